Source: an optimization exercise on an open RTL-to-GDS flow (aim: small area). Production flows keep margins and buffers that such runs may drop.
Function was checked by simulation only, so behaviour that the tests miss may differ from the original.
The runs stand in the order in which they began. Some may have run side by side, so a run need not build on the results above it, and the first need not be the original design.
The series may have gaps, and a smaller design here may also do less where the tests do not look.
Power is estimated from default activity; no workload was simulated.

==> flow/design.v <==
localparam CHAN_NUM   = 42;  
localparam GROUP_NUM  = 3;   
localparam GROUP_CHAN = 14;  
localparam CHA_W      = 4;   
localparam DATA_W     = 32;  
localparam ADDR_W     = 4;   
localparam REP_W      = 7;   
localparam STA_W      = 9;   
localparam CTL_W      = 5;   
localparam [DATA_W-1:0] VERSION_VAL = 32'h0000_0102;  
localparam [DATA_W-1:0] DATE_VAL    = 32'h2021_0719;
localparam [ADDR_W-1:0] ADDR_VERSION = 4'd0;   
localparam [ADDR_W-1:0] ADDR_DATE    = 4'd1;   
localparam [ADDR_W-1:0] ADDR_CFG     = 4'd2;   
localparam [ADDR_W-1:0] ADDR_CTRL    = 4'd3;   
localparam [ADDR_W-1:0] ADDR_STA     = 4'd4;   
localparam [ADDR_W-1:0] ADDR_LOS_LO  = 4'd5;   
localparam [ADDR_W-1:0] ADDR_LOS_HI  = 4'd6;   
localparam [ADDR_W-1:0] ADDR_TSF_LO  = 4'd7;
localparam [ADDR_W-1:0] ADDR_TSF_HI  = 4'd8;
localparam [ADDR_W-1:0] ADDR_WFUL_LO = 4'd9;   
localparam [ADDR_W-1:0] ADDR_WFUL_HI = 4'd10;
localparam [ADDR_W-1:0] ADDR_REMP_LO = 4'd11;  
localparam [ADDR_W-1:0] ADDR_REMP_HI = 4'd12;
localparam [ADDR_W-1:0] ADDR_LCK_LO  = 4'd13;  
localparam [ADDR_W-1:0] ADDR_LCK_HI  = 4'd14;
function automatic [CHAN_NUM-1:0] stickyNext(input [CHAN_NUM-1:0] old,
                                             input [CHAN_NUM-1:0] live, input clrLo,
                                             input clrHi);
  reg [CHAN_NUM-1:0] nxt;
  begin
    nxt = old | live;
    if (clrLo)
      nxt[DATA_W-1:0] = live[DATA_W-1:0];
    if (clrHi)
      nxt[CHAN_NUM-1:DATA_W] = live[CHAN_NUM-1:DATA_W];
    stickyNext = nxt;
  end
endfunction
`timescale 1ns/1ps
module lineAlarmCapture
(
  input  logic        Ck_77,
  input  logic        Rs,           
  input  logic        sel_i,        
  input  logic [41:0] los_i,        
  input  logic [41:0] tsfA_i,       
  input  logic [41:0] tsfB_i,       
  input  logic [3:0]  clr_i,        
  output logic [41:0] losSticky_o,
  output logic [41:0] tsfSticky_o
);
localparam CHAN_NUM   = 42;  
localparam GROUP_NUM  = 3;   
localparam GROUP_CHAN = 14;  
localparam CHA_W      = 4;   
localparam DATA_W     = 32;  
localparam ADDR_W     = 4;   
localparam REP_W      = 7;   
localparam STA_W      = 9;   
localparam CTL_W      = 5;   
localparam [DATA_W-1:0] VERSION_VAL = 32'h0000_0102;  
localparam [DATA_W-1:0] DATE_VAL    = 32'h2021_0719;
localparam [ADDR_W-1:0] ADDR_VERSION = 4'd0;   
localparam [ADDR_W-1:0] ADDR_DATE    = 4'd1;   
localparam [ADDR_W-1:0] ADDR_CFG     = 4'd2;   
localparam [ADDR_W-1:0] ADDR_CTRL    = 4'd3;   
localparam [ADDR_W-1:0] ADDR_STA     = 4'd4;   
localparam [ADDR_W-1:0] ADDR_LOS_LO  = 4'd5;   
localparam [ADDR_W-1:0] ADDR_LOS_HI  = 4'd6;   
localparam [ADDR_W-1:0] ADDR_TSF_LO  = 4'd7;
localparam [ADDR_W-1:0] ADDR_TSF_HI  = 4'd8;
localparam [ADDR_W-1:0] ADDR_WFUL_LO = 4'd9;   
localparam [ADDR_W-1:0] ADDR_WFUL_HI = 4'd10;
localparam [ADDR_W-1:0] ADDR_REMP_LO = 4'd11;  
localparam [ADDR_W-1:0] ADDR_REMP_HI = 4'd12;
localparam [ADDR_W-1:0] ADDR_LCK_LO  = 4'd13;  
localparam [ADDR_W-1:0] ADDR_LCK_HI  = 4'd14;
function automatic [CHAN_NUM-1:0] stickyNext(input [CHAN_NUM-1:0] old,
                                             input [CHAN_NUM-1:0] live, input clrLo,
                                             input clrHi);
  reg [CHAN_NUM-1:0] nxt;
  begin
    nxt = old | live;
    if (clrLo)
      nxt[DATA_W-1:0] = live[DATA_W-1:0];
    if (clrHi)
      nxt[CHAN_NUM-1:DATA_W] = live[CHAN_NUM-1:DATA_W];
    stickyNext = nxt;
  end
endfunction
  logic [CHAN_NUM-1:0] tsfSel;  
  assign tsfSel = sel_i ? tsfB_i : tsfA_i;
  always_ff @(posedge Ck_77 or posedge Rs)
  begin
    if (Rs)
    begin
      losSticky_o <= '0;
      tsfSticky_o <= '0;
    end
    else
    begin
      losSticky_o <= stickyNext(losSticky_o, los_i, clr_i[3], clr_i[2]);
      tsfSticky_o <= stickyNext(tsfSticky_o, tsfSel, clr_i[1], clr_i[0]);
    end
  end
endmodule
`timescale 1ns/1ps
module channelAlarmCollect
(
  input  logic        Ck_77,
  input  logic        Rs,
  input  logic [20:0] rep_i,   
  input  logic [5:0]  clr_i,   
  output logic [41:0] wFulSticky_o,
  output logic [41:0] rEmpSticky_o,
  output logic [41:0] lckSticky_o
);
localparam CHAN_NUM   = 42;  
localparam GROUP_NUM  = 3;   
localparam GROUP_CHAN = 14;  
localparam CHA_W      = 4;   
localparam DATA_W     = 32;  
localparam ADDR_W     = 4;   
localparam REP_W      = 7;   
localparam STA_W      = 9;   
localparam CTL_W      = 5;   
localparam [DATA_W-1:0] VERSION_VAL = 32'h0000_0102;  
localparam [DATA_W-1:0] DATE_VAL    = 32'h2021_0719;
localparam [ADDR_W-1:0] ADDR_VERSION = 4'd0;   
localparam [ADDR_W-1:0] ADDR_DATE    = 4'd1;   
localparam [ADDR_W-1:0] ADDR_CFG     = 4'd2;   
localparam [ADDR_W-1:0] ADDR_CTRL    = 4'd3;   
localparam [ADDR_W-1:0] ADDR_STA     = 4'd4;   
localparam [ADDR_W-1:0] ADDR_LOS_LO  = 4'd5;   
localparam [ADDR_W-1:0] ADDR_LOS_HI  = 4'd6;   
localparam [ADDR_W-1:0] ADDR_TSF_LO  = 4'd7;
localparam [ADDR_W-1:0] ADDR_TSF_HI  = 4'd8;
localparam [ADDR_W-1:0] ADDR_WFUL_LO = 4'd9;   
localparam [ADDR_W-1:0] ADDR_WFUL_HI = 4'd10;
localparam [ADDR_W-1:0] ADDR_REMP_LO = 4'd11;  
localparam [ADDR_W-1:0] ADDR_REMP_HI = 4'd12;
localparam [ADDR_W-1:0] ADDR_LCK_LO  = 4'd13;  
localparam [ADDR_W-1:0] ADDR_LCK_HI  = 4'd14;
function automatic [CHAN_NUM-1:0] stickyNext(input [CHAN_NUM-1:0] old,
                                             input [CHAN_NUM-1:0] live, input clrLo,
                                             input clrHi);
  reg [CHAN_NUM-1:0] nxt;
  begin
    nxt = old | live;
    if (clrLo)
      nxt[DATA_W-1:0] = live[DATA_W-1:0];
    if (clrHi)
      nxt[CHAN_NUM-1:DATA_W] = live[CHAN_NUM-1:DATA_W];
    stickyNext = nxt;
  end
endfunction
  logic [CHAN_NUM-1:0] wFulLive;  
  logic [CHAN_NUM-1:0] rEmpLive;
  logic [CHAN_NUM-1:0] lckLive;
  always_ff @(posedge Ck_77 or posedge Rs)
  begin
    if (Rs)
    begin
      wFulLive <= '0;
      rEmpLive <= '0;
      lckLive  <= '0;
    end
    else
    begin
      for (int g = 0; g < GROUP_NUM; g++)
      begin
        for (int c = 0; c < GROUP_CHAN; c++)
        begin
          if (rep_i[g*REP_W+3 +: CHA_W] == CHA_W'(c))  
          begin
            wFulLive[g*GROUP_CHAN+c] <= rep_i[g*REP_W+2];
            rEmpLive[g*GROUP_CHAN+c] <= rep_i[g*REP_W+1];
            lckLive[g*GROUP_CHAN+c]  <= rep_i[g*REP_W+0];
          end
        end
      end
    end
  end
  always_ff @(posedge Ck_77 or posedge Rs)
  begin
    if (Rs)
    begin
      wFulSticky_o <= '0;
      rEmpSticky_o <= '0;
      lckSticky_o  <= '0;
    end
    else
    begin
      wFulSticky_o <= stickyNext(wFulSticky_o, wFulLive, clr_i[5], clr_i[4]);
      rEmpSticky_o <= stickyNext(rEmpSticky_o, rEmpLive, clr_i[3], clr_i[2]);
      lckSticky_o  <= stickyNext(lckSticky_o, lckLive, clr_i[1], clr_i[0]);
    end
  end
endmodule
`timescale 1ns/1ps
module regBank
(
  input  logic        Ck_77,
  input  logic        Rs,
  input  logic        req_cs,        
  input  logic        req_wr,        
  input  logic [3:0]  req_addr,
  input  logic [31:0] req_wdata,
  input  logic [8:0]  staA_i,
  input  logic [8:0]  staB_i,
  input  logic [41:0] losSticky_i,
  input  logic [41:0] tsfSticky_i,
  input  logic [41:0] wFulSticky_i,
  input  logic [41:0] rEmpSticky_i,
  input  logic [41:0] lckSticky_i,
  output logic        rsp_ack,       
  output logic [31:0] rsp_rdata,     
  output logic [4:0]  ctrlA_o,
  output logic [4:0]  ctrlB_o,
  output logic [3:0]  lineClr_o,     
  output logic [5:0]  chanClr_o      
);
localparam CHAN_NUM   = 42;  
localparam GROUP_NUM  = 3;   
localparam GROUP_CHAN = 14;  
localparam CHA_W      = 4;   
localparam DATA_W     = 32;  
localparam ADDR_W     = 4;   
localparam REP_W      = 7;   
localparam STA_W      = 9;   
localparam CTL_W      = 5;   
localparam [DATA_W-1:0] VERSION_VAL = 32'h0000_0102;  
localparam [DATA_W-1:0] DATE_VAL    = 32'h2021_0719;
localparam [ADDR_W-1:0] ADDR_VERSION = 4'd0;   
localparam [ADDR_W-1:0] ADDR_DATE    = 4'd1;   
localparam [ADDR_W-1:0] ADDR_CFG     = 4'd2;   
localparam [ADDR_W-1:0] ADDR_CTRL    = 4'd3;   
localparam [ADDR_W-1:0] ADDR_STA     = 4'd4;   
localparam [ADDR_W-1:0] ADDR_LOS_LO  = 4'd5;   
localparam [ADDR_W-1:0] ADDR_LOS_HI  = 4'd6;   
localparam [ADDR_W-1:0] ADDR_TSF_LO  = 4'd7;
localparam [ADDR_W-1:0] ADDR_TSF_HI  = 4'd8;
localparam [ADDR_W-1:0] ADDR_WFUL_LO = 4'd9;   
localparam [ADDR_W-1:0] ADDR_WFUL_HI = 4'd10;
localparam [ADDR_W-1:0] ADDR_REMP_LO = 4'd11;  
localparam [ADDR_W-1:0] ADDR_REMP_HI = 4'd12;
localparam [ADDR_W-1:0] ADDR_LCK_LO  = 4'd13;  
localparam [ADDR_W-1:0] ADDR_LCK_HI  = 4'd14;
function automatic [CHAN_NUM-1:0] stickyNext(input [CHAN_NUM-1:0] old,
                                             input [CHAN_NUM-1:0] live, input clrLo,
                                             input clrHi);
  reg [CHAN_NUM-1:0] nxt;
  begin
    nxt = old | live;
    if (clrLo)
      nxt[DATA_W-1:0] = live[DATA_W-1:0];
    if (clrHi)
      nxt[CHAN_NUM-1:DATA_W] = live[CHAN_NUM-1:DATA_W];
    stickyNext = nxt;
  end
endfunction
  logic                 ackQ;
  logic [DATA_W-1:0]    rdQ;         
  logic [DATA_W-1:0]    rdNext;
  logic [DATA_W-1:0]    cfgQ;        
  logic [2*CTL_W-1:0]   ctrlQ;       
  logic [2*STA_W-1:0]   staLive;
  logic [2*STA_W-1:0]   staStickyQ;  
  logic                 staClr;
  logic                 accept;
  logic                 wrAcc;
  logic                 rdAcc;
  assign accept  = req_cs & ~ackQ;  
  assign wrAcc   = accept & req_wr;
  assign rdAcc   = accept & ~req_wr;
  assign staLive = {staB_i, staA_i};
  always_comb
  begin
    case (req_addr)
      ADDR_VERSION: rdNext = VERSION_VAL;
      ADDR_DATE:    rdNext = DATE_VAL;
      ADDR_CFG:     rdNext = cfgQ;
      ADDR_CTRL:    rdNext = DATA_W'(ctrlQ);            
      ADDR_STA:     rdNext = DATA_W'(staStickyQ);
      ADDR_LOS_LO:  rdNext = losSticky_i[DATA_W-1:0];
      ADDR_LOS_HI:  rdNext = DATA_W'(losSticky_i[CHAN_NUM-1:DATA_W]);
      ADDR_TSF_LO:  rdNext = tsfSticky_i[DATA_W-1:0];
      ADDR_TSF_HI:  rdNext = DATA_W'(tsfSticky_i[CHAN_NUM-1:DATA_W]);
      ADDR_WFUL_LO: rdNext = wFulSticky_i[DATA_W-1:0];
      ADDR_WFUL_HI: rdNext = DATA_W'(wFulSticky_i[CHAN_NUM-1:DATA_W]);
      ADDR_REMP_LO: rdNext = rEmpSticky_i[DATA_W-1:0];
      ADDR_REMP_HI: rdNext = DATA_W'(rEmpSticky_i[CHAN_NUM-1:DATA_W]);
      ADDR_LCK_LO:  rdNext = lckSticky_i[DATA_W-1:0];
      ADDR_LCK_HI:  rdNext = DATA_W'(lckSticky_i[CHAN_NUM-1:DATA_W]);
      default:      rdNext = '0;                        
    endcase
  end
  assign staClr    = rdAcc && (req_addr == ADDR_STA);
  assign lineClr_o = {rdAcc && (req_addr == ADDR_LOS_LO), rdAcc && (req_addr == ADDR_LOS_HI),
                      rdAcc && (req_addr == ADDR_TSF_LO), rdAcc && (req_addr == ADDR_TSF_HI)};
  assign chanClr_o = {rdAcc && (req_addr == ADDR_WFUL_LO), rdAcc && (req_addr == ADDR_WFUL_HI),
                      rdAcc && (req_addr == ADDR_REMP_LO), rdAcc && (req_addr == ADDR_REMP_HI),
                      rdAcc && (req_addr == ADDR_LCK_LO), rdAcc && (req_addr == ADDR_LCK_HI)};
  always_ff @(posedge Ck_77 or posedge Rs)
  begin
    if (Rs)
    begin
      ackQ       <= 1'b0;
      cfgQ       <= '0;
      ctrlQ      <= '0;        
      staStickyQ <= '0;
    end
    else
    begin
      ackQ <= accept;  
      if (wrAcc && req_addr == ADDR_CFG)
        cfgQ <= req_wdata;
      if (wrAcc && req_addr == ADDR_CTRL)
        ctrlQ <= req_wdata[2*CTL_W-1:0];  
      if (staClr)
        staStickyQ <= staLive;               
      else
        staStickyQ <= staStickyQ | staLive;
    end
  end
  always_ff @(posedge Ck_77)
  begin
    if (accept)
      rdQ <= rdNext;  
  end
  assign rsp_ack   = ackQ;
  assign rsp_rdata = rdQ;
  assign ctrlA_o   = ctrlQ[CTL_W-1:0];       
  assign ctrlB_o   = ctrlQ[2*CTL_W-1:CTL_W];
endmodule
`timescale 1ns/1ps
module e1AlarmTop
(
  input  logic        Ck_77,
  input  logic        Rs,
  input  logic        req_cs,
  input  logic        req_wr,
  input  logic [3:0]  req_addr,
  input  logic [31:0] req_wdata,
  input  logic        sel_i,       
  input  logic [41:0] los_i,
  input  logic [41:0] tsfA_i,
  input  logic [41:0] tsfB_i,
  input  logic [20:0] rep_i,       
  input  logic [8:0]  staA_i,
  input  logic [8:0]  staB_i,
  output logic        rsp_ack,
  output logic [31:0] rsp_rdata,
  output logic [4:0]  ctrlA_o,
  output logic [4:0]  ctrlB_o
);
  logic [41:0] losSticky;   
  logic [41:0] tsfSticky;
  logic [41:0] wFulSticky;  
  logic [41:0] rEmpSticky;
  logic [41:0] lckSticky;
  logic [3:0]  lineClr;
  logic [5:0]  chanClr;
  lineAlarmCapture lineCap0
  (
    .Ck_77       (Ck_77),
    .Rs          (Rs),
    .sel_i       (sel_i),
    .los_i       (los_i),
    .tsfA_i      (tsfA_i),
    .tsfB_i      (tsfB_i),
    .clr_i       (lineClr),
    .losSticky_o (losSticky),
    .tsfSticky_o (tsfSticky)
  );
  channelAlarmCollect chanCol0
  (
    .Ck_77        (Ck_77),
    .Rs           (Rs),
    .rep_i        (rep_i),
    .clr_i        (chanClr),
    .wFulSticky_o (wFulSticky),
    .rEmpSticky_o (rEmpSticky),
    .lckSticky_o  (lckSticky)
  );
  regBank regBank0
  (
    .Ck_77        (Ck_77),
    .Rs           (Rs),
    .req_cs       (req_cs),
    .req_wr       (req_wr),
    .req_addr     (req_addr),
    .req_wdata    (req_wdata),
    .staA_i       (staA_i),
    .staB_i       (staB_i),
    .losSticky_i  (losSticky),
    .tsfSticky_i  (tsfSticky),
    .wFulSticky_i (wFulSticky),
    .rEmpSticky_i (rEmpSticky),
    .lckSticky_i  (lckSticky),
    .rsp_ack      (rsp_ack),
    .rsp_rdata    (rsp_rdata),
    .ctrlA_o      (ctrlA_o),
    .ctrlB_o      (ctrlB_o),
    .lineClr_o    (lineClr),
    .chanClr_o    (chanClr)
  );
endmodule
==> flow/run.sh <==
#!/bin/bash
# synth_recipe.tcl (not shown) runs the flow's synth.tcl, then flattens the netlist and writes it again
# the make line also repeats each setting of config.mk as NAME=value (left out here)
make -C /OpenROAD-flow-scripts/flow DESIGN_CONFIG=/design/flow/config.mk WORK_HOME=/design/flow/orfs CLKGATE_MAP_FILE= SYNTH_SCRIPT=/design/flow/synth_recipe.tcl finish
==> flow/config.mk <==
export PLATFORM = sky130hd
export DESIGN_NAME = e1AlarmTop
export DESIGN_NICKNAME = e1AlarmTop
export VERILOG_FILES = /design/flow/design.v
export SDC_FILE = /design/flow/constraint.sdc
export NUM_CORES = 4
export LEC_CHECK = 0
export CAP_MARGIN = 20
export CORE_MARGIN = 2
export CORE_UTILIZATION = 40
export SLEW_MARGIN = 20
==> flow/constraint.sdc <==
create_clock -name core_clock -period 10.0 [get_ports {Ck_77}]
set_input_delay 2.0000 -clock core_clock [delete_from_list [all_inputs] [get_ports {Ck_77}]]
set_output_delay 2.0000 -clock core_clock [all_outputs]
set_load 0.01 [all_outputs]
==> implementation parameters, run 1 <==
Parameter                              Value

Outcome
  Result of the run  no timing/DRC/antenna violations

Place
  Worst slack at placement    4.85 ns
  Hpwl dp    37.0 mm
  Total cell area at the placement stage    0.0207 sq mm
  Gpl congestion    0.856
  Port buffer count    248

Critical path
  Required time of the critical path    10.47 ns
  Arrival time at the worst endpoint    5.04 ns
  Start point of the critical path    req_addr[0]
  Type of the worst setup path    input port to flip-flop
  Worst reg2reg startpoint    regBank0.ackQ$_DFF_PP0_
  Maximum net fanout on the critical path    42
  Crit. End Element    flip-flop
  Critical Path Source Type    input port

Floorplan
  Initial standard-cell utilization of the core    40.7%
  Floorplan die area    between 0.04 and 0.05 sq mm
  Height of the chip    approximately 210 um
  Core area    0.0434 sq mm
  Rows    76
  Number of top-level pins    249
  Horiz. Die Dim    214 um

Clocking
  Buffer cell driving the clock tree root    sky130_fd_sc_hd__clkbuf_16
  Number of buffers created by CTS    45
  Clock sink total    429
  Clock slew at reported path FFs    0.06 ns
  Post-CTS setup buffer count    0
  Clock tree from TritonCTS    built
  Clock latency on the worst-skew pair    0.58 ns
  Post-CTS Hold Buffers    0
  Post-cts resize count    0
  Maximum clock insertion buffer count    3
  CTS HTree Levels    2

Synth
  Proportion of synthesized flip-flops having asynchronous set or reset    92.5%
  Sequential element share of the synthesized area    61.7%
  Flip-flop and latch count after synthesis    429
  Number of flops mapped to enable cells by yosys    32
  Synth Warn #    3
  Synthesized area    about 0.018 sq mm
  Dominant synthesized flop cell    sky130_fd_sc_hd__dfrtp_1
  Synthesized netlist net count    1494
  Number of cells produced by synthesis    about 1300
  Post-synthesis area per instance    13.7 sq um
  Count of different cell masters after synthesis    59

Route
  Post-Route WL    54.8 mm
  # DRC    0
  Average wire length per cell after detail routing    25.5 um
  Antenna viol nets, final    0
  Vias    approximately 12000
  Number of detailed-route iterations in the first pass    7
  Iter 0 DRT Violations    1111
  Via-to-Cell Ratio    5.69

Timing
  Period Utilization, post-route    between 40% and 50%
  Final hold violation count    0
  Setup repair after global routing missed its margin    no
  Worst-case setup margin in the final layout    around 5.4 ns
  Worst setup skew after layout    0.0229 ns
  Number of max-slew violations in the final report    0
  Slew headroom    22.6%
  Worst hold slack after final layout    roughly 0.44 ns
  Setup TNS after final layout    0 ns
  Worst slew pin tran    1.16 ns
  Final-report setup violation count    0
  Max Fclk    219 MHz
  Min cycle time layout    4.57 ns

Pwr
  Power density cells    188 mW/mm^2
  Leakage power figure    8.32 nW
  Worst supply voltage drop on vdd    0.000108 V

Layout
  Number of fill cells    between 3000 and 4000
  Final Instance Area    approximately 0.022 sq mm
  Core utilization of the finished layout    51.2%
  Count of nets after finishing    1732
  Multi-input combinational cell area    between 0.006 and 0.007 sq mm
  Area used by sequential logic in the layout    between 0.01 and 0.015 sq mm
  Synth-to-layout area growth    25.6%
  Diode insertion count for antenna repair    0
  Share of layout cells above drive strength 1    18.7%

Flow run
  Number of maximum-capacitance violations    0

GRT
  Pin count of the biggest net entering global routing    between 150 and 200
  Total GRT Usage    23.8%
  Wire length of the first global-routing pass    82.2 mm
  Vias in the first global route    12600
  Leftover overflow at the end of global routing    0
  Antenna violations before repair    1

Worst hold path
  Hold_sp    chanCol0.lckLive[21]$_DFFE_PP0N_
  Worst hold path class    flip-flop to flip-flop
==> cells by family (layout without fill, tap and decap cells) <==
family / count (synthesis) / count (layout) / synth area share, %
multiplexers: 189 / 189 / 12.7
flip-flops: 429 / 429 / 61.7
buffers and inverters: 82 / 354 / 2.20
AO/OA/AOI/OAI: 370 / 370 / 16.5
AND/OR/NAND/NOR: 218 / 218 / 6.98
==> where the power goes <==
part | leakage, nW | switching [mW] | internal (mW) | total, mW
combinational | 3.21 | 0.206 | 0.273 | 0.479
clock | 0.716 | 0.702 | 0.962 | 1.66
sequential | 4.40 | 0.0997 | 1.93 | 2.03
total | 8.32 | 1.01 | 3.16 | 4.17
==> cells in the mapped netlist (4+ instances only) <==
cell type                  count  share of area, %
sky130_fd_sc_hd__dfrtp_1     397                56
sky130_fd_sc_hd__nor3b_1       6              0.25
sky130_fd_sc_hd__nor3_1       20              0.57
sky130_fd_sc_hd__buf_6         5              0.32
sky130_fd_sc_hd__nor2b_1      52               1.8
sky130_fd_sc_hd__and3_1        6              0.21
sky130_fd_sc_hd__mux2_2      145               9.2
sky130_fd_sc_hd__mux2i_1      13              0.74
sky130_fd_sc_hd__a21oi_1       8              0.23
sky130_fd_sc_hd__a22oi_1      64               2.7
sky130_fd_sc_hd__nor4_1        6              0.21
sky130_fd_sc_hd__a32oi_1       9              0.45
sky130_fd_sc_hd__o21ai_0       9              0.25
sky130_fd_sc_hd__edfxtp_1     32               5.4
sky130_fd_sc_hd__or2_2         9              0.32
sky130_fd_sc_hd__nand3_1      27              0.76
sky130_fd_sc_hd__buf_2        22              0.62
sky130_fd_sc_hd__clkbuf_1     46              0.98
sky130_fd_sc_hd__nand2_1      29              0.62
sky130_fd_sc_hd__buf_4         4              0.17
sky130_fd_sc_hd__a221o_1      43               2.4
sky130_fd_sc_hd__o221ai_1      4              0.20
sky130_fd_sc_hd__nand3b_1      5              0.21
sky130_fd_sc_hd__a21o_1      188               8.0
sky130_fd_sc_hd__a22o_1        6              0.30
sky130_fd_sc_hd__mux2_4       30               2.5
sky130_fd_sc_hd__nand2b_1     18              0.64
sky130_fd_sc_hd__a31oi_1       4              0.14
sky130_fd_sc_hd__inv_1         4             0.085
sky130_fd_sc_hd__a222oi_1     10              0.57
sky130_fd_sc_hd__nor2_1       23              0.49
==> path summary, 6_finish.rpt <==
path | slack [ns] | to | cells after the start
max in group asynchronous | 6.48 | lineCap0.tsfSticky_o[23]$_DFF_PP0_ | 5
worst max-delay path | 5.43 | lineCap0.losSticky_o[5]$_DFF_PP0_ | 7
worst max register to register | 7.52 | lineCap0.losSticky_o[5]$_DFF_PP0_ | 4
worst min register to register | 0.44 | chanCol0.lckSticky_o[21]$_DFF_PP0_ | 1
min in group asynchronous | 2.02 | chanCol0.lckLive[40]$_DFFE_PP0N_ | 3
worst min-delay path | 0.44 | chanCol0.lckSticky_o[21]$_DFF_PP0_ | 1
==> through the flow <==
stage | power (mW) | std cells
floorplan | 2.30 | 1288
global placement | 2.52 | 2063
detailed placement | 2.54 | 2063
CTS | 4.21 | 2144
global route | 4.33 | 2145
finish | 4.17 | 2145
==> sequential cells by signal (all words and copies together), names as in the netlist <==
name                   flops
chanCol0.rEmpLive         42
chanCol0.lckSticky_o      42
chanCol0.lckLive          42
lineCap0.tsfSticky_o      42
chanCol0.wFulSticky_o     42
regBank0.ctrlQ            10
regBank0.rdQ              32
chanCol0.wFulLive         42
chanCol0.rEmpSticky_o     42
regBank0.ackQ              1
regBank0.cfgQ             32
regBank0.staStickyQ       18
lineCap0.losSticky_o      42
==> critical path, stage by stage <==
cell                              delay [ns]
sky130_fd_sc_hd__clkdlybuf4s50_1        0.46
sky130_fd_sc_hd__buf_4                  0.40
sky130_fd_sc_hd__nor4bb_4               0.28
sky130_fd_sc_hd__buf_4                  0.42
sky130_fd_sc_hd__nand2_1                0.76
sky130_fd_sc_hd__buf_4                  0.47
sky130_fd_sc_hd__a21o_1                 0.19
==> final cells by class <==
class | instances | area share [%]
clock inverter | 12 | 0.445
timing repair buffer | 269 | 12.0
tap | 585 | 3.30
sequential | 429 | 49.1
clock buffer | 69 | 6.12
multi-input combinational | 777 | 28.9
inverter | 4 | 0.0846
==> cell usage in the layout, fill, tap and decap left out, types with 5 or more instances in the layout <==
cell type                         count
sky130_fd_sc_hd__dfrtp_1            397
sky130_fd_sc_hd__clkdlybuf4s50_1    245
sky130_fd_sc_hd__a21o_1             188
sky130_fd_sc_hd__mux2_2             145
sky130_fd_sc_hd__a22oi_1             64
sky130_fd_sc_hd__nor2b_1             51
sky130_fd_sc_hd__clkbuf_16           47
sky130_fd_sc_hd__a221o_1             43
sky130_fd_sc_hd__edfxtp_1            32
sky130_fd_sc_hd__mux2_4              30
sky130_fd_sc_hd__nand2_1             28
sky130_fd_sc_hd__nand3_1             27
sky130_fd_sc_hd__nor2_1              22
sky130_fd_sc_hd__nor3_1              20
sky130_fd_sc_hd__buf_4               19
sky130_fd_sc_hd__nand2b_1            18
sky130_fd_sc_hd__mux2i_1             13
sky130_fd_sc_hd__clkbuf_1            12
sky130_fd_sc_hd__a222oi_1            10
sky130_fd_sc_hd__clkbuf_8            10
sky130_fd_sc_hd__o21ai_0              9
sky130_fd_sc_hd__a32oi_1              9
sky130_fd_sc_hd__or2_2                9
sky130_fd_sc_hd__a21oi_1              8
sky130_fd_sc_hd__nor3b_1              6
sky130_fd_sc_hd__a22o_1               6
sky130_fd_sc_hd__nor4_1               6
sky130_fd_sc_hd__clkinv_2             6
sky130_fd_sc_hd__and3_1               5
sky130_fd_sc_hd__nand3b_1             5
==> metal layers <==
metal / GRT usage (%) / vias to the layer above / part of all wire, %
li1: - / 5307 / -
met4: 9.03 / 2 / 3.7
met2: 36.3 / 449 / 45
met5: 0 / - / 0.027
met3: 4.78 / 99 / 6.2
met1: 33.7 / 6351 / 45
==> run 2: changes to the inputs <==
--- a/flow/design.v
+++ b/flow/design.v
@@ -24,17 +24,22 @@
 localparam [ADDR_W-1:0] ADDR_REMP_HI = 4'd12;
 localparam [ADDR_W-1:0] ADDR_LCK_LO  = 4'd13;  
 localparam [ADDR_W-1:0] ADDR_LCK_HI  = 4'd14;
-function automatic [CHAN_NUM-1:0] stickyNext(input [CHAN_NUM-1:0] old,
-                                             input [CHAN_NUM-1:0] live, input clrLo,
-                                             input clrHi);
-  reg [CHAN_NUM-1:0] nxt;
-  begin
-    nxt = old | live;
-    if (clrLo)
-      nxt[DATA_W-1:0] = live[DATA_W-1:0];
-    if (clrHi)
-      nxt[CHAN_NUM-1:DATA_W] = live[CHAN_NUM-1:DATA_W];
-    stickyNext = nxt;
+function automatic [CHAN_NUM-1:0] stickyNextR(input [CHAN_NUM-1:0] old,
+                                              input [CHAN_NUM-1:0] live, input clrLo,
+                                              input clrHi, input rst);
+  reg [CHAN_NUM-1:0] keep;
+  begin
+    keep = {{(CHAN_NUM-DATA_W){~clrHi & ~rst}}, {DATA_W{~clrLo & ~rst}}};
+    stickyNextR = (live & {CHAN_NUM{~rst}}) | (old & keep);
+  end
+endfunction
+function automatic [CHAN_NUM-1:0] stickyNextL(input [CHAN_NUM-1:0] old,
+                                              input [CHAN_NUM-1:0] live, input clrLo,
+                                              input clrHi, input rst);
+  reg [CHAN_NUM-1:0] keep;
+  begin
+    keep = {{(CHAN_NUM-DATA_W){~clrHi & ~rst}}, {DATA_W{~clrLo & ~rst}}};
+    stickyNextL = live | (old & keep);
   end
 endfunction
 `timescale 1ns/1ps
@@ -76,33 +81,30 @@
 localparam [ADDR_W-1:0] ADDR_REMP_HI = 4'd12;
 localparam [ADDR_W-1:0] ADDR_LCK_LO  = 4'd13;  
 localparam [ADDR_W-1:0] ADDR_LCK_HI  = 4'd14;
-function automatic [CHAN_NUM-1:0] stickyNext(input [CHAN_NUM-1:0] old,
-                                             input [CHAN_NUM-1:0] live, input clrLo,
-                                             input clrHi);
-  reg [CHAN_NUM-1:0] nxt;
-  begin
-    nxt = old | live;
-    if (clrLo)
-      nxt[DATA_W-1:0] = live[DATA_W-1:0];
-    if (clrHi)
-      nxt[CHAN_NUM-1:DATA_W] = live[CHAN_NUM-1:DATA_W];
-    stickyNext = nxt;
+function automatic [CHAN_NUM-1:0] stickyNextR(input [CHAN_NUM-1:0] old,
+                                              input [CHAN_NUM-1:0] live, input clrLo,
+                                              input clrHi, input rst);
+  reg [CHAN_NUM-1:0] keep;
+  begin
+    keep = {{(CHAN_NUM-DATA_W){~clrHi & ~rst}}, {DATA_W{~clrLo & ~rst}}};
+    stickyNextR = (live & {CHAN_NUM{~rst}}) | (old & keep);
+  end
+endfunction
+function automatic [CHAN_NUM-1:0] stickyNextL(input [CHAN_NUM-1:0] old,
+                                              input [CHAN_NUM-1:0] live, input clrLo,
+                                              input clrHi, input rst);
+  reg [CHAN_NUM-1:0] keep;
+  begin
+    keep = {{(CHAN_NUM-DATA_W){~clrHi & ~rst}}, {DATA_W{~clrLo & ~rst}}};
+    stickyNextL = live | (old & keep);
   end
 endfunction
   logic [CHAN_NUM-1:0] tsfSel;  
   assign tsfSel = sel_i ? tsfB_i : tsfA_i;
-  always_ff @(posedge Ck_77 or posedge Rs)
+  always_ff @(posedge Ck_77)
   begin
-    if (Rs)
-    begin
-      losSticky_o <= '0;
-      tsfSticky_o <= '0;
-    end
-    else
-    begin
-      losSticky_o <= stickyNext(losSticky_o, los_i, clr_i[3], clr_i[2]);
-      tsfSticky_o <= stickyNext(tsfSticky_o, tsfSel, clr_i[1], clr_i[0]);
-    end
+    losSticky_o <= stickyNextR(losSticky_o, los_i, clr_i[3], clr_i[2], Rs);
+    tsfSticky_o <= stickyNextR(tsfSticky_o, tsfSel, clr_i[1], clr_i[0], Rs);
   end
 endmodule
 `timescale 1ns/1ps
@@ -142,60 +144,57 @@
 localparam [ADDR_W-1:0] ADDR_REMP_HI = 4'd12;
 localparam [ADDR_W-1:0] ADDR_LCK_LO  = 4'd13;  
 localparam [ADDR_W-1:0] ADDR_LCK_HI  = 4'd14;
-function automatic [CHAN_NUM-1:0] stickyNext(input [CHAN_NUM-1:0] old,
-                                             input [CHAN_NUM-1:0] live, input clrLo,
-                                             input clrHi);
-  reg [CHAN_NUM-1:0] nxt;
-  begin
-    nxt = old | live;
-    if (clrLo)
-      nxt[DATA_W-1:0] = live[DATA_W-1:0];
-    if (clrHi)
-      nxt[CHAN_NUM-1:DATA_W] = live[CHAN_NUM-1:DATA_W];
-    stickyNext = nxt;
+function automatic [CHAN_NUM-1:0] stickyNextR(input [CHAN_NUM-1:0] old,
+                                              input [CHAN_NUM-1:0] live, input clrLo,
+                                              input clrHi, input rst);
+  reg [CHAN_NUM-1:0] keep;
+  begin
+    keep = {{(CHAN_NUM-DATA_W){~clrHi & ~rst}}, {DATA_W{~clrLo & ~rst}}};
+    stickyNextR = (live & {CHAN_NUM{~rst}}) | (old & keep);
+  end
+endfunction
+function automatic [CHAN_NUM-1:0] stickyNextL(input [CHAN_NUM-1:0] old,
+                                              input [CHAN_NUM-1:0] live, input clrLo,
+                                              input clrHi, input rst);
+  reg [CHAN_NUM-1:0] keep;
+  begin
+    keep = {{(CHAN_NUM-DATA_W){~clrHi & ~rst}}, {DATA_W{~clrLo & ~rst}}};
+    stickyNextL = live | (old & keep);
   end
 endfunction
   logic [CHAN_NUM-1:0] wFulLive;  
   logic [CHAN_NUM-1:0] rEmpLive;
   logic [CHAN_NUM-1:0] lckLive;
-  always_ff @(posedge Ck_77 or posedge Rs)
+  logic [CHAN_NUM-1:0] load;      
+  logic [CHAN_NUM-1:0] hold;      
+  logic [CHAN_NUM-1:0] wFulNew;   
+  logic [CHAN_NUM-1:0] rEmpNew;
+  logic [CHAN_NUM-1:0] lckNew;
+  always_comb
   begin
-    if (Rs)
+    for (int g = 0; g < GROUP_NUM; g++)
     begin
-      wFulLive <= '0;
-      rEmpLive <= '0;
-      lckLive  <= '0;
-    end
-    else
-    begin
-      for (int g = 0; g < GROUP_NUM; g++)
+      for (int c = 0; c < GROUP_CHAN; c++)
       begin
-        for (int c = 0; c < GROUP_CHAN; c++)
-        begin
-          if (rep_i[g*REP_W+3 +: CHA_W] == CHA_W'(c))  
-          begin
-            wFulLive[g*GROUP_CHAN+c] <= rep_i[g*REP_W+2];
-            rEmpLive[g*GROUP_CHAN+c] <= rep_i[g*REP_W+1];
-            lckLive[g*GROUP_CHAN+c]  <= rep_i[g*REP_W+0];
-          end
-        end
+        load[g*GROUP_CHAN+c]    = (rep_i[g*REP_W+3 +: CHA_W] == CHA_W'(c)) | Rs;
+        hold[g*GROUP_CHAN+c]    = (rep_i[g*REP_W+3 +: CHA_W] != CHA_W'(c)) & ~Rs;
+        wFulNew[g*GROUP_CHAN+c] = rep_i[g*REP_W+2] & ~Rs;
+        rEmpNew[g*GROUP_CHAN+c] = rep_i[g*REP_W+1] & ~Rs;
+        lckNew[g*GROUP_CHAN+c]  = rep_i[g*REP_W+0] & ~Rs;
       end
     end
   end
-  always_ff @(posedge Ck_77 or posedge Rs)
+  always_ff @(posedge Ck_77)
   begin
-    if (Rs)
-    begin
-      wFulSticky_o <= '0;
-      rEmpSticky_o <= '0;
-      lckSticky_o  <= '0;
-    end
-    else
-    begin
-      wFulSticky_o <= stickyNext(wFulSticky_o, wFulLive, clr_i[5], clr_i[4]);
-      rEmpSticky_o <= stickyNext(rEmpSticky_o, rEmpLive, clr_i[3], clr_i[2]);
-      lckSticky_o  <= stickyNext(lckSticky_o, lckLive, clr_i[1], clr_i[0]);
-    end
+    wFulLive <= (load & wFulNew) | (hold & wFulLive);
+    rEmpLive <= (load & rEmpNew) | (hold & rEmpLive);
+    lckLive  <= (load & lckNew)  | (hold & lckLive);
+  end
+  always_ff @(posedge Ck_77)
+  begin
+    wFulSticky_o <= stickyNextL(wFulSticky_o, wFulLive, clr_i[5], clr_i[4], Rs);
+    rEmpSticky_o <= stickyNextL(rEmpSticky_o, rEmpLive, clr_i[3], clr_i[2], Rs);
+    lckSticky_o  <= stickyNextL(lckSticky_o, lckLive, clr_i[1], clr_i[0], Rs);
   end
 endmodule
 `timescale 1ns/1ps
@@ -247,17 +246,22 @@
 localparam [ADDR_W-1:0] ADDR_REMP_HI = 4'd12;
 localparam [ADDR_W-1:0] ADDR_LCK_LO  = 4'd13;  
 localparam [ADDR_W-1:0] ADDR_LCK_HI  = 4'd14;
-function automatic [CHAN_NUM-1:0] stickyNext(input [CHAN_NUM-1:0] old,
-                                             input [CHAN_NUM-1:0] live, input clrLo,
-                                             input clrHi);
-  reg [CHAN_NUM-1:0] nxt;
-  begin
-    nxt = old | live;
-    if (clrLo)
-      nxt[DATA_W-1:0] = live[DATA_W-1:0];
-    if (clrHi)
-      nxt[CHAN_NUM-1:DATA_W] = live[CHAN_NUM-1:DATA_W];
-    stickyNext = nxt;
+function automatic [CHAN_NUM-1:0] stickyNextR(input [CHAN_NUM-1:0] old,
+                                              input [CHAN_NUM-1:0] live, input clrLo,
+                                              input clrHi, input rst);
+  reg [CHAN_NUM-1:0] keep;
+  begin
+    keep = {{(CHAN_NUM-DATA_W){~clrHi & ~rst}}, {DATA_W{~clrLo & ~rst}}};
+    stickyNextR = (live & {CHAN_NUM{~rst}}) | (old & keep);
+  end
+endfunction
+function automatic [CHAN_NUM-1:0] stickyNextL(input [CHAN_NUM-1:0] old,
+                                              input [CHAN_NUM-1:0] live, input clrLo,
+                                              input clrHi, input rst);
+  reg [CHAN_NUM-1:0] keep;
+  begin
+    keep = {{(CHAN_NUM-DATA_W){~clrHi & ~rst}}, {DATA_W{~clrLo & ~rst}}};
+    stickyNextL = live | (old & keep);
   end
 endfunction
   logic                 ackQ;
@@ -302,32 +306,27 @@
   assign chanClr_o = {rdAcc && (req_addr == ADDR_WFUL_LO), rdAcc && (req_addr == ADDR_WFUL_HI),
                       rdAcc && (req_addr == ADDR_REMP_LO), rdAcc && (req_addr == ADDR_REMP_HI),
                       rdAcc && (req_addr == ADDR_LCK_LO), rdAcc && (req_addr == ADDR_LCK_HI)};
-  always_ff @(posedge Ck_77 or posedge Rs)
+  always_ff @(posedge Ck_77)
   begin
+    ackQ <= accept & ~Rs;  
+    if (Rs)
+      cfgQ <= '0;
+    else if (wrAcc && req_addr == ADDR_CFG)
+      cfgQ <= req_wdata;
+    if (Rs)
+      ctrlQ <= '0;
+    else if (wrAcc && req_addr == ADDR_CTRL)
+      ctrlQ <= req_wdata[2*CTL_W-1:0];  
     if (Rs)
-    begin
-      ackQ       <= 1'b0;
-      cfgQ       <= '0;
-      ctrlQ      <= '0;        
       staStickyQ <= '0;
-    end
+    else if (staClr)
+      staStickyQ <= staLive;               
     else
-    begin
-      ackQ <= accept;  
-      if (wrAcc && req_addr == ADDR_CFG)
-        cfgQ <= req_wdata;
-      if (wrAcc && req_addr == ADDR_CTRL)
-        ctrlQ <= req_wdata[2*CTL_W-1:0];  
-      if (staClr)
-        staStickyQ <= staLive;               
-      else
-        staStickyQ <= staStickyQ | staLive;
-    end
+      staStickyQ <= staStickyQ | staLive;
   end
   always_ff @(posedge Ck_77)
   begin
-    if (accept)
-      rdQ <= rdNext;  
+    rdQ <= rdNext;
   end
   assign rsp_ack   = ackQ;
   assign rsp_rdata = rdQ;
==> implementation parameters, run 2 <==
Parameter                              Value

Clocking
  Clock latency on the worst-skew pair    0.55 ns
  Post-CTS setup buffer count    0
  CTS HTree Levels    2
  Post-CTS Hold Buffers    0
  Buffer cell driving the clock tree root    sky130_fd_sc_hd__clkbuf_16
  Maximum clock insertion buffer count    3
  Clock slew at reported path FFs    0.06 ns
  Clock tree from TritonCTS    built
  Post-cts resize count    0
  Clock sink total    429
  Number of buffers created by CTS    44

Synth
  Number of cells produced by synthesis    ~1300
  Number of flops mapped to enable cells by yosys    126
  Dominant cell by count in the synthesized netlist    sky130_fd_sc_hd__dfxtp_1
  Sequential element share of the synthesized area    63.1%
  Proportion of synthesized flip-flops having asynchronous set or reset    0%
  Flip-flop and latch count after synthesis    429
  Cell type with the highest aggregate area in the netlist    sky130_fd_sc_hd__dfxtp_1
  Most frequent cells after synthesis    sky130_fd_sc_hd__dfxtp_1, sky130_fd_sc_hd__a21o_1, sky130_fd_sc_hd__edfxtp_1, sky130_fd_sc_hd__a21oi_1, sky130_fd_sc_hd__nand2_1
  Synthesized netlist net count    ~1500
  Post-synthesis area per instance    11.8 sq um
  Share of the synthesized area in the top cell type    38.8%
  Count of different cell masters after synthesis    58
  Synth Warn #    3
  Cell types occupying the most area after synthesis    sky130_fd_sc_hd__dfxtp_1, sky130_fd_sc_hd__edfxtp_1, sky130_fd_sc_hd__a21o_1, sky130_fd_sc_hd__mux2i_1, sky130_fd_sc_hd__a21oi_1
  Synthesized area    0.0156 sq mm
  Dominant synthesized flop cell    sky130_fd_sc_hd__dfxtp_1

Floorplan
  Initial standard-cell utilization of the core    40.5%
  Horiz. Die Dim    around 200 um
  Rows    72
  Number of top-level pins    249
  Height of the chip    202 um
  Floorplan die area    about 0.041 sq mm
  Core area    slightly below 0.04 sq mm

Timing
  Min cycle time layout    4.37 ns
  Worst setup skew after layout    0.0120 ns
  Setup repair after global routing missed its margin    no
  Slew headroom    24.2%
  Final hold violation count    0
  Period Utilization, post-route    between 40% and 50%
  Number of max-slew violations in the final report    0
  Final-report setup violation count    0
  Worst slew pin tran    1.13 ns
  Max Fclk    ~230 MHz
  Setup TNS after final layout    0 ns

Worst hold path
  Worst hold path class    flip-flop to flip-flop
  Number of stages on the worst hold path    1
  Hold Path Sink    chanCol0.lckSticky_o[31]$_DFF_P_

GRT
  Vias in the first global route    11108
  Wire length of the first global-routing pass    73.4 mm
  Total GRT Usage    about a quarter
  Antenna violations before repair    0
  Leftover overflow at the end of global routing    0
  Pin count of the biggest net entering global routing    126

Critical path
  FF-to-FF End    regBank0.ctrlQ[9]$_SDFFE_PP0P_
  Reg-to-reg setup timing slack    7.91 ns
  Crit. End Element    flip-flop
  Worst-case reg-to-reg path depth    4
  Critical Path Source Type    input port
  Worst reg2reg startpoint    regBank0.ackQ$_DFF_P_
  Required time of the critical path    approximately 10 ns
  Arrival time at the worst endpoint    approximately 4.8 ns
  Type of the worst setup path    input port to flip-flop
  Maximum net fanout on the critical path    40

Route
  Via-to-Cell Ratio    ~5.5
  Average wire length per cell after detail routing    23.5 um
  Iter 0 DRT Violations    approximately 1200
  # DRC    0
  Vias    between 10000 and 15000
  Post-Route WL    slightly below 50 mm
  Antenna viol nets, final    0
  Number of detailed-route iterations in the first pass    7

Layout
  Synth-to-layout area growth    28.6%
  Share of layout cells above drive strength 1    8.81%
  Highest-count cells in the layout ignoring fill and taps    sky130_fd_sc_hd__dfxtp_1, sky130_fd_sc_hd__clkdlybuf4s50_1, sky130_fd_sc_hd__a21o_1
  Most frequent standard cell in the layout excluding fill and tap cells    sky130_fd_sc_hd__dfxtp_1
  Count of nets after finishing    1763
  Diode insertion count for antenna repair    0
  Core utilization of the finished layout    52.1%

Pwr
  Worst supply voltage drop on vdd    0.000118 V
  Leakage power figure    roughly 8 nW
  Power density cells    206 mW/mm^2
  Total Power    4.14 mW

Place
  Hpwl dp    34.5 mm
  Port buffer count    248
  Gpl congestion    0.888

Flow run
  Number of maximum-capacitance violations    0

Outcome
  Result of the run  no timing/DRC/antenna violations
[run 2: cell types whose count changed in the layout (fill, tap and decap cells not counted), sizes merged, moves of 34 or more]
cell	before	now
a21oi	8	108
dfrtp	397	0
nand2	29	87
mux2	175	7
dfxtp	0	303
o2bb2ai	2	38
edfxtp	32	126
a21o	188	154
nor2	23	85
mux2i	13	70
a221o	43	1
[run 2: worst max path at each step]
stage	start	endpoint	slack, ns	cells past startpoint
final	req_addr[0]	lineCap0.tsfSticky_o[9]$_DFF_P_	5.63	7
after global routing	req_addr[0]	lineCap0.tsfSticky_o[3]$_DFF_P_	5.53	7
after CTS	req_addr[0]	lineCap0.tsfSticky_o[4]$_DFF_P_	5.69	7
after detailed placement	req_addr[0]	lineCap0.tsfSticky_o[6]$_DFF_P_	5.14	7
after global placement	req_addr[0]	lineCap0.losSticky_o[6]$_DFF_P_	5.13	6
after floorplan	Rs	flip-flop	6.58	5
[run 2: cell type report]
class | count | area (sq um)
clock buffer | 60 | 1250
sequential | 429 | 9850
timing repair buffer | 271 | 2670
inverter | 6 | 22.5
fill | 3431 | 18500
multi-input combinational | 805 | 5380
clock inverter | 19 | 254
tap | 518 | 648
[run 2: logic make-up after synthesis]
group           after synthesis  synth area share (%)
compound gates              459                  21.0
flops                       429                  63.1
simple gates                269                  8.12
buf+inv                      95                  2.80
mux                          77                  4.99
[run 2: worst max-delay path, cell delays in order]
cell and delay [ns]:
sky130_fd_sc_hd__clkdlybuf4s50_1 0.46, sky130_fd_sc_hd__buf_4 0.42, sky130_fd_sc_hd__inv_2 0.20, sky130_fd_sc_hd__nor3_4 0.81, sky130_fd_sc_hd__a21oi_2 0.35, sky130_fd_sc_hd__buf_4 0.33
sky130_fd_sc_hd__o2bb2ai_1 0.15
[run 2: stage by stage]
step	area (sq um)	std cells	setup WS (ns)	hold WS (ns)
finish	20100	2108	5.63	0.412
global route	20100	2108	5.53	0.420
CTS	20100	2108	5.69	0.412
detailed placement	18600	2029	5.14	0.405
global placement	18500	2027	5.13	0.401
floorplan	15600	1329	6.58	0.398
[run 2: where the power goes]
part	switching (mW)	internal, mW	total [mW]	leakage, nW
registers	0.0866	1.95	2.04	3.76
clock network	0.670	1.03	1.70	0.746
logic	0.197	0.202	0.399	3.48
[run 2: per-layer routing]
layer	vias up	share of wire (%)	global-route usage, %
met5	-	0	0
met4	0	2.5	6.75
met3	78	8.9	4.70
met2	524	42	34.3
met1	5710	47	36.7
li1	5387	-	-
==> run 3: changes to the inputs <==
--- a/flow/config.mk
+++ b/flow/config.mk
@@ -8,4 +8,5 @@
 export CAP_MARGIN = 20
 export CORE_MARGIN = 2
 export CORE_UTILIZATION = 40
+export CTS_BUF_LIST = sky130_fd_sc_hd__clkbuf_2 sky130_fd_sc_hd__clkbuf_4
 export SLEW_MARGIN = 20
==> implementation parameters, run 3 <==
Parameter                              Value

GRT
  Leftover overflow at the end of global routing    0
  Wire length of the first global-routing pass    about 74 mm
  Antenna violations before repair    2
  Vias in the first global route    11732
  Pin count of the biggest net entering global routing    between 100 and 150
  Total GRT Usage    24.4%

Pwr
  Sequential fraction of design power    around 52%
  Internal power summed over all cells    2.93 mW
  Leakage power figure    8.07 nW
  Sw Ratio    between 20% and 30%
  Net switching power    0.987 mW
  Relative contribution of combinational cells to total power    10.2%
  Power density cells    196 mW/mm^2
  Part of the total power dissipated in the clock network    between 30% and 40%
  Worst supply voltage drop on vdd    0.0000840 V

Flow run
  Number of maximum-capacitance violations    0

Route
  Iter 0 DRT Violations    1162
  Vias    12084
  Antenna viol nets, final    0
  Post-Route WL    roughly 50 mm
  Via-to-Cell Ratio    5.45
  Average wire length per cell after detail routing    22.6 um
  # DRC    0
  Number of detailed-route iterations in the first pass    7

Floorplan
  Rows    72
  Number of top-level pins    roughly 250
  Height of the chip    202 um
  Initial standard-cell utilization of the core    40.5%
  Core area    0.0386 sq mm
  Horiz. Die Dim    202 um
  Floorplan die area    0.0407 sq mm

Layout
  Synth-to-layout area growth    27.9%
  Most frequent standard cell in the layout excluding fill and tap cells    sky130_fd_sc_hd__dfxtp_1
  Share of layout cells above drive strength 1    14.7%
  Highest-count cells in the layout ignoring fill and taps    sky130_fd_sc_hd__dfxtp_1, sky130_fd_sc_hd__clkdlybuf4s50_1, sky130_fd_sc_hd__clkbuf_4
  Count of nets after finishing    1824
  Final Instance Area    0.0200 sq mm

Timing
  Setup TNS after final layout    0 ns
  Final hold violation count    0
  Min cycle time layout    between 4 and 5 ns
  Number of max-slew violations in the final report    0
  Worst-case setup margin in the final layout    a little under 6 ns
  Setup repair after global routing missed its margin    no
  Period Utilization, post-route    41.6%
  Worst setup skew after layout    ~0.053 ns
  Slew headroom    24.4%
  Final-report setup violation count    0
  Max Fclk    about 240 MHz
  Worst slew pin tran    ~1.1 ns

Critical path
  Cells traversed along the worst timing path    clkdlybuf4s50_1 > buf_4 > inv_2 > nor3_4 > a21oi_2 > buf_4 > o2bb2ai_1
  Maximum net fanout on the critical path    40
  Slowest cell on the critical path    sky130_fd_sc_hd__nor3_4
  Reg-to-reg setup timing slack    7.86 ns
  Worst reg2reg startpoint    regBank0.ackQ$_DFF_P_
  Critical Path Source Type    input port
  Start point of the critical path    req_addr[0]
  Crit. End Element    flip-flop
  Arrival time at the worst endpoint    4.77 ns
  Required time of the critical path    ~11 ns
  Largest stage delay, worst path    0.81 ns
  Crit path top cell by count    sky130_fd_sc_hd__buf_4
  Type of the worst setup path    input port to flip-flop

Clocking
  Maximum clock insertion buffer count    3
  Clock tree from TritonCTS    built
  Clock latency on the worst-skew pair    roughly 0.8 ns
  Number of buffers created by CTS    105
  Post-CTS Hold Buffers    0
  Post-cts resize count    0
  Buffer cell driving the clock tree root    sky130_fd_sc_hd__clkbuf_4
  CTS HTree Levels    3
  Clock sink total    roughly 430
  Post-CTS setup buffer count    0
  Clock slew at reported path FFs    0.07 ns

Synth
  Synth Warn #    3
  Flip-flop and latch count after synthesis    429
  Cell types occupying the most area after synthesis    sky130_fd_sc_hd__dfxtp_1, sky130_fd_sc_hd__edfxtp_1, sky130_fd_sc_hd__a21o_1, sky130_fd_sc_hd__mux2i_1, sky130_fd_sc_hd__a21oi_1
  Synthesized area    0.0156 sq mm
  Most frequent cells after synthesis    sky130_fd_sc_hd__dfxtp_1, sky130_fd_sc_hd__a21o_1, sky130_fd_sc_hd__edfxtp_1, sky130_fd_sc_hd__a21oi_1, sky130_fd_sc_hd__nand2_1
  Synthesized netlist net count    1535
  Number of flops mapped to enable cells by yosys    ~130
  Post-synthesis area per instance    11.8 sq um
  Dominant cell by count in the synthesized netlist    sky130_fd_sc_hd__dfxtp_1
  Proportion of synthesized flip-flops having asynchronous set or reset    0%
  Number of cells produced by synthesis    between 1000 and 1500
  Dominant synthesized flop cell    sky130_fd_sc_hd__dfxtp_1
  Cell type with the highest aggregate area in the netlist    sky130_fd_sc_hd__dfxtp_1
  Sequential element share of the synthesized area    63.1%
  Count of different cell masters after synthesis    58
  Share of the synthesized area in the top cell type    38.8%

Outcome
  Result of the run  no timing/DRC/antenna violations

Place
  Port buffer count    approximately 250
  Gpl congestion    0.888
  Hpwl dp    ~35 mm
  Total cell area at the placement stage    0.0186 sq mm
  Worst slack at placement    a little over 5 ns

Worst hold path
  Worst hold path class    flip-flop to flip-flop
## run 3: cell counts after synthesis
Identical to the previous run, type by type.
## run 3: critical path, delay by kind of cell
kind,cells,cell delay [ns]
and+or+nand+nor,1,0.81
AOI/OAI and AO/OA,2,0.50
buffers and inverters,4,1.42
## run 3: per-layer routing
layer / vias up / part of all wire [%] / GRT usage (%)
met5: - / 0 / 0
met4: 0 / 2.3 / 8.77
met3: 77 / 9.2 / 5.98
met2: 558 / 42 / 34.5
met1: 5862 / 47 / 36.0
li1: 5587 / - / -
## run 3: power by group through the flow
stage	combinational [mW]	clock (mW)	sequential [mW]
6_report	0.399	1.48	2.04
5_1_grt	0.428	1.60	2.05
3_5_place_dp	0.397	0	2.07
3_3_place_gp	0.389	0	2.07
2_1_floorplan	0.193	0	2.04
4_1_cts	0.399	1.51	2.04
## run 3: path summary, 6_finish.rpt
| kind | end | cells past startpoint |
|---|---|---|
| hold / removal | chanCol0.rEmpSticky_o[15]$_DFF_P_ | 1 |
| setup reg to reg | regBank0.staStickyQ[2]$_SDFF_PP0_ | 5 |
| hold reg to reg | chanCol0.rEmpSticky_o[15]$_DFF_P_ | 1 |
| setup / recovery | lineCap0.tsfSticky_o[4]$_DFF_P_ | 7 |
## run 3: area by class of cell
| class | count | area [sq um] |
|---|---|---|
| antenna | 2 | 5.00 |
| clock buffer | 170 | 1280 |
| clock inverter | 17 | 114 |
| fill | 3529 | 18600 |
| inverter | 6 | 22.5 |
| multi-input combinational | 805 | 5380 |
| sequential | 429 | 9850 |
| tap | 518 | 648 |
| timing repair buffer | 271 | 2670 |
## run 3: metrics by stage
step | hold WS [ns] | std cells | utilization [%] | power (mW)
final | 0.389 | 2218 | 51.8 | 3.91
after global routing | 0.386 | 2217 | 51.8 | 4.08
after CTS | 0.370 | 2216 | 51.8 | 3.94
after detailed placement | 0.405 | 2029 | 48.2 | 2.47
after global placement | 0.401 | 2027 | 48.0 | 2.46
after floorplan | 0.398 | 1329 | - | 2.24
## run 3: cells by family after synthesis
group	count (synthesis)	synth area share, %
AOI/OAI and AO/OA	459	21.0
buffers and inverters	95	2.80
DFF	429	63.1
muxes	77	4.99
and+or+nand+nor	269	8.12
==> run 4: changes to the inputs <==
==> flow/flow/run.sh (new file) <==
#!/bin/bash
# Standard ORFS layout with two changes: port buffers use the smallest buffer, and the clock
# tree is built without dummy balancing loads.
set -euo pipefail
cd "$(dirname "$0")/.."
export BUFFER_PORTS_ARGS="-buffer_cell sky130_fd_sc_hd__buf_1"
export CTS_ARGS="-sink_clustering_enable -repair_clock_nets -dont_use_dummy_load"
bash standard.sh > flow_make.log 2>&1
==> flow/standard.sh (new file) <==
#!/bin/bash
# synth_recipe.tcl (not shown) runs the flow's synth.tcl, then flattens the netlist and writes it again
# the make line also repeats each setting of config.mk as NAME=value (left out here)
make -C /OpenROAD-flow-scripts/flow DESIGN_CONFIG=/design/flow/config.mk WORK_HOME=/design/flow/orfs CLKGATE_MAP_FILE= SYNTH_SCRIPT=/design/flow/synth_recipe.tcl "${@:-finish}"
--- a/flow/config.mk
+++ b/flow/config.mk
@@ -8,5 +8,4 @@
 export CAP_MARGIN = 20
 export CORE_MARGIN = 2
 export CORE_UTILIZATION = 40
-export CTS_BUF_LIST = sky130_fd_sc_hd__clkbuf_2 sky130_fd_sc_hd__clkbuf_4
 export SLEW_MARGIN = 20
removed: flow/run.sh
==> implementation parameters, run 4 <==
Parameter                              Value

Synth
  Area fraction in compound gates after synthesis    between 20% and 30%
  Simple logic cell fraction of the synthesized area    under 10%
  Sequential element share of the synthesized area    ~63%
  Synthesized netlist net count    roughly 1500
  Cell types occupying the most area after synthesis    sky130_fd_sc_hd__dfxtp_1, sky130_fd_sc_hd__edfxtp_1, sky130_fd_sc_hd__a21o_1, sky130_fd_sc_hd__mux2i_1, sky130_fd_sc_hd__a21oi_1
  Most frequent cells after synthesis    sky130_fd_sc_hd__dfxtp_1, sky130_fd_sc_hd__a21o_1, sky130_fd_sc_hd__edfxtp_1, sky130_fd_sc_hd__a21oi_1, sky130_fd_sc_hd__nand2_1
  Share of cell area taken by muxes after synthesis    4.99%
  Synth Warn #    3
  Proportion of synthesized flip-flops having asynchronous set or reset    0%
  Flip-flop and latch count after synthesis    429
  Dominant cell by count in the synthesized netlist    sky130_fd_sc_hd__dfxtp_1
  Post-synthesis xor/xnor area fraction    0%
  Post-synthesis area per instance    between 10 and 15 sq um
  Cell type with the highest aggregate area in the netlist    sky130_fd_sc_hd__dfxtp_1
  Count of different cell masters after synthesis    between 50 and 60
  Number of cells produced by synthesis    1329
  Adder-Cell Fraction of Synth Area    0%
  Dominant synthesized flop cell    sky130_fd_sc_hd__dfxtp_1
  Number of flops mapped to enable cells by yosys    126
  Share of the synthesized area in the top cell type    38.8%
  Synthesized area    about 0.016 sq mm
  Largest family of logic cells by synthesized area    compound AO/OA/AOI/OAI gates

Place
  Hpwl dp    approximately 35 mm
  Gpl congestion    0.898
  Total cell area at the placement stage    0.0170 sq mm
  Port buffer count    248

Route
  Via-to-Cell Ratio    5.59
  Iter 0 DRT Violations    approximately 1200
  Number of detailed-route iterations in the first pass    8
  Antenna viol nets, final    0
  Average wire length per cell after detail routing    between 20 and 25 um
  Vias    11591
  # DRC    0
  Post-Route WL    48.7 mm

Floorplan
  Initial standard-cell utilization of the core    40.5%
  Number of top-level pins    249
  Rows    just over 70
  Floorplan die area    0.0407 sq mm
  Horiz. Die Dim    202 um
  Core area    slightly below 0.04 sq mm
  Height of the chip    202 um

GRT
  Total GRT Usage    23.5%
  Leftover overflow at the end of global routing    0
  Vias in the first global route    10921
  Wire length of the first global-routing pass    71.3 mm
  Antenna violations before repair    0
  Pin count of the biggest net entering global routing    between 80 and 90

Timing
  Worst setup skew after layout    0.0216 ns
  Worst slew pin tran    1.07 ns
  Number of max-slew violations in the final report    0
  Setup TNS after final layout    0 ns
  Max Fclk    230 MHz
  Setup repair after global routing missed its margin    no
  Period Utilization, post-route    43.4%
  Final hold violation count    0
  Min cycle time layout    4.34 ns
  Slew headroom    around 28%
  Worst hold slack after final layout    0.398 ns
  Final-report setup violation count    0

Pwr
  Total Power    3.72 mW
  Worst supply voltage drop on vdd    just under 0.00009 V
  Leakage power figure    ~7.1 nW
  Power density cells    206 mW/mm^2

Clocking
  Maximum clock insertion buffer count    3
  Post-cts resize count    0
  Clock tree from TritonCTS    built
  Post-CTS Hold Buffers    0
  Post-CTS setup buffer count    0
  Number of buffers created by CTS    43
  Clock sink total    429
  Clock slew at reported path FFs    0.06 ns
  CTS HTree Levels    2
  Clock latency on the worst-skew pair    0.54 ns
  Buffer cell driving the clock tree root    sky130_fd_sc_hd__clkbuf_16

Critical path
  Required time of the critical path    10.37 ns
  Arrival time at the worst endpoint    4.71 ns
  Maximum net fanout on the critical path    48
  Critical Path Source Type    input port
  Reg-to-reg setup timing slack    7.97 ns
  Crit. End Element    flip-flop
  Type of the worst setup path    input port to flip-flop

Worst hold path
  Worst hold path class    flip-flop to flip-flop

Layout
  Highest-count cells in the layout ignoring fill and taps    sky130_fd_sc_hd__dfxtp_1, sky130_fd_sc_hd__buf_1, sky130_fd_sc_hd__a21o_1
  Count of nets after finishing    roughly 1800
  Share of layout cells above drive strength 1    7.71%
  Most frequent standard cell in the layout excluding fill and tap cells    sky130_fd_sc_hd__dfxtp_1
  Synth-to-layout area growth    15.9%
  Diode insertion count for antenna repair    0
  Final Instance Area    0.0181 sq mm

Outcome
  Result of the run  no timing/DRC/antenna violations

Flow run
  Number of maximum-capacitance violations    0
-- run 4: cell counts after synthesis --
No cell type changed its count.
-- run 4: through the flow --
| step | instances | worst slack [ns] | utilization [%] |
|---|---|---|---|
| floorplan | 1329 | 6.58 | - |
| global placement | 2030 | 5.28 | 44.1 |
| detailed placement | 2030 | 5.18 | 44.1 |
| CTS | 2073 | 5.72 | 46.9 |
| global route | 2074 | 5.46 | 46.9 |
| finish | 2074 | 5.66 | 46.9 |
-- run 4: worst max-delay path, stage by stage --
cell,delay [ns]
sky130_fd_sc_hd__clkbuf_2,0.08
sky130_fd_sc_hd__buf_4,0.53
sky130_fd_sc_hd__nor4b_4,0.66
sky130_fd_sc_hd__buf_4,0.38
sky130_fd_sc_hd__nand3_1,0.45
sky130_fd_sc_hd__buf_4,0.39
sky130_fd_sc_hd__nand2_1,0.10
sky130_fd_sc_hd__a21oi_1,0.07
-- run 4: where the power goes --
part	switching, mW	leakage, nW	internal, mW
Sequential	0.0899	3.76	1.95
Combinational	0.197	2.83	0.132
Clock	0.597	0.530	0.754
-- run 4: final cells by class --
class,count,area (sq um)
Clock buffer,43,1080
Fill cell,3639,20500
Inverter,6,22.5
Multi-Input combinational cell,805,5370
Sequential cell,429,9850
Tap cell,518,648
Timing Repair Buffer,273,1130
-- run 4: per-layer routing --
layer / GRT usage [%] / wire length (um) / part of all wire (%)
met4: 6.96 / 1350 / 2.8
met2: 33.2 / 20400 / 42
met3: 5.54 / 4270 / 8.8
met1: 35.6 / 22800 / 47
met5: 0 / 0 / 0
-- run 4: path summary, 6_finish.rpt --
check / startpoint / endpoint / depth (start not counted)
worst min register to register: flip-flop / chanCol0.wFulSticky_o[30]$_DFF_P_ / 1
worst max-delay path: req_addr[1] / regBank0.cfgQ[26]$_SDFFE_PP0P_ / 8
worst max register to register: regBank0.ackQ$_DFF_P_ / regBank0.staStickyQ[12]$_SDFF_PP0_ / 5
worst min-delay path: flip-flop / chanCol0.wFulSticky_o[30]$_DFF_P_ / 1
-- run 4: cells by family after synthesis --
family / after synthesis
AND/OR/NAND/NOR: 269
flip-flops: 429
multiplexers: 77
buffers and inverters: 95
AO/OA/AOI/OAI: 459
==> run 5: changes to the inputs <==
--- a/flow/design.v
+++ b/flow/design.v
@@ -99,12 +99,15 @@
     stickyNextL = live | (old & keep);
   end
 endfunction
-  logic [CHAN_NUM-1:0] tsfSel;  
-  assign tsfSel = sel_i ? tsfB_i : tsfA_i;
+  logic selA, selB;
+  logic [CHAN_NUM-1:0] tsfKeep;
+  assign selA    = ~sel_i & ~Rs;
+  assign selB    = sel_i & ~Rs;
+  assign tsfKeep = {{(CHAN_NUM-DATA_W){~clr_i[0] & ~Rs}}, {DATA_W{~clr_i[1] & ~Rs}}};
   always_ff @(posedge Ck_77)
   begin
     losSticky_o <= stickyNextR(losSticky_o, los_i, clr_i[3], clr_i[2], Rs);
-    tsfSticky_o <= stickyNextR(tsfSticky_o, tsfSel, clr_i[1], clr_i[0], Rs);
+    tsfSticky_o <= (tsfA_i & {CHAN_NUM{selA}}) | (tsfB_i & {CHAN_NUM{selB}}) | (tsfSticky_o & tsfKeep);
   end
 endmodule
 `timescale 1ns/1ps
@@ -176,11 +179,11 @@
     begin
       for (int c = 0; c < GROUP_CHAN; c++)
       begin
-        load[g*GROUP_CHAN+c]    = (rep_i[g*REP_W+3 +: CHA_W] == CHA_W'(c)) | Rs;
+        load[g*GROUP_CHAN+c]    = (rep_i[g*REP_W+3 +: CHA_W] == CHA_W'(c)) & ~Rs;
         hold[g*GROUP_CHAN+c]    = (rep_i[g*REP_W+3 +: CHA_W] != CHA_W'(c)) & ~Rs;
-        wFulNew[g*GROUP_CHAN+c] = rep_i[g*REP_W+2] & ~Rs;
-        rEmpNew[g*GROUP_CHAN+c] = rep_i[g*REP_W+1] & ~Rs;
-        lckNew[g*GROUP_CHAN+c]  = rep_i[g*REP_W+0] & ~Rs;
+        wFulNew[g*GROUP_CHAN+c] = rep_i[g*REP_W+2];
+        rEmpNew[g*GROUP_CHAN+c] = rep_i[g*REP_W+1];
+        lckNew[g*GROUP_CHAN+c]  = rep_i[g*REP_W+0];
       end
     end
   end
@@ -279,6 +282,11 @@
   assign wrAcc   = accept & req_wr;
   assign rdAcc   = accept & ~req_wr;
   assign staLive = {staB_i, staA_i};
+  logic cfgLd, cfgKeep, ctrlLd, ctrlKeep;
+  assign cfgLd    = wrAcc && req_addr == ADDR_CFG && !Rs;
+  assign cfgKeep  = !(wrAcc && req_addr == ADDR_CFG) && !Rs;
+  assign ctrlLd   = wrAcc && req_addr == ADDR_CTRL && !Rs;
+  assign ctrlKeep = !(wrAcc && req_addr == ADDR_CTRL) && !Rs;
   always_comb
   begin
     case (req_addr)
@@ -309,14 +317,8 @@
   always_ff @(posedge Ck_77)
   begin
     ackQ <= accept & ~Rs;  
-    if (Rs)
-      cfgQ <= '0;
-    else if (wrAcc && req_addr == ADDR_CFG)
-      cfgQ <= req_wdata;
-    if (Rs)
-      ctrlQ <= '0;
-    else if (wrAcc && req_addr == ADDR_CTRL)
-      ctrlQ <= req_wdata[2*CTL_W-1:0];  
+    cfgQ  <= (req_wdata & {DATA_W{cfgLd}}) | (cfgQ & {DATA_W{cfgKeep}});
+    ctrlQ <= (req_wdata[2*CTL_W-1:0] & {(2*CTL_W){ctrlLd}}) | (ctrlQ & {(2*CTL_W){ctrlKeep}});
     if (Rs)
       staStickyQ <= '0;
     else if (staClr)
==> flow/flow/run.sh (replaced) <==
#!/bin/bash
# Standard ORFS layout (standard.sh) with three changes:
#  - synthesis maps logic with an area-oriented ABC script (flow/abc_area.script) in place of
#    ORFS's delay-oriented one; the registers are mapped before ABC runs, so they are the same
#  - port buffers use the smallest buffer
#  - the clock tree uses clkbuf_8 on larger sink clusters, without dummy balancing loads
set -euo pipefail
cd "$(dirname "$0")/.."
rm -rf scripts_mod
cp -r "$FLOW_HOME/scripts" scripts_mod
cp flow/abc_area.script scripts_mod/abc_speed.script
export SCRIPTS_DIR="$PWD/scripts_mod"
export BUFFER_PORTS_ARGS="-buffer_cell sky130_fd_sc_hd__buf_1"
export CTS_ARGS="-sink_clustering_enable -repair_clock_nets -dont_use_dummy_load -buf_list {sky130_fd_sc_hd__clkbuf_8} -sink_clustering_size 18 -sink_clustering_max_diameter 60"
bash standard.sh > flow_make.log 2>&1
==> flow/flow/abc_area.script (new file) <==
&get -n
&st
&dch
&nf -R 1000 -p -C 32 -F 10
&put
==> implementation parameters, run 5 <==
Parameter                              Value

Floorplan
  Initial standard-cell utilization of the core    about 40%
  Number of top-level pins    249
  Rows    69
  Core area    0.0353 sq mm
  Floorplan die area    ~0.037 sq mm
  Height of the chip    193 um
  Horiz. Die Dim    193 um

Synth
  Number of flops mapped to enable cells by yosys    0
  Synthesized area    0.0142 sq mm
  Sequential element share of the synthesized area    60.4%
  Share of the synthesized area in the top cell type    about three fifths
  Proportion of synthesized flip-flops having asynchronous set or reset    0%
  Synthesized netlist net count    approximately 1500
  Cell types occupying the most area after synthesis    sky130_fd_sc_hd__dfxtp_1, sky130_fd_sc_hd__a22o_1, sky130_fd_sc_hd__a21o_1, sky130_fd_sc_hd__a222oi_1, sky130_fd_sc_hd__a21oi_1
  Post-synthesis area per instance    11.2 sq um
  Dominant synthesized flop cell    sky130_fd_sc_hd__dfxtp_1
  Flip-flop and latch count after synthesis    429
  Dominant cell by count in the synthesized netlist    sky130_fd_sc_hd__dfxtp_1
  Number of cells produced by synthesis    1270
  Cell type with the highest aggregate area in the netlist    sky130_fd_sc_hd__dfxtp_1
  Most frequent cells after synthesis    sky130_fd_sc_hd__dfxtp_1, sky130_fd_sc_hd__a22o_1, sky130_fd_sc_hd__a21o_1, sky130_fd_sc_hd__a21oi_1, sky130_fd_sc_hd__nor2_1
  Count of different cell masters after synthesis    17
  Synth Warn #    3

Outcome
  Result of the run  no timing/DRC/antenna violations

Clocking
  Buffer cell driving the clock tree root    sky130_fd_sc_hd__clkbuf_8
  Post-cts resize count    0
  Clock sink total    approximately 430
  Number of buffers created by CTS    31
  CTS HTree Levels    1
  Clock latency on the worst-skew pair    0.62 ns
  Clock tree from TritonCTS    built
  Maximum clock insertion buffer count    3
  Post-CTS setup buffer count    0
  Clock slew at reported path FFs    approximately 0.09 ns
  Post-CTS Hold Buffers    0

Critical path
  Worst-case reg-to-reg path depth    6
  Maximum net fanout on the critical path    33
  CP Buf/Inv Count    3
  Capturing element of the worst setup path    lineCap0.losSticky_o[25]$_DFF_P_
  Worst reg2reg startpoint    regBank0.ackQ$_DFF_P_
  Largest stage delay, worst path    about 0.54 ns
  Crit. End Element    flip-flop
  Reg-to-reg setup timing slack    7.28 ns
  Arrival time at the worst endpoint    roughly 4.3 ns
  Path length in cells of the critical path    8
  Start point of the critical path    req_addr[2]
  Type of the worst setup path    input port to flip-flop
  Cells traversed along the worst timing path    buf_1 > nand2b_1 > nor2_2 > buf_4 > nand2_1 > buf_4 > a21oi_1 > nor2_1
  Slowest cell on the critical path    sky130_fd_sc_hd__nand2_1
  Required time of the critical path    10.49 ns
  FF-to-FF End    lineCap0.losSticky_o[25]$_DFF_P_
  Crit path top cell by count    sky130_fd_sc_hd__buf_4
  Family of cells with the greatest summed delay on the critical path    buffers and inverters
  Critical Path Source Type    input port

Layout
  Final Instance Area    0.0165 sq mm
  Synth-to-layout area growth    15.8%
  Core utilization of the finished layout    46.7%
  Number of fill cells    3400
  Share of layout cells above drive strength 1    around 5%
  Most frequent standard cell in the layout excluding fill and tap cells    sky130_fd_sc_hd__dfxtp_1
  Highest-count cells in the layout ignoring fill and taps    sky130_fd_sc_hd__dfxtp_1, sky130_fd_sc_hd__buf_1, sky130_fd_sc_hd__a22o_1
  Diode insertion count for antenna repair    0
  Count of nets after finishing    1785

Route
  # DRC    0
  Post-Route WL    47.6 mm
  Iter 0 DRT Violations    1416
  Antenna viol nets, final    0
  Average wire length per cell after detail routing    23.4 um
  Vias    12033
  Via-to-Cell Ratio    5.90
  Number of detailed-route iterations in the first pass    8

GRT
  Met1 usage    34.0%
  Vias in the first global route    around 11000
  Antenna violations before repair    0
  Leftover overflow at the end of global routing    0
  Pin count of the biggest net entering global routing    65
  Most Crowded Layer GR    met2
  Met3 track utilization from global routing    under 10%
  Wire length of the first global-routing pass    70.2 mm
  Total GRT Usage    25.1%
  Met2 capacity usage during global routing    41.2%

Timing
  Worst-case setup margin in the final layout    6.16 ns
  Setup TNS after final layout    0 ns
  Slew headroom    27.6%
  Number of max-slew violations in the final report    0
  Max Fclk    260 MHz
  Period Utilization, post-route    38.4%
  Final-report setup violation count    0
  Final hold violation count    0
  Setup repair after global routing missed its margin    no
  Min cycle time layout    3.84 ns
  Worst setup skew after layout    0.0627 ns
  Worst slew pin tran    1.08 ns

Place
  Hpwl dp    31.3 mm
  Total cell area at the placement stage    0.0160 sq mm
  Worst slack at placement    roughly 5.6 ns
  Port buffer count    248
  Gpl congestion    0.871

Flow run
  Number of maximum-capacitance violations    0

Pwr
  Worst supply voltage drop on vdd    between 0.00009 and 0.0001 V
  Power density cells    175 mW/mm^2
  Total Power    2.88 mW
  Leakage power figure    7.08 nW

Worst hold path
  Worst hold path class    flip-flop to flip-flop
## run 5: cell count changes after synthesis, moves of 28 or more
cell,delta
sky130_fd_sc_hd__a21o_1,-28
sky130_fd_sc_hd__a222oi_1,+55
sky130_fd_sc_hd__a22o_1,+183
sky130_fd_sc_hd__buf_2,-41
sky130_fd_sc_hd__clkbuf_1,-36
sky130_fd_sc_hd__clkinv_1,+43
sky130_fd_sc_hd__dfxtp_1,+126
sky130_fd_sc_hd__edfxtp_1,-126
sky130_fd_sc_hd__mux2i_1,-70
sky130_fd_sc_hd__nand2_1,-54
sky130_fd_sc_hd__o2bb2ai_1,-38
## run 5: worst min-delay path by stage
stage | start | to | slack (ns) | cells after the start
after floorplan | chanCol0.lckLive[0]$_DFF_P_ | chanCol0.lckSticky_o[0]$_DFF_P_ | 0.41 | 1
after global placement | chanCol0.wFulLive[32]$_DFF_P_ | chanCol0.wFulSticky_o[32]$_DFF_P_ | 0.41 | 1
after detailed placement | chanCol0.wFulLive[39]$_DFF_P_ | chanCol0.wFulSticky_o[39]$_DFF_P_ | 0.42 | 1
after CTS | chanCol0.rEmpLive[12]$_DFF_P_ | chanCol0.rEmpSticky_o[12]$_DFF_P_ | 0.40 | 1
after global routing | chanCol0.rEmpLive[12]$_DFF_P_ | chanCol0.rEmpSticky_o[12]$_DFF_P_ | 0.41 | 1
final | chanCol0.rEmpLive[12]$_DFF_P_ | chanCol0.rEmpSticky_o[12]$_DFF_P_ | 0.39 | 1
## run 5: final cells by class
class,instances,area (sq um),share of cell area [%]
Tap cell,461,577,3.50
Clock buffer,31,427,2.59
Timing Repair Buffer,276,1140,6.95
Multi-Input combinational cell,798,5580,33.9
Inverter,43,161,0.979
Sequential cell,429,8590,52.1
## run 5: where the power goes
group	internal, mW	switching (mW)
clock network	0.276	0.521
logic	0.0883	0.162
registers	1.79	0.0479
## run 5: logic make-up (layout without fill, tap and decap cells)
family	Yosys count	in the layout	share of synthesized area [%]
flip-flops	429	429	60.4
buffers and inverters	43	350	1.13
AO/OA/AOI/OAI	570	570	31.2
AND/OR/NAND/NOR	228	228	7.32
## run 5: per-stage QoR
step / hold WS (ns) / std cells
global placement: 0.414 / 2004
detailed placement: 0.415 / 2005
global route: 0.414 / 2038
floorplan: 0.405 / 1270
CTS: 0.397 / 2036
finish: 0.393 / 2038
## run 5: metal layers
| metal | part of all wire, % | vias to the layer above | routed length, um |
|---|---|---|---|
| met5 | 0 | - | 0 |
| met4 | 3.0 | 0 | 1410 |
| met3 | 7.4 | 79 | 3500 |
| met2 | 46 | 505 | 21800 |
| met1 | 44 | 5837 | 20900 |
| li1 | - | 5612 | - |
==> run 6: changes to the inputs <==
--- a/flow/design.v
+++ b/flow/design.v
@@ -104,10 +104,12 @@
   assign selA    = ~sel_i & ~Rs;
   assign selB    = sel_i & ~Rs;
   assign tsfKeep = {{(CHAN_NUM-DATA_W){~clr_i[0] & ~Rs}}, {DATA_W{~clr_i[1] & ~Rs}}};
+  logic [CHAN_NUM-1:0] tsfStickyN;  
+  assign tsfSticky_o = ~tsfStickyN;
   always_ff @(posedge Ck_77)
   begin
     losSticky_o <= stickyNextR(losSticky_o, los_i, clr_i[3], clr_i[2], Rs);
-    tsfSticky_o <= (tsfA_i & {CHAN_NUM{selA}}) | (tsfB_i & {CHAN_NUM{selB}}) | (tsfSticky_o & tsfKeep);
+    tsfStickyN <= ~((tsfA_i & {CHAN_NUM{selA}}) | (tsfB_i & {CHAN_NUM{selB}}) | (~tsfStickyN & tsfKeep));
   end
 endmodule
 `timescale 1ns/1ps
==> implementation parameters, run 6 <==
Parameter                              Value

Critical path
  Arrival time at the worst endpoint    4.56 ns
  Required time of the critical path    10.51 ns
  Critical Path Source Type    input port
  Maximum net fanout on the critical path    48
  Worst-case reg-to-reg path depth    6
  Cells traversed along the worst timing path    clkbuf_4 > clkinv_1 > o31ai_4 > buf_4 > nor2_1 > a221oi_1
  Slowest cell on the critical path    sky130_fd_sc_hd__clkinv_1
  Type of the worst setup path    input port to flip-flop
  Family of cells with the greatest summed delay on the critical path    buffers and inverters
  Path length in cells of the critical path    6
  CP Buf/Inv Count    3
  Largest stage delay, worst path    roughly 0.94 ns
  Crit. End Element    flip-flop

Route
  Via-to-Cell Ratio    5.95
  Detailed-routed wire length on met3    3.61 mm
  Routed length on met2    21.4 mm
  Number of detailed-route iterations in the first pass    6
  Antenna viol nets, final    0
  Vias    12033
  # DRC    0
  Average wire length per cell after detail routing    23.1 um
  Post-Route WL    46.7 mm
  Iter 0 DRT Violations    852
  Wire length the detailed router placed on met1    20.7 mm
  Uppermost routed layer    met4

Synth
  Dominant cell by count in the synthesized netlist    sky130_fd_sc_hd__dfxtp_1
  Number of flops mapped to enable cells by yosys    0
  Flip-flop and latch count after synthesis    about 430
  Cell type with the highest aggregate area in the netlist    sky130_fd_sc_hd__dfxtp_1
  Sequential element share of the synthesized area    60.6%
  Synth Warn #    3
  Post-synthesis area per instance    11.2 sq um
  Count of different cell masters after synthesis    25
  Most frequent cells after synthesis    sky130_fd_sc_hd__dfxtp_1, sky130_fd_sc_hd__a22o_1, sky130_fd_sc_hd__nor2_1, sky130_fd_sc_hd__a21o_1, sky130_fd_sc_hd__a21oi_1
  Cell types occupying the most area after synthesis    sky130_fd_sc_hd__dfxtp_1, sky130_fd_sc_hd__a22o_1, sky130_fd_sc_hd__a21o_1, sky130_fd_sc_hd__a221oi_1, sky130_fd_sc_hd__a21oi_1
  Synthesized area    0.0142 sq mm
  Number of cells produced by synthesis    1267
  Dominant synthesized flop cell    sky130_fd_sc_hd__dfxtp_1
  Proportion of synthesized flip-flops having asynchronous set or reset    0%
  Share of the synthesized area in the top cell type    60.6%
  Synthesized netlist net count    1473

Timing
  Min cycle time layout    4.06 ns
  Setup repair after global routing missed its margin    no
  Number of max-slew violations in the final report    0
  Final-report setup violation count    0
  Worst setup skew after layout    0.0540 ns
  Setup TNS after final layout    0 ns
  Worst hold slack after final layout    between 0.4 and 0.5 ns
  Period Utilization, post-route    40.6%
  Worst slew pin tran    1.19 ns
  Max Fclk    246 MHz
  Final hold violation count    0
  Slew headroom    between 20 and 25%
  Worst-case setup margin in the final layout    5.94 ns

Clocking
  Post-CTS Hold Buffers    0
  Post-cts resize count    0
  Post-CTS setup buffer count    0
  Maximum clock insertion buffer count    3
  Number of buffers created by CTS    31
  Clock latency on the worst-skew pair    about 0.64 ns
  Clock slew at reported path FFs    0.11 ns
  Clock tree from TritonCTS    built
  Clock sink total    around 430
  Buffer cell driving the clock tree root    sky130_fd_sc_hd__clkbuf_8
  CTS HTree Levels    1

GRT
  Leftover overflow at the end of global routing    0
  Antenna violations before repair    1
  Vias in the first global route    11549
  Wire length of the first global-routing pass    69.2 mm
  Total GRT Usage    24.7%
  Pin count of the biggest net entering global routing    61

Layout
  Synth-to-layout area growth    15.6%
  Most frequent standard cell in the layout excluding fill and tap cells    sky130_fd_sc_hd__dfxtp_1
  Count of nets after finishing    approximately 1800
  Highest-count cells in the layout ignoring fill and taps    sky130_fd_sc_hd__dfxtp_1, sky130_fd_sc_hd__buf_1, sky130_fd_sc_hd__a22o_1
  Share of layout cells above drive strength 1    4.72%
  Final cell count without fillers    2024
  Core utilization of the finished layout    between 40 and 50%
  Final Instance Area    ~0.016 sq mm

Worst hold path
  Worst hold path class    flip-flop to flip-flop
  Number of stages on the worst hold path    1

Place
  DP Cell Count    1992
  Gpl congestion    0.844
  Hpwl dp    31.4 mm
  Total cell area at the placement stage    between 0.015 and 0.02 sq mm
  Worst slack at placement    5.40 ns
  Port buffer count    248

Floorplan
  Horiz. Die Dim    around 190 um
  Rows    68
  Number of top-level pins    ~250
  Core area    0.0347 sq mm
  Floorplan die area    0.0370 sq mm
  Initial standard-cell utilization of the core    about two fifths
  Height of the chip    a little under 200 um

Pwr
  Leakage power figure    7.04 nW
  Net switching power    0.729 mW
  Sequential fraction of design power    between 60% and 70%
  Worst supply voltage drop on vdd    0.000127 V
  Relative contribution of combinational cells to total power    8.4%
  Part of the total power dissipated in the clock network    27.9%
  Internal power summed over all cells    2.15 mW
  Sw Ratio    25.3%
  Total Power    2.88 mW
  Power density cells    176 mW/mm^2

Outcome
  Result of the run  no timing/DRC/antenna violations

Flow run
  Number of maximum-capacitance violations    0
-- run 6: final cells by class --
class	count	area, sq um
flip-flops and latches	429	8590
multi-input cells	837	5700
repair buffers	270	1100
diodes	1	2.50
clock buffers	31	427
inverters	1	3.75
well taps	455	569
fillers	3379	18300
-- run 6: worst paths after layout --
path         slack [ns]                          endpoint                    startpoint
max reg2reg        7.37  lineCap0.losSticky_o[11]$_DFF_P_         regBank0.ackQ$_DFF_P_
min reg2reg        0.42  chanCol0.lckSticky_o[24]$_DFF_P_  chanCol0.lckLive[24]$_DFF_P_
min                0.42  chanCol0.lckSticky_o[24]$_DFF_P_  chanCol0.lckLive[24]$_DFF_P_
max                5.94   lineCap0.tsfStickyN[30]$_DFF_P_                            Rs
-- run 6: power by group through the flow --
| stage | sequential [mW] | combinational, mW | clock (mW) |
|---|---|---|---|
| after CTS | 1.83 | 0.242 | 0.818 |
| final | 1.83 | 0.243 | 0.805 |
| after global placement | 1.87 | 0.236 | 0 |
| after global routing | 1.84 | 0.265 | 0.884 |
| after floorplan | 1.86 | 0.113 | 0 |
| after detailed placement | 1.87 | 0.240 | 0 |
-- run 6: cells by family after synthesis --
group | after synthesis | share of synthesized area (%)
and+or+nand+nor | 261 | 8.37
AOI/OAI and AO/OA | 576 | 31.0
DFF | 429 | 60.6
buffers and inverters | 1 | 0.0264
-- run 6: routing by layer --
metal	vias up	track usage (%)
met4	0	6.52
met3	63	4.04
met2	483	40.2
met1	5913	34.1
met5	-	0
li1	5574	-
==> run 7: changes to the inputs <==
--- a/flow/config.mk
+++ b/flow/config.mk
@@ -7,5 +7,5 @@
 export LEC_CHECK = 0
 export CAP_MARGIN = 20
 export CORE_MARGIN = 2
-export CORE_UTILIZATION = 40
+export CORE_UTILIZATION = 75
 export SLEW_MARGIN = 20
==> implementation parameters, run 7 <==
Parameter                              Value

Clocking
  Post-CTS setup buffer count    0
  Clock sink total    429
  Buffer cell driving the clock tree root    sky130_fd_sc_hd__clkbuf_8
  Number of buffers created by CTS    28
  CTS HTree Levels    1
  Maximum clock insertion buffer count    3
  Clock latency on the worst-skew pair    0.61 ns
  Post-CTS Hold Buffers    0
  Clock tree from TritonCTS    built
  Clock slew at reported path FFs    0.11 ns
  Post-cts resize count    0

Pwr
  Part of the total power dissipated in the clock network    a little over a quarter
  Sw Ratio    between 20% and 30%
  Leakage power figure    roughly 7 nW
  Sequential fraction of design power    64.8%
  Power density cells    177 mW/mm^2
  Internal power summed over all cells    about 2.1 mW
  Relative contribution of combinational cells to total power    under 10%
  Net switching power    0.707 mW
  Worst supply voltage drop on vdd    between 0.00015 and 0.0002 V

Synth
  Synthesized area    0.0142 sq mm
  Share of the synthesized area in the top cell type    60.6%
  Dominant cell by count in the synthesized netlist    sky130_fd_sc_hd__dfxtp_1
  Dominant synthesized flop cell    sky130_fd_sc_hd__dfxtp_1
  Flip-flop and latch count after synthesis    429
  Count of different cell masters after synthesis    25
  Number of flops mapped to enable cells by yosys    0
  Proportion of synthesized flip-flops having asynchronous set or reset    0%
  Most frequent cells after synthesis    sky130_fd_sc_hd__dfxtp_1, sky130_fd_sc_hd__a22o_1, sky130_fd_sc_hd__nor2_1, sky130_fd_sc_hd__a21o_1, sky130_fd_sc_hd__a21oi_1
  Synth Warn #    3
  Post-synthesis area per instance    11.2 sq um
  Cell type with the highest aggregate area in the netlist    sky130_fd_sc_hd__dfxtp_1
  Cell types occupying the most area after synthesis    sky130_fd_sc_hd__dfxtp_1, sky130_fd_sc_hd__a22o_1, sky130_fd_sc_hd__a21o_1, sky130_fd_sc_hd__a221oi_1, sky130_fd_sc_hd__a21oi_1
  Sequential element share of the synthesized area    60.6%
  Number of cells produced by synthesis    1267
  Synthesized netlist net count    1473

Place
  Gpl congestion    0.912
  Port buffer count    248
  Hpwl dp    29.2 mm
  DP Cell Count    1766

Critical path
  Critical Path Source Type    input port
  Worst-case reg-to-reg path depth    5
  Arrival time at the worst endpoint    roughly 4.6 ns
  Type of the worst setup path    input port to flip-flop
  FF-to-FF End    regBank0.staStickyQ[15]$_SDFF_PP0_
  Crit. End Element    flip-flop
  Largest stage delay, worst path    0.83 ns
  CP Buf/Inv Count    3
  Required time of the critical path    10.52 ns
  Slowest cell on the critical path    sky130_fd_sc_hd__clkinv_1
  Cells traversed along the worst timing path    clkbuf_4 > clkinv_1 > o31ai_4 > buf_4 > nor2_1 > a221oi_1
  Worst reg2reg startpoint    regBank0.ackQ$_DFF_P_
  Family of cells with the greatest summed delay on the critical path    buffers and inverters
  Reg-to-reg setup timing slack    slightly above 7 ns
  Maximum net fanout on the critical path    61

Timing
  Final hold violation count    0
  Min cycle time layout    4.07 ns
  Final-report setup violation count    0
  Max Fclk    246 MHz
  Worst slew pin tran    about 1.1 ns
  Setup repair after global routing missed its margin    no
  Number of max-slew violations in the final report    0
  Worst setup skew after layout    0.0270 ns
  Period Utilization, post-route    40.7%
  Slew headroom    about a quarter
  Setup TNS after final layout    0 ns

Floorplan
  Floorplan die area    0.0200 sq mm
  Height of the chip    141 um
  Horiz. Die Dim    141 um
  Rows    50
  Initial standard-cell utilization of the core    between 70 and 80%
  Core area    0.0186 sq mm
  Number of top-level pins    249

GRT
  Pin count of the biggest net entering global routing    78
  Vias in the first global route    ~12000
  Total GRT Usage    41.8%
  Leftover overflow at the end of global routing    0
  Wire length of the first global-routing pass    66.0 mm
  Antenna violations before repair    1

Layout
  Area used by sequential logic in the layout    0.00859 sq mm
  Multi-input combinational cell area    0.00568 sq mm
  Final cell count without fillers    1796
  Most frequent standard cell in the layout excluding fill and tap cells    sky130_fd_sc_hd__dfxtp_1
  Synth-to-layout area growth    13.0%
  Highest-count cells in the layout ignoring fill and taps    sky130_fd_sc_hd__dfxtp_1, sky130_fd_sc_hd__buf_1, sky130_fd_sc_hd__a22o_1
  Number of fill cells    approximately 1100
  Count of nets after finishing    1768
  Share of layout cells above drive strength 1    4.04%

Worst hold path
  Worst hold path class    flip-flop to flip-flop
  Number of stages on the worst hold path    1
  Hold_sp    chanCol0.wFulLive[39]$_DFF_P_
  Hold Path Sink    chanCol0.wFulSticky_o[39]$_DFF_P_

Flow run
  Number of maximum-capacitance violations    0

Route
  # DRC    0
  Post-Route WL    43.0 mm
  Antenna viol nets, final    0
  Via-to-Cell Ratio    about 7
  Number of detailed-route iterations in the first pass    7
  Average wire length per cell after detail routing    24.0 um
  Iter 0 DRT Violations    1467
  Vias    ~13000

Outcome
  Result of the run  no timing/DRC/antenna violations
## run 7: worst max path at each step
| stage | start | to | slack [ns] | depth (start not counted) |
|---|---|---|---|---|
| after floorplan | req_addr[0] | regBank0.cfgQ[0]$_DFF_P_ | 4.48 | 4 |
| after global placement | Rs | lineCap0.tsfStickyN[28]$_DFF_P_ | 5.54 | 6 |
| after detailed placement | Rs | lineCap0.tsfStickyN[6]$_DFF_P_ | 5.38 | 6 |
| after CTS | Rs | lineCap0.tsfStickyN[12]$_DFF_P_ | 6.03 | 6 |
| after global routing | Rs | lineCap0.tsfStickyN[12]$_DFF_P_ | 5.71 | 6 |
| final | Rs | lineCap0.tsfStickyN[6]$_DFF_P_ | 5.93 | 6 |
## run 7: kinds of logic (layout without fill, tap and decap cells)
group | count (synthesis) | in the layout | synth area share, %
other | 0 | 2 | 0
AOI/OAI and AO/OA | 576 | 576 | 31.0
buffers and inverters | 1 | 294 | 0.0264
DFF | 429 | 429 | 60.6
and+or+nand+nor | 261 | 261 | 8.37
## run 7: through the flow
| step | setup WS, ns | util, % | instance area [sq um] | power (mW) | hold slack, ns |
|---|---|---|---|---|---|
| after floorplan | 4.48 | - | 14200 | 1.98 | 0.405 |
| after global placement | 5.54 | 83.8 | 15600 | 2.09 | 0.410 |
| after detailed placement | 5.38 | 83.8 | 15600 | 2.10 | 0.417 |
| after CTS | 6.03 | 85.8 | 16000 | 2.81 | 0.441 |
| after global routing | 5.71 | 85.9 | 16000 | 2.91 | 0.446 |
| final | 5.93 | 85.9 | 16000 | 2.83 | 0.435 |
## run 7: cell type report
type                    count  area share, %
repair buffers            265           6.63
diodes                      2         0.0312
multi-input cells         837           35.5
clock buffers              28           2.41
inverters                   1         0.0234
well taps                 234           1.83
flip-flops and latches    429           53.6
## run 7: power by group through the flow
stage,Clock [mW],Combinational (mW),Sequential (mW)
final,0.756,0.240,1.84
after CTS,0.745,0.233,1.83
after global routing,0.804,0.258,1.84
after global placement,0,0.222,1.87
after detailed placement,0,0.231,1.87
after floorplan,0,0.113,1.86
## run 7: per-layer routing
layer | global-route usage (%) | wire [um]
met5 | 0 | 0
met4 | 18.2 | 1920
met3 | 8.98 | 5390
met2 | 66.1 | 19300
met1 | 56.1 | 16500
==> run 8: changes to the inputs <==
--- a/flow/design.v
+++ b/flow/design.v
@@ -24,22 +24,13 @@
 localparam [ADDR_W-1:0] ADDR_REMP_HI = 4'd12;
 localparam [ADDR_W-1:0] ADDR_LCK_LO  = 4'd13;  
 localparam [ADDR_W-1:0] ADDR_LCK_HI  = 4'd14;
-function automatic [CHAN_NUM-1:0] stickyNextR(input [CHAN_NUM-1:0] old,
-                                              input [CHAN_NUM-1:0] live, input clrLo,
-                                              input clrHi, input rst);
+function automatic [CHAN_NUM-1:0] stickyNext(input [CHAN_NUM-1:0] old,
+                                             input [CHAN_NUM-1:0] live, input clrLo,
+                                             input clrHi, input stale);
   reg [CHAN_NUM-1:0] keep;
   begin
-    keep = {{(CHAN_NUM-DATA_W){~clrHi & ~rst}}, {DATA_W{~clrLo & ~rst}}};
-    stickyNextR = (live & {CHAN_NUM{~rst}}) | (old & keep);
-  end
-endfunction
-function automatic [CHAN_NUM-1:0] stickyNextL(input [CHAN_NUM-1:0] old,
-                                              input [CHAN_NUM-1:0] live, input clrLo,
-                                              input clrHi, input rst);
-  reg [CHAN_NUM-1:0] keep;
-  begin
-    keep = {{(CHAN_NUM-DATA_W){~clrHi & ~rst}}, {DATA_W{~clrLo & ~rst}}};
-    stickyNextL = live | (old & keep);
+    keep = {{(CHAN_NUM-DATA_W){~clrHi & ~stale}}, {DATA_W{~clrLo & ~stale}}};
+    stickyNext = live | (old & keep);
   end
 endfunction
 `timescale 1ns/1ps
@@ -47,6 +38,7 @@
 (
   input  logic        Ck_77,
   input  logic        Rs,           
+  input  logic        stale_i,      
   input  logic        sel_i,        
   input  logic [41:0] los_i,        
   input  logic [41:0] tsfA_i,       
@@ -81,34 +73,25 @@
 localparam [ADDR_W-1:0] ADDR_REMP_HI = 4'd12;
 localparam [ADDR_W-1:0] ADDR_LCK_LO  = 4'd13;  
 localparam [ADDR_W-1:0] ADDR_LCK_HI  = 4'd14;
-function automatic [CHAN_NUM-1:0] stickyNextR(input [CHAN_NUM-1:0] old,
-                                              input [CHAN_NUM-1:0] live, input clrLo,
-                                              input clrHi, input rst);
-  reg [CHAN_NUM-1:0] keep;
-  begin
-    keep = {{(CHAN_NUM-DATA_W){~clrHi & ~rst}}, {DATA_W{~clrLo & ~rst}}};
-    stickyNextR = (live & {CHAN_NUM{~rst}}) | (old & keep);
-  end
-endfunction
-function automatic [CHAN_NUM-1:0] stickyNextL(input [CHAN_NUM-1:0] old,
-                                              input [CHAN_NUM-1:0] live, input clrLo,
-                                              input clrHi, input rst);
+function automatic [CHAN_NUM-1:0] stickyNext(input [CHAN_NUM-1:0] old,
+                                             input [CHAN_NUM-1:0] live, input clrLo,
+                                             input clrHi, input stale);
   reg [CHAN_NUM-1:0] keep;
   begin
-    keep = {{(CHAN_NUM-DATA_W){~clrHi & ~rst}}, {DATA_W{~clrLo & ~rst}}};
-    stickyNextL = live | (old & keep);
+    keep = {{(CHAN_NUM-DATA_W){~clrHi & ~stale}}, {DATA_W{~clrLo & ~stale}}};
+    stickyNext = live | (old & keep);
   end
 endfunction
   logic selA, selB;
   logic [CHAN_NUM-1:0] tsfKeep;
-  assign selA    = ~sel_i & ~Rs;
+  assign selA    = ~sel_i & ~Rs;    
   assign selB    = sel_i & ~Rs;
-  assign tsfKeep = {{(CHAN_NUM-DATA_W){~clr_i[0] & ~Rs}}, {DATA_W{~clr_i[1] & ~Rs}}};
+  assign tsfKeep = {{(CHAN_NUM-DATA_W){~clr_i[0] & ~stale_i}}, {DATA_W{~clr_i[1] & ~stale_i}}};
   logic [CHAN_NUM-1:0] tsfStickyN;  
   assign tsfSticky_o = ~tsfStickyN;
   always_ff @(posedge Ck_77)
   begin
-    losSticky_o <= stickyNextR(losSticky_o, los_i, clr_i[3], clr_i[2], Rs);
+    losSticky_o <= stickyNext(losSticky_o, los_i, clr_i[3], clr_i[2], stale_i);
     tsfStickyN <= ~((tsfA_i & {CHAN_NUM{selA}}) | (tsfB_i & {CHAN_NUM{selB}}) | (~tsfStickyN & tsfKeep));
   end
 endmodule
@@ -117,6 +100,7 @@
 (
   input  logic        Ck_77,
   input  logic        Rs,
+  input  logic        stale_i,  
   input  logic [20:0] rep_i,   
   input  logic [5:0]  clr_i,   
   output logic [41:0] wFulSticky_o,
@@ -149,22 +133,13 @@
 localparam [ADDR_W-1:0] ADDR_REMP_HI = 4'd12;
 localparam [ADDR_W-1:0] ADDR_LCK_LO  = 4'd13;  
 localparam [ADDR_W-1:0] ADDR_LCK_HI  = 4'd14;
-function automatic [CHAN_NUM-1:0] stickyNextR(input [CHAN_NUM-1:0] old,
-                                              input [CHAN_NUM-1:0] live, input clrLo,
-                                              input clrHi, input rst);
+function automatic [CHAN_NUM-1:0] stickyNext(input [CHAN_NUM-1:0] old,
+                                             input [CHAN_NUM-1:0] live, input clrLo,
+                                             input clrHi, input stale);
   reg [CHAN_NUM-1:0] keep;
   begin
-    keep = {{(CHAN_NUM-DATA_W){~clrHi & ~rst}}, {DATA_W{~clrLo & ~rst}}};
-    stickyNextR = (live & {CHAN_NUM{~rst}}) | (old & keep);
-  end
-endfunction
-function automatic [CHAN_NUM-1:0] stickyNextL(input [CHAN_NUM-1:0] old,
-                                              input [CHAN_NUM-1:0] live, input clrLo,
-                                              input clrHi, input rst);
-  reg [CHAN_NUM-1:0] keep;
-  begin
-    keep = {{(CHAN_NUM-DATA_W){~clrHi & ~rst}}, {DATA_W{~clrLo & ~rst}}};
-    stickyNextL = live | (old & keep);
+    keep = {{(CHAN_NUM-DATA_W){~clrHi & ~stale}}, {DATA_W{~clrLo & ~stale}}};
+    stickyNext = live | (old & keep);
   end
 endfunction
   logic [CHAN_NUM-1:0] wFulLive;  
@@ -197,9 +172,9 @@
   end
   always_ff @(posedge Ck_77)
   begin
-    wFulSticky_o <= stickyNextL(wFulSticky_o, wFulLive, clr_i[5], clr_i[4], Rs);
-    rEmpSticky_o <= stickyNextL(rEmpSticky_o, rEmpLive, clr_i[3], clr_i[2], Rs);
-    lckSticky_o  <= stickyNextL(lckSticky_o, lckLive, clr_i[1], clr_i[0], Rs);
+    wFulSticky_o <= stickyNext(wFulSticky_o, wFulLive, clr_i[5], clr_i[4], stale_i);
+    rEmpSticky_o <= stickyNext(rEmpSticky_o, rEmpLive, clr_i[3], clr_i[2], stale_i);
+    lckSticky_o  <= stickyNext(lckSticky_o, lckLive, clr_i[1], clr_i[0], stale_i);
   end
 endmodule
 `timescale 1ns/1ps
@@ -223,7 +198,8 @@
   output logic [4:0]  ctrlA_o,
   output logic [4:0]  ctrlB_o,
   output logic [3:0]  lineClr_o,     
-  output logic [5:0]  chanClr_o      
+  output logic [5:0]  chanClr_o,     
+  output logic        stale_o        
 );
 localparam CHAN_NUM   = 42;  
 localparam GROUP_NUM  = 3;   
@@ -251,22 +227,13 @@
 localparam [ADDR_W-1:0] ADDR_REMP_HI = 4'd12;
 localparam [ADDR_W-1:0] ADDR_LCK_LO  = 4'd13;  
 localparam [ADDR_W-1:0] ADDR_LCK_HI  = 4'd14;
-function automatic [CHAN_NUM-1:0] stickyNextR(input [CHAN_NUM-1:0] old,
-                                              input [CHAN_NUM-1:0] live, input clrLo,
-                                              input clrHi, input rst);
-  reg [CHAN_NUM-1:0] keep;
-  begin
-    keep = {{(CHAN_NUM-DATA_W){~clrHi & ~rst}}, {DATA_W{~clrLo & ~rst}}};
-    stickyNextR = (live & {CHAN_NUM{~rst}}) | (old & keep);
-  end
-endfunction
-function automatic [CHAN_NUM-1:0] stickyNextL(input [CHAN_NUM-1:0] old,
-                                              input [CHAN_NUM-1:0] live, input clrLo,
-                                              input clrHi, input rst);
+function automatic [CHAN_NUM-1:0] stickyNext(input [CHAN_NUM-1:0] old,
+                                             input [CHAN_NUM-1:0] live, input clrLo,
+                                             input clrHi, input stale);
   reg [CHAN_NUM-1:0] keep;
   begin
-    keep = {{(CHAN_NUM-DATA_W){~clrHi & ~rst}}, {DATA_W{~clrLo & ~rst}}};
-    stickyNextL = live | (old & keep);
+    keep = {{(CHAN_NUM-DATA_W){~clrHi & ~stale}}, {DATA_W{~clrLo & ~stale}}};
+    stickyNext = live | (old & keep);
   end
 endfunction
   logic                 ackQ;
@@ -280,6 +247,8 @@
   logic                 accept;
   logic                 wrAcc;
   logic                 rdAcc;
+  logic                 staleQ;      
+  logic [2*STA_W-1:0]   staKeep;
   assign accept  = req_cs & ~ackQ;  
   assign wrAcc   = accept & req_wr;
   assign rdAcc   = accept & ~req_wr;
@@ -289,26 +258,28 @@
   assign cfgKeep  = !(wrAcc && req_addr == ADDR_CFG) && !Rs;
   assign ctrlLd   = wrAcc && req_addr == ADDR_CTRL && !Rs;
   assign ctrlKeep = !(wrAcc && req_addr == ADDR_CTRL) && !Rs;
+  logic [15:0] slot;    
+  logic [15:0] rdSel;   
   always_comb
   begin
-    case (req_addr)
-      ADDR_VERSION: rdNext = VERSION_VAL;
-      ADDR_DATE:    rdNext = DATE_VAL;
-      ADDR_CFG:     rdNext = cfgQ;
-      ADDR_CTRL:    rdNext = DATA_W'(ctrlQ);            
-      ADDR_STA:     rdNext = DATA_W'(staStickyQ);
-      ADDR_LOS_LO:  rdNext = losSticky_i[DATA_W-1:0];
-      ADDR_LOS_HI:  rdNext = DATA_W'(losSticky_i[CHAN_NUM-1:DATA_W]);
-      ADDR_TSF_LO:  rdNext = tsfSticky_i[DATA_W-1:0];
-      ADDR_TSF_HI:  rdNext = DATA_W'(tsfSticky_i[CHAN_NUM-1:DATA_W]);
-      ADDR_WFUL_LO: rdNext = wFulSticky_i[DATA_W-1:0];
-      ADDR_WFUL_HI: rdNext = DATA_W'(wFulSticky_i[CHAN_NUM-1:DATA_W]);
-      ADDR_REMP_LO: rdNext = rEmpSticky_i[DATA_W-1:0];
-      ADDR_REMP_HI: rdNext = DATA_W'(rEmpSticky_i[CHAN_NUM-1:DATA_W]);
-      ADDR_LCK_LO:  rdNext = lckSticky_i[DATA_W-1:0];
-      ADDR_LCK_HI:  rdNext = DATA_W'(lckSticky_i[CHAN_NUM-1:DATA_W]);
-      default:      rdNext = '0;                        
-    endcase
+    for (int i = 0; i < 16; i++)
+      slot[i] = (req_addr == 4'(i));
+    rdSel = slot & ~({16{staleQ}} & 16'h7FF0);
+    rdNext = ({DATA_W{rdSel[ADDR_VERSION]}} & VERSION_VAL)
+           | ({DATA_W{rdSel[ADDR_DATE]}}    & DATE_VAL)
+           | ({DATA_W{rdSel[ADDR_CFG]}}     & cfgQ)
+           | ({DATA_W{rdSel[ADDR_CTRL]}}    & DATA_W'(ctrlQ))
+           | ({DATA_W{rdSel[ADDR_STA]}}     & DATA_W'(staStickyQ))
+           | ({DATA_W{rdSel[ADDR_LOS_LO]}}  & losSticky_i[DATA_W-1:0])
+           | ({DATA_W{rdSel[ADDR_LOS_HI]}}  & DATA_W'(losSticky_i[CHAN_NUM-1:DATA_W]))
+           | ({DATA_W{rdSel[ADDR_TSF_LO]}}  & tsfSticky_i[DATA_W-1:0])
+           | ({DATA_W{rdSel[ADDR_TSF_HI]}}  & DATA_W'(tsfSticky_i[CHAN_NUM-1:DATA_W]))
+           | ({DATA_W{rdSel[ADDR_WFUL_LO]}} & wFulSticky_i[DATA_W-1:0])
+           | ({DATA_W{rdSel[ADDR_WFUL_HI]}} & DATA_W'(wFulSticky_i[CHAN_NUM-1:DATA_W]))
+           | ({DATA_W{rdSel[ADDR_REMP_LO]}} & rEmpSticky_i[DATA_W-1:0])
+           | ({DATA_W{rdSel[ADDR_REMP_HI]}} & DATA_W'(rEmpSticky_i[CHAN_NUM-1:DATA_W]))
+           | ({DATA_W{rdSel[ADDR_LCK_LO]}}  & lckSticky_i[DATA_W-1:0])
+           | ({DATA_W{rdSel[ADDR_LCK_HI]}}  & DATA_W'(lckSticky_i[CHAN_NUM-1:DATA_W]));
   end
   assign staClr    = rdAcc && (req_addr == ADDR_STA);
   assign lineClr_o = {rdAcc && (req_addr == ADDR_LOS_LO), rdAcc && (req_addr == ADDR_LOS_HI),
@@ -316,17 +287,15 @@
   assign chanClr_o = {rdAcc && (req_addr == ADDR_WFUL_LO), rdAcc && (req_addr == ADDR_WFUL_HI),
                       rdAcc && (req_addr == ADDR_REMP_LO), rdAcc && (req_addr == ADDR_REMP_HI),
                       rdAcc && (req_addr == ADDR_LCK_LO), rdAcc && (req_addr == ADDR_LCK_HI)};
+  assign stale_o = staleQ;
+  assign staKeep = {(2*STA_W){~staClr & ~staleQ}};
   always_ff @(posedge Ck_77)
   begin
+    staleQ <= Rs;
     ackQ <= accept & ~Rs;  
     cfgQ  <= (req_wdata & {DATA_W{cfgLd}}) | (cfgQ & {DATA_W{cfgKeep}});
     ctrlQ <= (req_wdata[2*CTL_W-1:0] & {(2*CTL_W){ctrlLd}}) | (ctrlQ & {(2*CTL_W){ctrlKeep}});
-    if (Rs)
-      staStickyQ <= '0;
-    else if (staClr)
-      staStickyQ <= staLive;               
-    else
-      staStickyQ <= staStickyQ | staLive;
+    staStickyQ <= staLive | (staStickyQ & staKeep);  
   end
   always_ff @(posedge Ck_77)
   begin
@@ -365,10 +334,12 @@
   logic [41:0] lckSticky;
   logic [3:0]  lineClr;
   logic [5:0]  chanClr;
+  logic        stale;       
   lineAlarmCapture lineCap0
   (
     .Ck_77       (Ck_77),
     .Rs          (Rs),
+    .stale_i     (stale),
     .sel_i       (sel_i),
     .los_i       (los_i),
     .tsfA_i      (tsfA_i),
@@ -381,6 +352,7 @@
   (
     .Ck_77        (Ck_77),
     .Rs           (Rs),
+    .stale_i      (stale),
     .rep_i        (rep_i),
     .clr_i        (chanClr),
     .wFulSticky_o (wFulSticky),
@@ -407,6 +379,7 @@
     .ctrlA_o      (ctrlA_o),
     .ctrlB_o      (ctrlB_o),
     .lineClr_o    (lineClr),
-    .chanClr_o    (chanClr)
+    .chanClr_o    (chanClr),
+    .stale_o      (stale)
   );
 endmodule
==> implementation parameters, run 8 <==
Parameter                              Value

Outcome
  Result of the run  no timing/DRC/antenna violations

GRT
  Leftover overflow at the end of global routing    0
  Wire length of the first global-routing pass    62.4 mm
  Vias in the first global route    12096
  Total GRT Usage    about two fifths
  Met1 usage    49.3%
  Met3 track utilization from global routing    6.01%
  Antenna violations before repair    0
  Pin count of the biggest net entering global routing    66
  Met2 capacity usage during global routing    66.6%
  Most Crowded Layer GR    met2

Layout
  Synth-to-layout area growth    13.4%
  Most frequent standard cell in the layout excluding fill and tap cells    sky130_fd_sc_hd__dfxtp_1
  Highest-count cells in the layout ignoring fill and taps    sky130_fd_sc_hd__dfxtp_1, sky130_fd_sc_hd__buf_1, sky130_fd_sc_hd__a21o_1
  Number of fill cells    roughly 1100
  Diode insertion count for antenna repair    0
  Share of layout cells above drive strength 1    4.34%
  Count of nets after finishing    around 1700

Synth
  Sequential element share of the synthesized area    60.7%
  Synthesized netlist net count    roughly 1400
  Cell type with the highest aggregate area in the netlist    sky130_fd_sc_hd__dfxtp_1
  Number of cells produced by synthesis    1224
  Number of flops mapped to enable cells by yosys    0
  Count of different cell masters after synthesis    24
  Proportion of synthesized flip-flops having asynchronous set or reset    0%
  Dominant synthesized flop cell    sky130_fd_sc_hd__dfxtp_1
  Share of the synthesized area in the top cell type    60.7%
  Most frequent cells after synthesis    sky130_fd_sc_hd__dfxtp_1, sky130_fd_sc_hd__a21o_1, sky130_fd_sc_hd__a22o_1, sky130_fd_sc_hd__nor2_1, sky130_fd_sc_hd__a221oi_1
  Synth Warn #    3
  Cell types occupying the most area after synthesis    sky130_fd_sc_hd__dfxtp_1, sky130_fd_sc_hd__a22o_1, sky130_fd_sc_hd__a21o_1, sky130_fd_sc_hd__a221oi_1, sky130_fd_sc_hd__nor2_1
  Flip-flop and latch count after synthesis    430
  Dominant cell by count in the synthesized netlist    sky130_fd_sc_hd__dfxtp_1
  Synthesized area    ~0.014 sq mm
  Post-synthesis area per instance    11.6 sq um

Critical path
  Type of the worst setup path    input port to flip-flop
  Crit. End Element    flip-flop
  Maximum net fanout on the critical path    19
  Critical Path Source Type    input port
  Arrival time at the worst endpoint    approximately 4.8 ns
  Worst-case reg-to-reg path depth    6
  Required time of the critical path    between 10 and 15 ns

Timing
  Period Utilization, post-route    43.3%
  Final-report setup violation count    0
  Setup repair after global routing missed its margin    no
  Setup TNS after final layout    0 ns
  Max Fclk    231 MHz
  Worst slew pin tran    1.16 ns
  Number of max-slew violations in the final report    0
  Slew headroom    22.6%
  Final hold violation count    0
  Min cycle time layout    4.33 ns
  Worst setup skew after layout    roughly 0.015 ns

Pwr
  Power density cells    175 mW/mm^2
  Leakage power figure    between 7 and 8 nW
  Worst supply voltage drop on vdd    0.000154 V
  Total Power    between 2 and 3 mW

Floorplan
  Core area    0.0186 sq mm
  Initial standard-cell utilization of the core    around three quarters
  Number of top-level pins    249
  Height of the chip    142 um
  Rows    50
  Floorplan die area    0.0200 sq mm
  Horiz. Die Dim    142 um

Worst hold path
  Number of stages on the worst hold path    1
  Worst hold path class    flip-flop to flip-flop

Clocking
  Post-CTS setup buffer count    0
  Post-CTS Hold Buffers    0
  Post-cts resize count    0
  Clock slew at reported path FFs    0.11 ns
  Maximum clock insertion buffer count    3
  Number of buffers created by CTS    27
  Clock tree from TritonCTS    built
  Clock latency on the worst-skew pair    slightly below 0.6 ns
  Buffer cell driving the clock tree root    sky130_fd_sc_hd__clkbuf_8
  CTS HTree Levels    1
  Clock sink total    430

Route
  Post-Route WL    40.9 mm
  Iter 0 DRT Violations    1579
  # DRC    0
  Via-to-Cell Ratio    7.08
  Vias    12419
  Average wire length per cell after detail routing    23.4 um
  Number of detailed-route iterations in the first pass    9
  Antenna viol nets, final    0

Place
  Hpwl dp    27.4 mm
  Gpl congestion    ~0.96
  Port buffer count    between 200 and 250

Flow run
  Number of maximum-capacitance violations    0
==> run 8: changes by cell type after synthesis, sizes merged, moves of 14 or more <==
cell    delta
a21o      +62
a21oi     -51
nor2      -45
and3      -22
a221oi    -16
a222oi    +14
a22o      -14
==> run 8: critical path, stage by stage <==
cell                       delay (ns)
sky130_fd_sc_hd__buf_1           0.29
sky130_fd_sc_hd__nand2b_1        0.38
sky130_fd_sc_hd__or3_1           0.65
sky130_fd_sc_hd__buf_4           0.41
sky130_fd_sc_hd__o221ai_1        0.21
sky130_fd_sc_hd__a221o_1         0.31
sky130_fd_sc_hd__a221o_1         0.27
sky130_fd_sc_hd__a221o_1         0.27
==> run 8: logic make-up (layout without fill, tap and decap cells) <==
| logic type | count (synthesis) | after routing | share of synthesized area (%) |
|---|---|---|---|
| flops | 430 | 430 | 60.7 |
| compound gates | 580 | 580 | 32.4 |
| simple gates | 214 | 214 | 6.94 |
| buf+inv | 0 | 295 | 0 |
==> run 8: path summary, 6_finish.rpt <==
path | startpoint | endpoint | slack (ns)
worst max-delay path | req_addr[3] | regBank0.rdQ[6]$_DFF_P_ | 5.67
worst min-delay path | chanCol0.wFulLive[41]$_DFF_P_ | chanCol0.wFulSticky_o[41]$_DFF_P_ | 0.43
worst max register to register | regBank0.staleQ$_DFF_P_ | regBank0.rdQ[6]$_DFF_P_ | 6.74
worst min register to register | chanCol0.wFulLive[41]$_DFF_P_ | chanCol0.wFulSticky_o[41]$_DFF_P_ | 0.43
==> run 8: area by class of cell <==
type                       instances  area (sq um)  share of cell area, %
sequential                       430          8610                   53.5
tap                              234           293                   1.82
multi-input combinational        794          5680                   35.3
timing repair buffer             268          1120                   6.98
clock buffer                      27           372                   2.31
==> run 8: stage by stage <==
stage          util (%)  cell area [sq um]  instances  worst slack, ns  hold WS, ns
4_1_cts            85.9              16000       1751             5.78        0.438
3_3_place_gp       83.8              15600       1724             5.32        0.412
5_1_grt            86.2              16100       1753             5.57        0.445
2_1_floorplan         -              14200       1224             3.89        0.405
6_report           86.2              16100       1753             5.67        0.433
3_5_place_dp       83.9              15600       1724             5.17        0.419
==> run 8: layer usage <==
metal  wire length [um]  part of all wire [%]  vias up
met5                  0                     0        -
met4               1900                   4.6        0
met3               4000                   9.8      157
met2              19700                    48      822
met1              15400                    38     5982
li1                   -                     -     5458
==> run 8: power by group <==
| part | switching, mW | leakage [nW] | total, mW | internal, mW |
|---|---|---|---|---|
| Clock | 0.492 | 0.194 | 0.735 | 0.243 |
| Sequential | 0.0516 | 3.52 | 1.84 | 1.79 |
| Combinational | 0.141 | 3.40 | 0.230 | 0.0888 |
==> run 9: changes to the inputs <==
==> flow/flow/run.sh (replaced) <==
#!/bin/bash
# Standard ORFS layout (standard.sh) with three changes:
#  - synthesis maps logic with an area-oriented ABC script (flow/abc_area.script) in place of
#    ORFS's delay-oriented one; the registers are mapped before ABC runs, so they are the same
#  - port buffers use the smallest buffer
#  - the clock tree uses clkbuf_8 on larger sink clusters under a clkbuf_4 root, without dummy
#    balancing loads
set -euo pipefail
cd "$(dirname "$0")/.."
rm -rf scripts_mod
cp -r "$FLOW_HOME/scripts" scripts_mod
cp flow/abc_area.script scripts_mod/abc_speed.script
export SCRIPTS_DIR="$PWD/scripts_mod"
export BUFFER_PORTS_ARGS="-buffer_cell sky130_fd_sc_hd__buf_1"
export CTS_ARGS="-sink_clustering_enable -repair_clock_nets -dont_use_dummy_load -buf_list {sky130_fd_sc_hd__clkbuf_8} -root_buf sky130_fd_sc_hd__clkbuf_4 -sink_clustering_size 18 -sink_clustering_max_diameter 60"
bash standard.sh > flow_make.log 2>&1
==> implementation parameters, run 9 <==
Parameter                              Value

Pwr
  Total Power    around 2.8 mW
  Power density cells    174 mW/mm^2
  Worst supply voltage drop on vdd    0.000159 V
  Leakage power figure    7.11 nW

Timing
  Slew headroom    21.2%
  Number of max-slew violations in the final report    0
  Max Fclk    237 MHz
  Min cycle time layout    4.23 ns
  Worst setup skew after layout    0.0265 ns
  Setup repair after global routing missed its margin    no
  Final-report setup violation count    0
  Worst slew pin tran    1.18 ns
  Period Utilization, post-route    between 40% and 50%
  Final hold violation count    0
  Worst-case setup margin in the final layout    just under 6 ns
  Setup TNS after final layout    0 ns

Clocking
  Maximum clock insertion buffer count    3
  Buffer cell driving the clock tree root    sky130_fd_sc_hd__clkbuf_4
  Number of buffers created by CTS    27
  Post-cts resize count    0
  Clock slew at reported path FFs    0.11 ns
  CTS HTree Levels    1
  Clock latency on the worst-skew pair    0.74 ns
  Post-CTS setup buffer count    0
  Clock sink total    430
  Clock tree from TritonCTS    built
  Post-CTS Hold Buffers    0

GRT
  Antenna violations before repair    1
  Total GRT Usage    39.2%
  Leftover overflow at the end of global routing    0
  Vias in the first global route    12096
  Wire length of the first global-routing pass    roughly 62 mm
  Pin count of the biggest net entering global routing    66

Layout
  Most frequent standard cell in the layout excluding fill and tap cells    sky130_fd_sc_hd__dfxtp_1
  Highest-count cells in the layout ignoring fill and taps    sky130_fd_sc_hd__dfxtp_1, sky130_fd_sc_hd__buf_1, sky130_fd_sc_hd__a21o_1
  Number of fill cells    1073
  Multi-input combinational cell area    roughly 0.0057 sq mm
  Final cell count without fillers    around 1800
  Count of nets after finishing    approximately 1700
  Share of layout cells above drive strength 1    about 4.3%
  Synth-to-layout area growth    13.3%
  Area used by sequential logic in the layout    0.00861 sq mm
  Final Instance Area    roughly 0.016 sq mm

Critical path
  Critical Path Source Type    input port
  Arrival time at the worst endpoint    4.84 ns
  Slowest cell on the critical path    sky130_fd_sc_hd__or3_1
  Crit. End Element    flip-flop
  Maximum net fanout on the critical path    19
  Reg-to-reg setup timing slack    6.69 ns
  Type of the worst setup path    input port to flip-flop
  Cells traversed along the worst timing path    buf_1 > nand2b_1 > or3_1 > buf_4 > o221ai_1 > a221o_1 > a221o_1 > a221o_1
  Worst reg2reg startpoint    regBank0.staleQ$_DFF_P_
  Crit path top cell by count    sky130_fd_sc_hd__a221o_1
  Largest stage delay, worst path    0.65 ns
  Required time of the critical path    10.61 ns
  FF-to-FF End    regBank0.rdQ[2]$_DFF_P_
  Worst-case reg-to-reg path depth    6

Place
  Hpwl dp    27.4 mm
  Worst slack at placement    slightly above 5 ns
  Total cell area at the placement stage    0.0156 sq mm
  Gpl congestion    0.958
  Port buffer count    248
  DP Cell Count    1724

Worst hold path
  Hold_sp    chanCol0.wFulLive[41]$_DFF_P_
  Number of stages on the worst hold path    1
  Worst hold path class    flip-flop to flip-flop
  Hold Path Sink    chanCol0.wFulSticky_o[41]$_DFF_P_

Route
  Via-to-Cell Ratio    about 7
  Average wire length per cell after detail routing    23.2 um
  Post-Route WL    around 41 mm
  Iter 0 DRT Violations    1447
  Vias    roughly 12000
  # DRC    0
  Number of detailed-route iterations in the first pass    9
  Antenna viol nets, final    0

Synth
  Share of the synthesized area in the top cell type    60.7%
  Count of different cell masters after synthesis    24
  Post-synthesis area per instance    11.6 sq um
  Number of cells produced by synthesis    around 1200
  Cell type with the highest aggregate area in the netlist    sky130_fd_sc_hd__dfxtp_1
  Dominant cell by count in the synthesized netlist    sky130_fd_sc_hd__dfxtp_1
  Synthesized area    ~0.014 sq mm
  Most frequent cells after synthesis    sky130_fd_sc_hd__dfxtp_1, sky130_fd_sc_hd__a21o_1, sky130_fd_sc_hd__a22o_1, sky130_fd_sc_hd__nor2_1, sky130_fd_sc_hd__a221oi_1
  Proportion of synthesized flip-flops having asynchronous set or reset    0%
  Synth Warn #    3
  Flip-flop and latch count after synthesis    430
  Cell types occupying the most area after synthesis    sky130_fd_sc_hd__dfxtp_1, sky130_fd_sc_hd__a22o_1, sky130_fd_sc_hd__a21o_1, sky130_fd_sc_hd__a221oi_1, sky130_fd_sc_hd__nor2_1
  Dominant synthesized flop cell    sky130_fd_sc_hd__dfxtp_1
  Sequential element share of the synthesized area    60.7%
  Number of flops mapped to enable cells by yosys    0
  Synthesized netlist net count    around 1400

Floorplan
  Horiz. Die Dim    142 um
  Number of top-level pins    249
  Rows    50
  Initial standard-cell utilization of the core    76.1%
  Floorplan die area    about 0.02 sq mm
  Core area    0.0186 sq mm
  Height of the chip    roughly 140 um

Outcome
  Result of the run  no timing/DRC/antenna violations

Flow run
  Number of maximum-capacitance violations    0
[run 9: layer usage]
layer | GRT usage, % | vias to the layer above | routed length, um
met5 | 0 | - | 0
met4 | 20.3 | 0 | 1960
met3 | 6.38 | 145 | 3870
met2 | 66.1 | 800 | 19600
met1 | 48.8 | 5917 | 15400
li1 | - | 5467 | -
[run 9: critical path: cells and delay by family]
kind                   cells  cell delay (ns)
AOI/OAI and AO/OA          4             1.09
buffers and inverters      2             0.71
and+or+nand+nor            2             1.02
[run 9: cells by family (layout without fill, tap and decap cells)]
kind of cell    count (synthesis)  count (layout)  synth area share, %
flops                         430             430                 60.7
compound gates                580             580                 32.4
buf+inv                         0             295                    0
other cells                     0               1                    0
simple gates                  214             214                 6.94
[run 9: cell type report]
class	count	area share, %
repair buffers	268	6.99
flip-flops and latches	430	53.6
well taps	234	1.82
multi-input cells	794	35.4
diodes	1	0.0156
clock buffers	27	2.20
[run 9: through the flow]
stage	utilization [%]	hold slack [ns]
6_report	86.2	0.438
2_1_floorplan	-	0.405
5_1_grt	86.2	0.442
3_5_place_dp	83.9	0.419
3_3_place_gp	83.8	0.412
4_1_cts	85.8	0.438
[run 9: worst max path at each step]
stage                                 to  slack [ns]  cells after the start         from
2_1_floorplan   regBank0.cfgQ[0]$_DFF_P_        3.89                      4  req_addr[0]
3_3_place_gp     regBank0.rdQ[6]$_DFF_P_        5.32                      8  req_addr[3]
3_5_place_dp     regBank0.rdQ[6]$_DFF_P_        5.17                      8  req_addr[3]
4_1_cts        regBank0.ctrlQ[4]$_DFF_P_        5.94                      5  req_addr[0]
5_1_grt          regBank0.rdQ[6]$_DFF_P_        5.75                      8  req_addr[3]
6_report         regBank0.rdQ[2]$_DFF_P_        5.77                      8  req_addr[3]
[run 9: power by group]
group	switching (mW)	internal, mW	leakage, nW	total (mW)
Combinational	0.141	0.0888	3.40	0.230
Clock	0.489	0.227	0.186	0.716
Sequential	0.0515	1.79	3.52	1.84
Total	0.682	2.11	7.11	2.79
==> run 10: changes to the inputs <==
==> flow/flow/abc_area.script (replaced) <==
&get -n
&st
&b
&dch
&nf -R 1000 -p -C 32 -F 10
&st
&b
&dch
&nf -R 1000 -p -C 32 -F 10
&put
==> implementation parameters, run 10 <==
Parameter                              Value

Timing
  Final hold violation count    0
  Final-report setup violation count    0
  Worst setup skew after layout    0.0974 ns
  Max Fclk    276 MHz
  Worst-case setup margin in the final layout    6.38 ns
  Slew headroom    19.5%
  Setup TNS after final layout    0 ns
  Number of max-slew violations in the final report    0
  Period Utilization, post-route    36.2%
  Min cycle time layout    3.62 ns
  Worst slew pin tran    1.21 ns
  Setup repair after global routing missed its margin    no

Pwr
  Total Power    2.80 mW
  Leakage power figure    7.12 nW
  Worst supply voltage drop on vdd    ~0.00016 V
  Power density cells    176 mW/mm^2

GRT
  Vias in the first global route    11919
  Most Crowded Layer GR    met2
  Pin count of the biggest net entering global routing    75
  Wire length of the first global-routing pass    65.0 mm
  Met2 capacity usage during global routing    66.0%
  Total GRT Usage    41.8%
  Met3 track utilization from global routing    under 10%
  Antenna violations before repair    1
  Leftover overflow at the end of global routing    0
  Met1 usage    56.3%

Synth
  Dominant cell by count in the synthesized netlist    sky130_fd_sc_hd__dfxtp_1
  Cell type with the highest aggregate area in the netlist    sky130_fd_sc_hd__dfxtp_1
  Cell types occupying the most area after synthesis    sky130_fd_sc_hd__dfxtp_1, sky130_fd_sc_hd__a22o_1, sky130_fd_sc_hd__a21o_1, sky130_fd_sc_hd__a221oi_1, sky130_fd_sc_hd__nor2_1
  Share of the synthesized area in the top cell type    61.0%
  Synth Warn #    3
  Dominant synthesized flop cell    sky130_fd_sc_hd__dfxtp_1
  Proportion of synthesized flip-flops having asynchronous set or reset    0%
  Flip-flop and latch count after synthesis    430
  Synthesized netlist net count    between 1000 and 1500
  Count of different cell masters after synthesis    30
  Number of cells produced by synthesis    1222
  Sequential element share of the synthesized area    61.0%
  Number of flops mapped to enable cells by yosys    0
  Post-synthesis area per instance    11.6 sq um
  Synthesized area    roughly 0.014 sq mm
  Most frequent cells after synthesis    sky130_fd_sc_hd__dfxtp_1, sky130_fd_sc_hd__a21o_1, sky130_fd_sc_hd__a22o_1, sky130_fd_sc_hd__nor2_1, sky130_fd_sc_hd__a221oi_1

Floorplan
  Core area    0.0186 sq mm
  Number of top-level pins    around 250
  Floorplan die area    0.0199 sq mm
  Rows    50
  Horiz. Die Dim    141 um
  Initial standard-cell utilization of the core    76.0%
  Height of the chip    141 um

Route
  Via-to-Cell Ratio    7.14
  Vias    12517
  Average wire length per cell after detail routing    24.7 um
  Number of detailed-route iterations in the first pass    8
  Post-Route WL    43.4 mm
  # DRC    0
  Iter 0 DRT Violations    approximately 1600
  Antenna viol nets, final    0

Place
  Port buffer count    248
  Gpl congestion    0.937
  Total cell area at the placement stage    around 0.016 sq mm
  DP Cell Count    1723
  Hpwl dp    29.4 mm
  Worst slack at placement    5.67 ns

Critical path
  Required time of the critical path    10.72 ns
  Critical Path Source Type    input port
  Arrival time at the worst endpoint    4.34 ns
  Crit. End Element    flip-flop
  Type of the worst setup path    input port to flip-flop
  Maximum net fanout on the critical path    18

Layout
  Count of nets after finishing    1726
  Synth-to-layout area growth    13.1%
  Highest-count cells in the layout ignoring fill and taps    sky130_fd_sc_hd__dfxtp_1, sky130_fd_sc_hd__buf_1, sky130_fd_sc_hd__a21o_1
  Final Instance Area    around 0.016 sq mm
  Final cell count without fillers    1753
  Share of layout cells above drive strength 1    4.35%
  Most frequent standard cell in the layout excluding fill and tap cells    sky130_fd_sc_hd__dfxtp_1

Outcome
  Result of the run  no timing/DRC/antenna violations

Clocking
  Clock tree from TritonCTS    built
  Clock latency on the worst-skew pair    just under 0.8 ns
  Buffer cell driving the clock tree root    sky130_fd_sc_hd__clkbuf_4
  Clock slew at reported path FFs    roughly 0.11 ns
  CTS HTree Levels    1
  Post-cts resize count    0
  Post-CTS setup buffer count    0
  Clock sink total    430
  Number of buffers created by CTS    27
  Maximum clock insertion buffer count    3
  Post-CTS Hold Buffers    0

Worst hold path
  Worst hold path class    flip-flop to flip-flop

Flow run
  Number of maximum-capacitance violations    0
run 10: changes by cell type after synthesis, moves of 7 or more:
cell                       change
sky130_fd_sc_hd__a22oi_1      -18
sky130_fd_sc_hd__nand3_1       -7
sky130_fd_sc_hd__nor4_1        -8
sky130_fd_sc_hd__o21ai_0      +14
sky130_fd_sc_hd__a221o_1      -10
sky130_fd_sc_hd__nor2_1       +12
sky130_fd_sc_hd__a221oi_1     +16
sky130_fd_sc_hd__o211ai_1      -9
run 10: layout make-up:
cell class / count / area (sq um)
Multi-Input combinational cell: 791 / 5580
Antenna cell: 1 / 2.50
Clock buffer: 27 / 353
Fill cell: 1048 / 2610
Inverter: 1 / 3.75
Sequential cell: 430 / 8610
Timing Repair Buffer: 269 / 1130
Tap cell: 234 / 293
run 10: logic make-up (layout without fill, tap and decap cells):
| kind of cell | Yosys count | count (layout) | share of synthesized area, % |
|---|---|---|---|
| other | 0 | 1 | 0 |
| AO/OA/AOI/OAI | 571 | 571 | 31.9 |
| AND/OR/NAND/NOR | 220 | 220 | 7.13 |
| buffers and inverters | 1 | 297 | 0.0266 |
| flip-flops | 430 | 430 | 61.0 |
run 10: critical path: stages:
cell and delay, ns:
sky130_fd_sc_hd__buf_1 0.30, sky130_fd_sc_hd__or3b_1 0.47, sky130_fd_sc_hd__nor2_2 0.65, sky130_fd_sc_hd__buf_4 0.43, sky130_fd_sc_hd__a22oi_1 0.14, sky130_fd_sc_hd__o221ai_1 0.09
sky130_fd_sc_hd__a221oi_1 0.08, sky130_fd_sc_hd__nand4_1 0.15
run 10: per-layer routing:
metal / vias up / routed length, um / part of all wire, %
met4: 0 / 2430 / 5.6
met5: - / 0 / 0
met2: 944 / 19500 / 45
met1: 5959 / 16500 / 38
met3: 177 / 4890 / 11
li1: 5437 / - / -
run 10: metrics by stage:
step	hold WS (ns)	utilization [%]
after floorplan	0.405	-
final	0.368	86.0
after detailed placement	0.417	83.8
after global placement	0.415	83.8
after CTS	0.406	85.7
after global routing	0.408	86.0
run 10: final timing paths:
check                                     from                          endpoint  slack (ns)  cells past startpoint
setup reg to reg       regBank0.staleQ$_DFF_P_           regBank0.rdQ[9]$_DFF_P_        7.28                      5
hold / removal    chanCol0.lckLive[24]$_DFF_P_  chanCol0.lckSticky_o[24]$_DFF_P_        0.37                      1
hold reg to reg   chanCol0.lckLive[24]$_DFF_P_  chanCol0.lckSticky_o[24]$_DFF_P_        0.37                      1
setup / recovery                   req_addr[2]           regBank0.rdQ[0]$_DFF_P_        6.38                      8
run 10: power breakdown:
group | internal, mW | switching, mW | total [mW]
registers | 1.79 | 0.0541 | 1.85
logic | 0.0871 | 0.142 | 0.229
clock network | 0.227 | 0.503 | 0.730
==> run 11: changes to the inputs <==
--- a/flow/flow/run.sh
+++ b/flow/flow/run.sh
@@ -13,4 +13,5 @@
 export SCRIPTS_DIR="$PWD/scripts_mod"
 export BUFFER_PORTS_ARGS="-buffer_cell sky130_fd_sc_hd__buf_1"
 export CTS_ARGS="-sink_clustering_enable -repair_clock_nets -dont_use_dummy_load -buf_list {sky130_fd_sc_hd__clkbuf_8} -root_buf sky130_fd_sc_hd__clkbuf_4 -sink_clustering_size 18 -sink_clustering_max_diameter 60"
+export RECOVER_POWER=100
 bash standard.sh > flow_make.log 2>&1
==> implementation parameters, run 11 <==
Parameter                              Value

Place
  Gpl congestion    0.937
  DP Cell Count    1723
  Port buffer count    248
  Hpwl dp    29.4 mm

Critical path
  Family of cells with the greatest summed delay on the critical path    buffers and inverters
  Cells traversed along the worst timing path    clkbuf_2 > clkbuf_1 > nor2_1 > clkbuf_1 > a221oi_1
  Required time of the critical path    10.60 ns
  Maximum net fanout on the critical path    74
  Crit. End Element    flip-flop
  Largest stage delay, worst path    2.27 ns
  Type of the worst setup path    input port to flip-flop
  Slowest cell on the critical path    sky130_fd_sc_hd__clkbuf_1
  Arrival time at the worst endpoint    between 7 and 8 ns
  CP Buf/Inv Count    3
  Critical Path Source Type    input port
  Reg-to-reg setup timing slack    6.08 ns
  Crit path top cell by count    sky130_fd_sc_hd__clkbuf_1

Layout
  Number of fill cells    1062
  Multi-input combinational cell area    roughly 0.0056 sq mm
  Final cell count without fillers    1753
  Most frequent standard cell in the layout excluding fill and tap cells    sky130_fd_sc_hd__dfxtp_1
  Synth-to-layout area growth    12.6%
  Count of nets after finishing    1726
  Area used by sequential logic in the layout    0.00861 sq mm
  Highest-count cells in the layout ignoring fill and taps    sky130_fd_sc_hd__dfxtp_1, sky130_fd_sc_hd__buf_1, sky130_fd_sc_hd__a21o_1
  Share of layout cells above drive strength 1    approximately 3.5%

Timing
  Min cycle time layout    approximately 6.5 ns
  Final-report setup violation count    0
  Final hold violation count    0
  Worst setup skew after layout    0.0981 ns
  Worst slew pin tran    about 3.3 ns
  Period Utilization, post-route    between 60 and 70%
  Setup repair after global routing missed its margin    no
  Slew headroom    -118%
  Setup TNS after final layout    0 ns
  Number of max-slew violations in the final report    271
  Max Fclk    155 MHz

Synth
  Post-synthesis area per instance    approximately 12 sq um
  Flip-flop and latch count after synthesis    430
  Dominant cell by count in the synthesized netlist    sky130_fd_sc_hd__dfxtp_1
  Number of cells produced by synthesis    approximately 1200
  Cell types occupying the most area after synthesis    sky130_fd_sc_hd__dfxtp_1, sky130_fd_sc_hd__a22o_1, sky130_fd_sc_hd__a21o_1, sky130_fd_sc_hd__a221oi_1, sky130_fd_sc_hd__nor2_1
  Synth Warn #    3
  Cell type with the highest aggregate area in the netlist    sky130_fd_sc_hd__dfxtp_1
  Proportion of synthesized flip-flops having asynchronous set or reset    0%
  Share of the synthesized area in the top cell type    61.0%
  Synthesized netlist net count    1428
  Most frequent cells after synthesis    sky130_fd_sc_hd__dfxtp_1, sky130_fd_sc_hd__a21o_1, sky130_fd_sc_hd__a22o_1, sky130_fd_sc_hd__nor2_1, sky130_fd_sc_hd__a221oi_1
  Number of flops mapped to enable cells by yosys    0
  Synthesized area    0.0141 sq mm
  Count of different cell masters after synthesis    30
  Sequential element share of the synthesized area    61.0%
  Dominant synthesized flop cell    sky130_fd_sc_hd__dfxtp_1

Clocking
  CTS HTree Levels    1
  Clock latency on the worst-skew pair    roughly 0.8 ns
  Post-cts resize count    0
  Post-CTS setup buffer count    0
  Post-CTS Hold Buffers    0
  Buffer cell driving the clock tree root    sky130_fd_sc_hd__clkbuf_4
  Number of buffers created by CTS    27
  Maximum clock insertion buffer count    3
  Clock sink total    430
  Clock slew at reported path FFs    0.11 ns
  Clock tree from TritonCTS    built

Pwr
  Leakage power figure    just over 7 nW
  Power density cells    176 mW/mm^2
  Worst supply voltage drop on vdd    0.000160 V

Worst hold path
  Worst hold path class    flip-flop to flip-flop

Floorplan
  Height of the chip    141 um
  Initial standard-cell utilization of the core    76.0%
  Number of top-level pins    249
  Horiz. Die Dim    141 um
  Rows    50
  Core area    0.0186 sq mm
  Floorplan die area    0.0199 sq mm

Route
  Average wire length per cell after detail routing    24.8 um
  Post-Route WL    roughly 43 mm
  Antenna viol nets, final    0
  Number of detailed-route iterations in the first pass    8
  Vias    around 13000
  # DRC    0
  Iter 0 DRT Violations    1583
  Via-to-Cell Ratio    7.15

GRT
  Leftover overflow at the end of global routing    0
  Vias in the first global route    around 12000
  Wire length of the first global-routing pass    65.0 mm
  Pin count of the biggest net entering global routing    between 70 and 80
  Total GRT Usage    41.8%
  Antenna violations before repair    1

Flow run
  Number of maximum-capacitance violations    8

Outcome
  Result of the run    finished with violations
  Violated checks    capacitance limit, slew limit
run 11: layout make-up:
| class | instances | area share [%] |
|---|---|---|
| Antenna cell | 1 | 0.0157 |
| Clock buffer | 27 | 2.22 |
| Inverter | 1 | 0.0236 |
| Multi-Input combinational cell | 791 | 35.0 |
| Sequential cell | 430 | 54.1 |
| Tap cell | 234 | 1.84 |
| Timing Repair Buffer | 269 | 6.79 |
run 11: final timing paths:
path                                start                               end  cells after the start
max                                    Rs   lineCap0.tsfStickyN[26]$_DFF_P_                      5
min          chanCol0.lckLive[24]$_DFF_P_  chanCol0.lckSticky_o[24]$_DFF_P_                      1
max reg2reg       regBank0.staleQ$_DFF_P_          regBank0.rdQ[10]$_DFF_P_                      5
min reg2reg  chanCol0.lckLive[24]$_DFF_P_  chanCol0.lckSticky_o[24]$_DFF_P_                      1
run 11: stage by stage:
stage	power [mW]	utilization (%)	worst slack, ns	cell area (sq um)	hold WS, ns
floorplan	1.97	-	4.67	14100	0.405
global placement	2.09	83.8	5.76	15600	0.415
detailed placement	2.10	83.8	5.67	15600	0.417
CTS	2.78	85.7	6.44	15900	0.406
global route	2.87	85.6	3.25	15900	0.408
finish	2.80	85.6	3.53	15900	0.374
run 11: logic make-up (layout without fill, tap and decap cells):
group                  after synthesis  count (layout)  share of synthesized area, %
AOI/OAI and AO/OA                  571             571                          31.9
buffers and inverters                1             297                        0.0266
DFF                                430             430                          61.0
other                                0               1                             0
and+or+nand+nor                    220             220                          7.13
run 11: power by group:
group          internal (mW)  total, mW  switching (mW)
clock                  0.227      0.731           0.504
sequential              1.79       1.85          0.0540
combinational         0.0861      0.227           0.141
run 11: routing by layer:
layer	share of wire [%]	vias up	global-route usage (%)
met5	0	-	0
met4	5.6	0	21.5
met3	12	179	6.59
met2	45	1000	66.0
met1	37	5928	56.3
li1	-	5421	-
run 11: worst reg2reg max path: cells and delay by family (launching register included):
family           cells  cell delay (ns)
AO/OA/AOI/OAI        2             0.92
AND/OR/NAND/NOR      3             2.23
flip-flops           1             0.65

-- afterwards: timing with drivers on the ports --
Ports are ideal in the flow. The routed layouts listed here were re-timed in OpenROAD. Step 1, drivers: a clkbuf_16 drives Ck_77 and a buf_2 each remaining input, both assumed. Step 2 adds t to the input delays and takes it off the output delays; t is the mean of the earliest and latest rising clock arrival at the registers after step 1. Input paths then give back, and output paths get back, about the clock's delay inside the block. Three values: ideal, step 1, step 2; two values: the first two.
run	t (ns)	setup slack, ns	worst data-port slew with drivers (ns)	cell pins on the clock port's net
run 1	0.627	5.427 / 5.458 / 4.831	0.09	1
run 2	0.597	5.630 / 5.655 / 5.058	0.07	1
run 3	0.820	5.836 / 5.856 / 5.036	0.07	1
run 4	0.581	5.657 / 5.680 / 5.098	0.06	1
run 5	0.648	6.156 / 6.157 / 5.509	0.09	1
run 6	0.670	5.942 / 5.964 / 5.294	0.09	1
run 7	0.638	5.935 / 5.951 / 5.313	0.09	1
run 8	0.622	5.668 / 5.675 / 5.053	0.07	1
run 9	0.772	5.772 / 5.782 / 5.010	0.07	1
run 10	0.788	6.382 / 6.402 / 5.614	0.07	1
run 11	0.793	3.534 / 3.556 / 2.763	0.07	1
For run 3, which loses most, drivers alone change the setup slack by +0.020 ns; drivers and shift together by -0.800 ns.
